This is an optimization exercise on Yosys and OpenROAD, whose aim is small area and a short achievable clock period, not a production implementation. In this exercise RTL edits were held to simulation tests only and were not proved equivalent to the original. Order is by start time. A run may have started before the one above it ended, and the first run may already hold edits. Not every run is shown, and edits may drop behaviour that the tests do not exercise. No activity file was given, so power comes from the tool's default toggle rates. No driver is modelled on the clock port, so clocking that relies on it looks cheaper here than on a real chip.

<file path="flow/run.sh">
#!/bin/bash
# synth_recipe.tcl (not shown) runs the flow's synth.tcl, then flattens the netlist and writes it again
# the make line also repeats each setting of config.mk as NAME=value (left out here)
make -C /OpenROAD-flow-scripts/flow DESIGN_CONFIG=/design/flow/config.mk WORK_HOME=/design/flow/orfs CLKGATE_MAP_FILE= SYNTH_SCRIPT=/design/flow/synth_recipe.tcl finish
</file>
<file path="flow/config.mk">
export PLATFORM = sky130hd
export DESIGN_NAME = byte_ring_fifo_packet_admit_top
export DESIGN_NICKNAME = byte_ring_fifo_packet_admit_top
export VERILOG_FILES = /design/flow/design.v
export SDC_FILE = /design/flow/constraint.sdc
export NUM_CORES = 4
export LEC_CHECK = 0
export CAP_MARGIN = 20
export CORE_MARGIN = 2
export CORE_UTILIZATION = 35
export SLEW_MARGIN = 20
</file>
<file path="flow/constraint.sdc">
create_clock -name core_clock -period 5.5 [get_ports {clk_i}]
set_input_delay 1.1000 -clock core_clock [delete_from_list [all_inputs] [get_ports {clk_i}]]
set_output_delay 1.1000 -clock core_clock [all_outputs]
set_load 0.01 [all_outputs]
</file>
<file path="flow/design.v">
package brfpa_pkg;
  localparam int DATA_W = 8;
  localparam int LEN_W  = 11;
  localparam int FILL_W = 11;
  localparam int CL_W   = 4;
  localparam int ADDR_W = 3;
  localparam logic [CL_W-1:0] CAP_LOG2_RESET = 4'd10;
  localparam logic            REG_CAP_LOG2   = 1'b0;
  typedef enum logic [1:0] {
    KIND_WRITE  = 2'd0,
    KIND_READ   = 2'd1,
    KIND_FLUSH  = 2'd2,
    KIND_PACKET = 2'd3
  } kind_e;
  typedef enum logic [1:0] {
    ST_OK    = 2'd0,
    ST_FULL  = 2'd1,
    ST_EMPTY = 2'd2,
    ST_SEQ   = 2'd3
  } status_e;
  typedef struct packed {
    logic [1:0]       kind;
    logic [DATA_W-1:0] data_byte;
    logic             packet_first;
    logic [LEN_W-1:0] packet_length;
  } cmd_t;
  typedef struct packed {
    logic [1:0]        status;
    logic [DATA_W-1:0] read_data;
    logic [FILL_W-1:0] fill_level;
    logic [FILL_W-1:0] capacity;
    logic              packet_open;
  } result_t;
  typedef struct packed {
    logic push;
    logic pop;
    logic flush;
    logic load_rem;
    logic dec_rem;
    logic reserve;
  } dp_ctl_t;
  typedef struct packed {
    logic empty;
    logic write_room;
    logic pkt_fits;
    logic rem_is_one;
    logic len_is_zero;
    logic len_is_one;
  } dp_stat_t;
endpackage
import brfpa_pkg::*;
module brfpa_regs (
  input  logic                        clk_i,
  input  logic                        rst_ni,
  input  logic                        psel,
  input  logic                        penable,
  input  logic                        pwrite,
  input  logic [brfpa_pkg::ADDR_W-1:0] paddr,
  input  logic [31:0]                 pwdata,
  output logic [31:0]                 prdata,
  output logic                        pready,
  output logic [brfpa_pkg::CL_W-1:0]  cap_log2_o,
  output logic                        clear_o
);
  logic [CL_W-1:0] cap_log2_q, cap_log2_d;
  logic            hit;
  assign pready  = 1'b1;
  assign hit     = (paddr[2] == REG_CAP_LOG2);
  assign clear_o = psel && penable && pwrite && pready && hit;
  always_comb begin
    cap_log2_d = cap_log2_q;
    if (clear_o) begin
      cap_log2_d = pwdata[CL_W-1:0];
    end
  end
  always_ff @(posedge clk_i or negedge rst_ni) begin
    if (!rst_ni) begin
      cap_log2_q <= CAP_LOG2_RESET;
    end else begin
      cap_log2_q <= cap_log2_d;
    end
  end
  assign prdata     = hit ? {{(32-CL_W){1'b0}}, cap_log2_q} : 32'd0;
  assign cap_log2_o = cap_log2_q;
endmodule
import brfpa_pkg::*;
module brfpa_ctrl (
  input  logic                 clk_i,
  input  logic                 rst_ni,
  input  logic                 accept_i,
  input  logic                 clear_i,
  input  logic [1:0]           kind_i,
  input  logic                 first_i,
  input  brfpa_pkg::dp_stat_t  stat_i,
  output brfpa_pkg::dp_ctl_t   ctl_o,
  output logic                 valid_o,
  output logic [1:0]           status_o,
  output logic                 rd_ok_o,
  output logic                 open_o
);
  typedef enum logic [1:0] {
    PKT_NONE,
    PKT_ADMIT,
    PKT_DROP
  } pkt_state_e;
  pkt_state_e state_q, state_d;
  logic [1:0] status_q, status_d;
  logic       valid_q, rd_ok_q, rd_ok_d;
  always_comb begin
    state_d  = state_q;
    status_d = ST_OK;
    rd_ok_d  = 1'b0;
    ctl_o    = '0;
    ctl_o.reserve = (state_q == PKT_ADMIT);
    if (accept_i) begin
      case (kind_i)
        KIND_WRITE: begin
          if (stat_i.write_room) ctl_o.push = 1'b1;
          else status_d = ST_FULL;
        end
        KIND_READ: begin
          if (stat_i.empty) begin
            status_d = ST_EMPTY;
          end else begin
            ctl_o.pop = 1'b1;
            rd_ok_d   = 1'b1;
          end
        end
        KIND_FLUSH: ctl_o.flush = 1'b1;
        KIND_PACKET: begin
          if (first_i) begin
            if (state_q != PKT_NONE) begin
              status_d = ST_SEQ;
            end else if (stat_i.len_is_zero) begin
              status_d = ST_FULL;
            end else if (!stat_i.pkt_fits) begin
              status_d       = ST_FULL;
              ctl_o.load_rem = 1'b1;
              if (!stat_i.len_is_one) state_d = PKT_DROP;
            end else begin
              ctl_o.push     = 1'b1;
              ctl_o.load_rem = 1'b1;
              if (!stat_i.len_is_one) state_d = PKT_ADMIT;
            end
          end else begin
            case (state_q)
              PKT_ADMIT: begin
                ctl_o.push    = 1'b1;
                ctl_o.dec_rem = 1'b1;
                if (stat_i.rem_is_one) state_d = PKT_NONE;
              end
              PKT_DROP: begin
                status_d      = ST_FULL;
                ctl_o.dec_rem = 1'b1;
                if (stat_i.rem_is_one) state_d = PKT_NONE;
              end
              default: status_d = ST_SEQ;
            endcase
          end
        end
        default: status_d = ST_OK;
      endcase
    end
    if (clear_i) state_d = PKT_NONE;
  end
  always_ff @(posedge clk_i or negedge rst_ni) begin
    if (!rst_ni) begin
      state_q  <= PKT_NONE;
      valid_q  <= 1'b0;
      status_q <= ST_OK;
      rd_ok_q  <= 1'b0;
    end else begin
      state_q  <= state_d;
      valid_q  <= accept_i;
      status_q <= status_d;
      rd_ok_q  <= rd_ok_d;
    end
  end
  assign valid_o  = valid_q;
  assign status_o = status_q;
  assign rd_ok_o  = rd_ok_q;
  assign open_o   = (state_q != PKT_NONE);
endmodule
import brfpa_pkg::*;
module brfpa_dp #(
  parameter int MAX_DEPTH = 256
) (
  input  logic                           clk_i,
  input  logic                           rst_ni,
  input  logic                           clear_i,
  input  logic [brfpa_pkg::CL_W-1:0]     cap_log2_i,
  input  logic [brfpa_pkg::DATA_W-1:0]   data_i,
  input  logic [brfpa_pkg::LEN_W-1:0]    len_i,
  input  brfpa_pkg::dp_ctl_t             ctl_i,
  output brfpa_pkg::dp_stat_t            stat_o,
  output logic [brfpa_pkg::DATA_W-1:0]   rd_data_o,
  output logic [$clog2(MAX_DEPTH+1)-1:0] count_o,
  output logic [$clog2(MAX_DEPTH+1)-1:0] cap_o
);
  localparam int CW  = $clog2(MAX_DEPTH + 1);
  localparam int IW  = CW - 1;    
  localparam int SW  = ((CW > LEN_W) ? CW : LEN_W) + 1;
  logic [DATA_W-1:0] mem [2**IW];
  logic [DATA_W-1:0] rd_q;
  logic [IW-1:0]    head_q, head_d, tail_q, tail_d, mask;
  logic [CW-1:0]    count_q, count_d, cap;
  logic [LEN_W-1:0] rem_q, rem_d, reserved;
  logic [CL_W-1:0]  eff_log2;
  assign eff_log2 = (32'(cap_log2_i) > IW) ? CL_W'(IW) : cap_log2_i;
  assign cap      = CW'(1) << eff_log2;
  assign mask     = IW'(cap - CW'(1));
  assign reserved = ctl_i.reserve ? rem_q : '0;
  assign stat_o.empty       = (count_q == '0);
  assign stat_o.write_room  = (SW'(count_q) + SW'(reserved)) < SW'(cap);
  assign stat_o.pkt_fits    = (SW'(count_q) + SW'(len_i)) <= SW'(cap);
  assign stat_o.rem_is_one  = (rem_q == LEN_W'(1));
  assign stat_o.len_is_zero = (len_i == '0);
  assign stat_o.len_is_one  = (len_i == LEN_W'(1));
  always_comb begin
    head_d  = head_q;
    tail_d  = tail_q;
    count_d = count_q;
    rem_d   = rem_q;
    if (ctl_i.push) begin
      head_d  = IW'(head_q + IW'(1)) & mask;
      count_d = count_q + CW'(1);
    end
    if (ctl_i.pop) begin
      tail_d  = IW'(tail_q + IW'(1)) & mask;
      count_d = count_q - CW'(1);
    end
    if (ctl_i.flush) begin
      tail_d  = head_q;
      count_d = '0;
    end
    if (ctl_i.load_rem) rem_d = len_i - LEN_W'(1);
    if (ctl_i.dec_rem)  rem_d = rem_q - LEN_W'(1);
    if (clear_i) begin
      head_d  = '0;
      tail_d  = '0;
      count_d = '0;
      rem_d   = '0;
    end
  end
  always_ff @(posedge clk_i or negedge rst_ni) begin
    if (!rst_ni) begin
      head_q  <= '0;
      tail_q  <= '0;
      count_q <= '0;
      rem_q   <= '0;
    end else begin
      head_q  <= head_d;
      tail_q  <= tail_d;
      count_q <= count_d;
      rem_q   <= rem_d;
    end
  end
  always_ff @(posedge clk_i) begin
    if (ctl_i.push) mem[head_q] <= data_i;
    if (ctl_i.pop)  rd_q <= mem[tail_q];
  end
  assign rd_data_o = rd_q;
  assign count_o   = count_q;
  assign cap_o     = cap;
endmodule
import brfpa_pkg::*;
module byte_ring_fifo_packet_admit_top (
  input  logic                         clk_i,
  input  logic                         rst_ni,
  input  logic                         start,
  output logic                         busy,
  input  logic [21:0]                  cmd_i,
  output logic                         result_valid_o,
  output logic [32:0]                  result_o,
  input  logic                         psel,
  input  logic                         penable,
  input  logic                         pwrite,
  input  logic [brfpa_pkg::ADDR_W-1:0] paddr,
  input  logic [31:0]                  pwdata,
  output logic [31:0]                  prdata,
  output logic                         pready
);
  localparam int MAX_DEPTH = 256;
  localparam int CW = $clog2(MAX_DEPTH + 1);
  brfpa_pkg::cmd_t    cmd;
  brfpa_pkg::result_t res;
  logic              accept, clear, rd_ok, pkt_open;
  logic [CL_W-1:0]   cap_log2;
  logic [1:0]        status;
  logic [DATA_W-1:0] rd_data;
  logic [CW-1:0]     count, cap;
  brfpa_pkg::dp_ctl_t  ctl;
  brfpa_pkg::dp_stat_t stat;
  assign cmd      = brfpa_pkg::cmd_t'(cmd_i);
  assign result_o = res;
  assign busy   = 1'b0;
  assign accept = start && !busy;
  brfpa_regs u_regs (
    .clk_i      (clk_i),
    .rst_ni     (rst_ni),
    .psel       (psel),
    .penable    (penable),
    .pwrite     (pwrite),
    .paddr      (paddr),
    .pwdata     (pwdata),
    .prdata     (prdata),
    .pready     (pready),
    .cap_log2_o (cap_log2),
    .clear_o    (clear)
  );
  brfpa_ctrl u_ctrl (
    .clk_i    (clk_i),
    .rst_ni   (rst_ni),
    .accept_i (accept),
    .clear_i  (clear),
    .kind_i   (cmd.kind),
    .first_i  (cmd.packet_first),
    .stat_i   (stat),
    .ctl_o    (ctl),
    .valid_o  (result_valid_o),
    .status_o (status),
    .rd_ok_o  (rd_ok),
    .open_o   (pkt_open)
  );
  brfpa_dp #(
    .MAX_DEPTH (MAX_DEPTH)
  ) u_dp (
    .clk_i      (clk_i),
    .rst_ni     (rst_ni),
    .clear_i    (clear),
    .cap_log2_i (cap_log2),
    .data_i     (cmd.data_byte),
    .len_i      (cmd.packet_length),
    .ctl_i      (ctl),
    .stat_o     (stat),
    .rd_data_o  (rd_data),
    .count_o    (count),
    .cap_o      (cap)
  );
  assign res.status      = status;
  assign res.read_data   = rd_ok ? rd_data : '0;
  assign res.fill_level  = FILL_W'(count);
  assign res.capacity    = FILL_W'(cap);
  assign res.packet_open = pkt_open;
endmodule
</file>
==> impl_metrics.py, run 1 <==
metrics = {
    "outcome": {
        "status": "timing/DRC/antenna clean",
    },
    "worst_setup_path": {
        "cp_slowest_stage_delay_ps": 490,
        "worstSetupStartpointType": "flop",
        "cp-startpoint": "u_ctrl.state_q[1]",
        "crit_type": "reg -> reg",
        "cp.required_ps": 6050,
        "cp_max_fo": 16,
        "slowest_stage": "or3_1",
        "rr_startpoint": "u_ctrl.state_q[1]",
        "crit_chain": "inv_1 -> ha_2 -> and2_1 -> ha_1 -> inv_1 -> fa_1 -> nor2b_1 -> o31a_1 -> a21oi_1 -> ha_1 -> a21o_1 -> a2111oi_2 -> nor4_1 -> or3_4 -> o32ai_4 -> buf_12 -> o21ai_2 -> or3_1 -> buf_12 -> nor2_1 -> buf_4",
        "arrival_ps": 5850,
        "endpoint_kind": "flop",
    },
    "yosys": {
        "avgSynthCellArea_sq_um": 21.7,
        "ys_warn_count": 3,
        "syn-cell-area_sq_mm": 0.0842,
        "syn_inst": 3887,
        "synth_edf_count": 2056,
        "synthDistinctLibCells": 71,
        "synthTopCellsByArea": "edfxtp_1, mux4_2, nor2_1",
        "synthFlopType": "edfxtp_1",
        "ys_async_sr_fraction_pct": 2.19,
        "post-synth-top-area-fraction_pct": 73.4,
        "yosysSeqAreaShare_pct": 74.7,
        "yosys_register_bits": 2102,
        "yosys.area.top_type": "edfxtp_1",
    },
    "floorplanning": {
        "placeableCoreArea_sq_mm": 0.240,
        "fp.dieW_um": 494,
        "boundaryPins": 131,
        "dieArea_sq_mm": 0.244,
        "row_count": 180,
        "initial_core_util_pct": 35.1,
        "die_h_um": 494,
    },
    "power": {
        "irDropWorstVdd_mv": 0.368,
        "p_total_mw": 43.7,
        "power_leakage_nw": 31.2,
        "powerDensity_mw_per_mm2": 443,
    },
    "global_routing": {
        "grt_pass1_vias": 41300,
        "grt_max_degree": 147,
        "grtUsageTotal_pct": 16.6,
        "grt-ovfl-total": 0,
        "antenna_found_initial": 13,
        "grt_pass1_wl_mm": 295,
    },
    "cells_and_area": {
        "layout.cells.non_filler": 7784,
        "post-route-util_pct": 41.1,
        "nets": 4550,
        "final_cell_mix": "edfxtp_1, mux4_2, buf_4",
        "layout_commonest_cell": "edfxtp_1",
        "drive_gt1_share_pct": 33.1,
        "areaGrowthSynthToFinish_pct": 17.1,
    },
    "routing": {
        "vias": 41000,
        "firstDrtPassIters": 6,
        "drt-initial-drc-count": 4432,
        "ant_nets": 0,
        "routed_wl_mm": 205,
        "viasPerCell": 5.27,
        "wl_per_cell_um": 26.4,
        "drc": 0,
    },
    "timing": {
        "fin_tns_setup_ps": 0,
        "fin_crit_ps": 5300,
        "fin_skew_ps": 46.2,
        "final_hold_viol_count": 0,
        "fin_crit_sh_pct": 96.3,
        "relSlewSlack_pct": 25.2,
        "worst_pin_slew_ps": 1120,
        "hold-worst-slack_ps": 370,
        "finalSetupViolations": 0,
        "drv_slew": 0,
        "fmax_mhz": 189,
    },
    "place": {
        "port_buffers": 66,
        "hpwl_mm": 124,
        "dp.cells": 7404,
        "gp_congestion": 0.803,
    },
    "clocking": {
        "cts_buffers": 206,
        "h-tree-depth": 4,
        "ctsRootBufferMaster": "clkbuf_16",
        "cts_buffer_depth": 3,
        "cts.sink_count": 2102,
        "hold_buffers": 0,
        "cts_tree": "built",
        "clk_pin_slew_ps": 60,
        "clk_latency_ps": 850,
    },
    "run": {
        "cap_viol_max_count": 0,
    },
    "worst_hold_path": {
        "holdCritPathClass": "in -> async",
    },
}
flip-flops by register name, indices dropped and copies added, names as in the netlist, 2 cells and up:
signal and flops:
u_dp.mem 2048, u_dp.tail_q 8, u_dp.rd_q 8, u_regs.cap_log2_q 4, u_dp.rem_q 11, u_dp.head_q 8
u_ctrl.status_q 2, u_dp.count_q 9, u_ctrl.state_q 2
per-stage QoR:
stage	cell area [sq um]	setup WS [ps]
floorplan	84300	138
global placement	92000	-680
detailed placement	92000	-718
CTS	98500	139
global route	98600	-9.47
finish	98600	203
cells by family (layout without fill, tap and decap cells):
group | Yosys count | in the layout | share of synthesized area (%)
fa+ha+maj | 56 | 56 | 0.859
mux | 691 | 691 | 18.3
xor+xnor | 26 | 26 | 0.287
simple gates | 543 | 543 | 2.92
buf+inv | 302 | 979 | 1.60
other cells | 2 | 35 | 0.00892
flops | 2102 | 2102 | 74.7
compound gates | 165 | 167 | 1.26
power by group:
| group | internal, mW | switching, mW | leakage (nW) |
|---|---|---|---|
| logic | 5.75 | 6.08 | 9.01 |
| registers | 17.8 | 0.508 | 19.1 |
| clock network | 7.62 | 5.98 | 3.11 |
final cells by class:
type	count	area (sq um)
antenna	1	2.50
clock inverter	116	1100
fill	20800	141000
inverter	36	135
tap	3185	3990
timing repair buffer	568	4890
multi-input combinational	1517	20200
sequential	2102	62900
clock buffer	259	5400
timing repair:
action,CTS,global route
setup endpoints to repair,0,2029
setup buffers,0,2
resized for setup,0,15
layer usage:
metal / wire length [um] / vias to the layer above / GRT usage (%)
met4: 4400 / 0 / 4.11
met5: 0 / - / 0
li1: - / 17300 / -
met1: 85400 / 22000 / 23.0
met2: 100000 / 1559 / 27.0
met3: 15500 / 225 / 3.22
critical path: cells and delay by family, from the launching register on:
family / cells / cell delay [ps]
AND/OR/NAND/NOR: 6 / 1580
AO/OA/AOI/OAI: 6 / 1180
adder cells (fa/ha/maj): 4 / 1120
buffers and inverters: 5 / 740
flip-flops: 1 / 370
Yosys cell counts, types with 5 or more instances:
library cell  number
a211oi_1           8
a21o_1             8
a21oi_1           43
a31oi_1            9
and2_1            18
and3_1             5
buf_1             53
buf_2             11
buf_4             37
buf_6              8
clkbuf_1         157
dfrtp_1           44
edfxtp_1        2056
ha_1              53
inv_1             36
mux2i_1           11
mux4_2           680
nand2_1           82
nand2b_1          10
nand3_1           25
nand4_1            8
nor2_1           306
nor2b_1           10
nor3_1            16
nor4_1             8
o211ai_1           6
o21a_1             6
o21ai_0           50
o21bai_1           7
or2_2              7
or3_1             23
or4_1              7
xnor2_1           20
xor2_1             5
worst paths after layout:
path,end,depth (start not counted),slack [ps]
max,u_dp.mem[207][3],21,200
min,u_regs.cap_log2_q[0],2,370
max reg2reg,u_dp.mem[207][3],21,200
min reg2reg,u_ctrl.state_q[1],2,520
max in group asynchronous,u_dp.tail_q[1],2,4600
min in group core_clock,u_ctrl.state_q[1],2,520
==> run 2, diff against run 1 <==
==> flow/design.v (replaced) <==
package brfpa_pkg;
  localparam int DATA_W = 8;
  localparam int LEN_W  = 11;
  localparam int FILL_W = 11;
  localparam int CL_W   = 4;
  localparam int ADDR_W = 3;
  localparam logic [CL_W-1:0] CAP_LOG2_RESET = 4'd10;
  localparam logic            REG_CAP_LOG2   = 1'b0;
  typedef enum logic [1:0] {
    KIND_WRITE  = 2'd0,
    KIND_READ   = 2'd1,
    KIND_FLUSH  = 2'd2,
    KIND_PACKET = 2'd3
  } kind_e;
  typedef enum logic [1:0] {
    ST_OK    = 2'd0,
    ST_FULL  = 2'd1,
    ST_EMPTY = 2'd2,
    ST_SEQ   = 2'd3
  } status_e;
  typedef struct packed {
    logic [1:0]       kind;
    logic [DATA_W-1:0] data_byte;
    logic             packet_first;
    logic [LEN_W-1:0] packet_length;
  } cmd_t;
  typedef struct packed {
    logic [1:0]        status;
    logic [DATA_W-1:0] read_data;
    logic [FILL_W-1:0] fill_level;
    logic [FILL_W-1:0] capacity;
    logic              packet_open;
  } result_t;
  typedef struct packed {
    logic push;
    logic pop;
    logic flush;
    logic load_rem;
    logic dec_rem;
    logic reserve;
  } dp_ctl_t;
  typedef struct packed {
    logic empty;
    logic write_room;
    logic pkt_fits;
    logic rem_is_one;
    logic len_is_zero;
    logic len_is_one;
  } dp_stat_t;
endpackage
module brfpa_hold (
  input  logic sh_i,
  input  logic q_i,
  input  logic en_i,
  input  logic en_ni,
  output logic d_o
);
  assign d_o = (sh_i & en_i) | (q_i & en_ni);
endmodule
module brfpa_aoi222 (
  input  logic [2:0] a_i,
  input  logic [2:0] s_i,
  output logic       y_no
);
  assign y_no = ~|(a_i & s_i);
endmodule
module brfpa_aoi22 (
  input  logic [1:0] a_i,
  input  logic [1:0] s_i,
  output logic       y_no
);
  assign y_no = ~|(a_i & s_i);
endmodule
module brfpa_nand86 (
  input  logic [85:0] a_i,
  output logic        y_o
);
  assign y_o = ~&a_i;
endmodule
import brfpa_pkg::*;
module byte_ring_fifo_packet_admit_top (
  input  logic                         clk_i,
  input  logic                         rst_ni,
  input  logic                         start,
  output logic                         busy,
  input  logic [21:0]                  cmd_i,
  output logic                         result_valid_o,
  output logic [32:0]                  result_o,
  input  logic                         psel,
  input  logic                         penable,
  input  logic                         pwrite,
  input  logic [brfpa_pkg::ADDR_W-1:0] paddr,
  input  logic [31:0]                  pwdata,
  output logic [31:0]                  prdata,
  output logic                         pready
);
  localparam int DEPTH = 256;
  logic [1:0]  kind;
  logic [7:0]  data;
  logic        first;
  logic [10:0] len;
  assign kind  = cmd_i[21:20];
  assign data  = cmd_i[19:12];
  assign first = cmd_i[11];
  assign len   = cmd_i[10:0];
  logic [3:0]  cap_log2_q;
  logic [8:0]  count_q;           
  logic [8:0]  free_q;            
  logic [10:0] rp_q;              
  logic        adm_q, drp_q;      
  logic        valid_q;
  logic [1:0]  status_q;
  logic [7:0]  rd_q;              
  logic        we_q, we_nq;       
  logic [7:0]  wd_q;              
  logic [8:0]  ridx_q;            
  logic [7:0]  mem_q [DEPTH];
  logic clear;
  assign clear  = psel & penable & pwrite & ~paddr[2];
  assign pready = 1'b1;
  assign prdata = paddr[2] ? 32'd0 : {28'd0, cap_log2_q};
  function automatic logic [8:0] ring_size(input logic [3:0] cl);
    ring_size = cl[3] ? 9'd256 : (9'd1 << cl[2:0]);
  endfunction
  logic is_wr, is_rd, is_fl, is_pk, open_q;
  logic empty, wroom, fits, len_zero, len_one, rem_one;
  logic push, pop, pk_first, pk_next;
  logic [1:0] status_d;
  assign open_q   = adm_q | drp_q;
  assign is_wr    = start & (kind == 2'd0);
  assign is_rd    = start & (kind == 2'd1);
  assign is_fl    = start & (kind == 2'd2);
  assign is_pk    = start & (kind == 2'd3);
  assign pk_first = is_pk & first;
  assign pk_next  = is_pk & ~first;
  assign empty    = (count_q == 9'd0);
  assign wroom    = adm_q ? (rp_q[8:0] <= free_q) : (free_q != 9'd0);
  assign fits     = (len[10:9] == 2'b00) & (len[8:0] <= free_q);
  assign len_zero = (len == 11'd0);
  assign len_one  = (len == 11'd1);
  assign rem_one  = (rp_q == 11'd2);
  assign push = (is_wr & wroom)
              | (pk_first & ~open_q & ~len_zero & fits)
              | (pk_next & adm_q);
  assign pop  = is_rd & ~empty;
  always_comb begin
    status_d = ST_OK;
    if (is_wr & ~wroom) status_d = ST_FULL;
    if (is_rd & empty)  status_d = ST_EMPTY;
    if (pk_first) begin
      if (open_q)                     status_d = ST_SEQ;
      else if (len_zero | ~fits)      status_d = ST_FULL;
    end
    if (pk_next) begin
      if (drp_q)                      status_d = ST_FULL;
      else if (~adm_q)                status_d = ST_SEQ;
    end
  end
  logic adm_d, drp_d;
  always_comb begin
    adm_d = adm_q;
    drp_d = drp_q;
    if (pk_first & ~open_q & ~len_zero & ~len_one) begin
      adm_d = fits;
      drp_d = ~fits;
    end
    if (pk_next & rem_one) begin
      adm_d = 1'b0;
      drp_d = 1'b0;
    end
    if (clear) begin
      adm_d = 1'b0;
      drp_d = 1'b0;
    end
  end
  always_ff @(posedge clk_i or negedge rst_ni) begin
    if (!rst_ni) begin
      cap_log2_q <= 4'd10;
      count_q    <= 9'd0;
      free_q     <= 9'd256;
      adm_q      <= 1'b0;
      drp_q      <= 1'b0;
      valid_q    <= 1'b0;
    end else begin
      valid_q <= start;
      adm_q   <= adm_d;
      drp_q   <= drp_d;
      if (clear) begin
        cap_log2_q <= pwdata[3:0];
        count_q    <= 9'd0;
        free_q     <= ring_size(pwdata[3:0]);
      end else if (is_fl) begin
        count_q    <= 9'd0;
        free_q     <= ring_size(cap_log2_q);
      end else if (push) begin
        count_q    <= count_q + 9'd1;
        free_q     <= free_q - 9'd1;
      end else if (pop) begin
        count_q    <= count_q - 9'd1;
        free_q     <= free_q + 9'd1;
      end
    end
  end
  always_ff @(posedge clk_i) begin
    if (!open_q)      rp_q <= len;
    else if (pk_next) rp_q <= rp_q - 11'd1;
    status_q <= status_d;
    we_q     <= push;
    we_nq    <= ~push;
    wd_q     <= data;
    ridx_q   <= pop ? (count_q - 9'd2) : (count_q - 9'd1);
    rd_q     <= pop ? (ridx_q[8] ? wd_q : rd_mux) : 8'd0;
  end
  logic [15:0]  sel_hi, sel_lo;
  logic [255:0] sel;
  logic [7:0]   rd_mux;
  always_comb begin
    sel_hi = '0;
    sel_lo = '0;
    sel_hi[ridx_q[7:4]] = 1'b1;
    sel_lo[ridx_q[3:0]] = 1'b1;
    for (int i = 0; i < DEPTH; i++) sel[i] = sel_hi[i/16] & sel_lo[i%16];
  end
  for (genvar b = 0; b < 8; b++) begin : g_rd
    logic [85:0] t_n;       
    for (genvar k = 0; k < 84; k++) begin : g_t3
      brfpa_aoi222 u_t (
        .a_i ({mem_q[3*k+2][b], mem_q[3*k+1][b], mem_q[3*k][b]}),
        .s_i (sel[3*k +: 3]),
        .y_no(t_n[k])
      );
    end
    for (genvar k = 0; k < 2; k++) begin : g_t2
      brfpa_aoi22 u_t (
        .a_i ({mem_q[252+2*k+1][b], mem_q[252+2*k][b]}),
        .s_i (sel[252+2*k +: 2]),
        .y_no(t_n[84+k])
      );
    end
    brfpa_nand86 u_or (.a_i(t_n), .y_o(rd_mux[b]));
  end
  logic [7:0] mem_d [DEPTH];
  for (genvar i = 0; i < DEPTH; i++) begin : g_ent
    logic [7:0] sh_in;
    if (i == 0) begin : g_first
      assign sh_in = wd_q;
    end else begin : g_next
      assign sh_in = mem_q[i-1];
    end
    for (genvar b = 0; b < 8; b++) begin : g_bit
      brfpa_hold u_h (.sh_i(sh_in[b]), .q_i(mem_q[i][b]), .en_i(we_q), .en_ni(we_nq),
                      .d_o(mem_d[i][b]));
    end
  end
  always_ff @(posedge clk_i) begin
    for (int i = 0; i < DEPTH; i++) mem_q[i] <= mem_d[i];
  end
  assign busy           = 1'b0;
  assign result_valid_o = valid_q;
  assign result_o       = {status_q, rd_q, 2'b00, count_q, 2'b00,
                           ring_size(cap_log2_q), open_q};
endmodule
--- a/flow/config.mk
+++ b/flow/config.mk
@@ -9,3 +9,6 @@
 export CORE_MARGIN = 2
-export CORE_UTILIZATION = 35
+export CORE_UTILIZATION = 50
+export SETUP_SLACK_MARGIN = 2.3
 export SLEW_MARGIN = 20
+export SYNTH_HIERARCHICAL = 1
+export SYNTH_MINIMUM_KEEP_SIZE = 0
==> run 2 against run 1 <==
Clock-buffer cell count rose by 47. Clock skew fell by 24 ps. Still clean on timing, DRC and antenna. Global-route usage rose by 13 points. Final cell count rose by 8.7%. Largest cell class unchanged. Area after synthesis fell by 13%. Worst hold slack improved by 130 ps. Via count rose by 44%. Wire length rose by 14%. Sequential power fell by 11%.
==> impl_metrics.py, run 2 <==
metrics = {
    "global_routing": {
        "busiest_layer": "met1",
        "grtUsageMet1_pct": 44.5,
        "antenna_found_initial": 5,
        "grt_util_met2_pct": 44.3,
        "grt_pass1_wl_mm": 347,
        "grt_pass1_vias": 53200,
        "grtUsageTotal_pct": 30.0,
        "grt_use_met3_pct": 4.61,
        "grt-ovfl-total": 0,
        "grt_max_degree": 243,
    },
    "run": {
        "cap_viol_max_count": 0,
    },
    "floorplanning": {
        "fp.dieW_um": 386,
        "row_count": 140,
        "dieArea_sq_mm": 0.149,
        "placeableCoreArea_sq_mm": 0.145,
        "initial_core_util_pct": 50.3,
        "boundaryPins": 131,
        "die_h_um": 386,
    },
    "cells_and_area": {
        "drive_gt1_share_pct": 13.9,
        "final_cell_mix": "dfxtp_1, a22o_1, a222oi_1",
        "top_register": "mem_q",
        "areaGrowthSynthToFinish_pct": 19.5,
        "largest_reg_flops": 2048,
        "layout_commonest_cell": "dfxtp_1",
        "nets": 6472,
        "largestRegisters": "mem_q (2048), rp_q (11)",
    },
    "worst_setup_path": {
        "endpoint_kind": "flop",
        "critPathBufInv": 3,
        "arrival_ps": 4780,
        "slowest_stage": "a222oi_1",
        "cp_slowest_stage_delay_ps": 660,
        "cp.required_ps": 6210,
        "cp_max_fo": 8,
        "crit_type": "reg -> reg",
        "crit_family": "simple AND/OR/NAND/NOR gates",
        "worstSetupStartpointType": "flop",
        "crit_chain": "nor2_4 -> xnor2_4 -> nor2_2 -> nand2_2 -> o21ai_4 -> nand2_2 -> buf_12 -> buf_12 -> nor2_4 -> a222oi_1 -> nand4_1 -> nor4_2 -> buf_4 -> nand4_1 -> or4_4 -> mux2i_1 -> nor2_1",
    },
    "yosys": {
        "synth_edf_count": 11,
        "syn-cell-area_sq_mm": 0.0731,
        "avgSynthCellArea_sq_um": 12.5,
        "synthTopCellsByArea": "dfxtp_1, a22o_1, a222oi_1",
        "yosysSeqAreaShare_pct": 58.2,
        "ys_top_cells_by_count": "dfxtp_1, a22o_1, a222oi_1, nor2_1, nand4_1",
        "post-synth-top-area-fraction_pct": 56.9,
        "synthFlopType": "dfxtp_1",
        "ys_async_sr_fraction_pct": 1.18,
        "synthDistinctLibCells": 65,
        "yosysMostFrequentCell": "dfxtp_1",
        "syn_inst": 5867,
        "ys_warn_count": 10,
        "yosys.area.top_type": "dfxtp_1",
        "yosys_register_bits": 2113,
    },
    "clocking": {
        "cts_buffers": 210,
        "ctsRootBufferMaster": "clkbuf_16",
        "clk_pin_slew_ps": 70,
        "h-tree-depth": 4,
        "clk_latency_ps": 820,
        "cts.sink_count": 2113,
        "cts_tree": "built",
        "hold_buffers": 0,
        "cts_buffer_depth": 3,
    },
    "timing": {
        "fin_tns_setup_ps": 0,
        "fmax_mhz": 246,
        "final_hold_viol_count": 0,
        "fin_crit_ps": 4070,
        "finalSetupViolations": 0,
        "drv_slew": 0,
        "fin_crit_sh_pct": 73.9,
        "worst_pin_slew_ps": 1160,
        "relSlewSlack_pct": 22.5,
        "fin_skew_ps": 22.3,
        "rsz0062_at_grt": "true",
    },
    "routing": {
        "routed_wl_mm": 234,
        "drt-initial-drc-count": 9691,
        "vias": 59000,
        "drc": 0,
        "ant_nets": 0,
        "viasPerCell": 6.97,
        "firstDrtPassIters": 13,
        "wl_per_cell_um": 27.7,
    },
    "place": {
        "port_buffers": 66,
        "hpwl_mm": 153,
        "gp_congestion": 0.879,
    },
    "outcome": {
        "status": "timing/DRC/antenna clean",
    },
    "power": {
        "powerDensity_mw_per_mm2": 419,
        "p_sw_mw": 10.1,
        "p_total_mw": 36.6,
        "p_sw_share_pct": 27.6,
        "irDropWorstVdd_mv": 0.338,
        "pwr-share-seq_pct": 44.5,
        "comb_power_share_pct": 15.1,
        "power_frac_clock_pct": 40.3,
        "power_leakage_nw": 32.5,
        "power.internal_mw": 26.5,
    },
    "worst_hold_path": {
        "holdCritPathClass": "reg -> reg",
    },
}
## run 2: cell type report
type	count	area, sq um
Fill cell	11800	58000
Sequential cell	2113	42600
Multi-Input combinational cell	3671	31500
Clock buffer	306	6170
Timing Repair Buffer	345	3630
Tap cell	1917	2400
Clock inverter	80	1000
Inverter	27	106
Antenna cell	2	5.00
## run 2: final timing paths
kind	startpoint	slack, ps	cells past startpoint	endpoint
worst min register to register	mem_q[255][7]	500	1	mem_q[255][7]
worst max-delay path	ridx_q[5]	1430	17	rd_q[1]
worst min-delay path	mem_q[255][7]	500	1	mem_q[255][7]
worst max register to register	ridx_q[5]	1430	17	rd_q[1]
min in group asynchronous	rst_ni	650	2	count_q[5]
max in group asynchronous	rst_ni	4520	2	free_q[8]
## run 2: logic make-up after synthesis
group           after synthesis  share of synthesized area (%)
other cells                   2                         0.0103
simple gates                708                           4.76
compound gates             2842                           34.9
mux                          20                          0.296
xor+xnor                     24                          0.288
flops                      2113                           58.2
buf+inv                     117                          0.798
fa+ha+maj                    41                          0.712
## run 2: modules after synthesis (local to each module, per instance)
module	flops+latches	cell area [sq um]	cells inside	copies in the design
byte_ring_fifo_packet_admit_top	2113	46800	2899	1
brfpa_nand86	0	181	29	8
brfpa_hold	0	8.76	1	2048
brfpa_aoi222	0	10.0	1	672
brfpa_aoi22	0	12.5	1	16
## run 2: power groups by stage
stage	clock [mW]	combinational (mW)	sequential [mW]
after floorplan	0	1.79	16.8
after global placement	0	3.72	16.6
after detailed placement	0	3.75	16.6
after CTS	15.0	5.00	16.3
after global routing	15.6	5.78	16.4
final	14.8	5.54	16.3
## run 2: metrics by stage
| stage | utilization, % | hold slack [ps] | instances | cell area [sq um] | setup WS, ps |
|---|---|---|---|---|---|
| floorplan | - | 455 | 5899 | 73200 | -5610 |
| global placement | 53.1 | 476 | 7935 | 77100 | 725 |
| detailed placement | 53.1 | 476 | 7935 | 77100 | 645 |
| CTS | 59.6 | 497 | 8428 | 86700 | 1620 |
| global route | 60.1 | 513 | 8459 | 87300 | 1400 |
| finish | 60.1 | 496 | 8461 | 87300 | 1430 |
## run 2: repair_timing
action | 4_1_cts | 5_1_grt
cloned | 2 | 1
gates resized for setup | 344 | 115
endpoints found under the setup margin | 35 | 23
pin swaps | 227 | 137
setup buffers | 105 | 30
## run 2: metal layers
metal | wire, um | vias to the layer above
met1 | 105000 | 29700
met4 | 8100 | 6
li1 | - | 26500
met3 | 17300 | 390
met2 | 103000 | 2414
met5 | 36 | -
==> run 3, diff against run 2 <==
--- a/flow/design.v
+++ b/flow/design.v
@@ -73,7 +73,66 @@
 endmodule
-module brfpa_nand86 (
-  input  logic [85:0] a_i,
-  output logic        y_o
+module brfpa_nand #(parameter int W = 2) (
+  input  logic [W-1:0] a_i,
+  output logic         y_o
 );
   assign y_o = ~&a_i;
+endmodule
+module brfpa_nor #(parameter int W = 2) (
+  input  logic [W-1:0] a_i,
+  output logic         y_o
+);
+  assign y_o = ~|a_i;
+endmodule
+module brfpa_dec16n (
+  input  logic [3:0]  a_i,
+  output logic [15:0] y_no
+);
+  for (genvar k = 0; k < 16; k++) begin : g_k
+    assign y_no[k] = (a_i != 4'(k));
+  end
+endmodule
+module brfpa_rdcol (
+  input  logic [255:0] d_i,
+  input  logic [255:0] s_i,
+  output logic         y_no
+);
+  logic [85:0] t_n;    
+  logic [21:0] g;      
+  logic [10:0] h_n;    
+  logic [2:0]  k;      
+  for (genvar j = 0; j < 84; j++) begin : g_t3
+    brfpa_aoi222 u_t (.a_i(d_i[3*j +: 3]), .s_i(s_i[3*j +: 3]), .y_no(t_n[j]));
+  end
+  for (genvar j = 0; j < 2; j++) begin : g_t2
+    brfpa_aoi22 u_t (.a_i(d_i[252+2*j +: 2]), .s_i(s_i[252+2*j +: 2]), .y_no(t_n[84+j]));
+  end
+  for (genvar j = 0; j < 21; j++) begin : g_l2
+    brfpa_nand #(.W(4)) u_g (.a_i(t_n[4*j +: 4]), .y_o(g[j]));
+  end
+  brfpa_nand #(.W(2)) u_g21 (.a_i(t_n[85:84]), .y_o(g[21]));
+  for (genvar j = 0; j < 11; j++) begin : g_l3
+    brfpa_nor #(.W(2)) u_h (.a_i(g[2*j +: 2]), .y_o(h_n[j]));
+  end
+  brfpa_nand #(.W(4)) u_k0 (.a_i(h_n[3:0]),  .y_o(k[0]));
+  brfpa_nand #(.W(4)) u_k1 (.a_i(h_n[7:4]),  .y_o(k[1]));
+  brfpa_nand #(.W(3)) u_k2 (.a_i(h_n[10:8]), .y_o(k[2]));
+  brfpa_nor  #(.W(3)) u_y  (.a_i(k), .y_o(y_no));
+endmodule
+module brfpa_inc #(parameter int W = 9) (
+  input  logic [W-1:0] a_i,
+  output logic [W-1:0] y_o
+);
+  assign y_o = a_i + W'(1);
+endmodule
+module brfpa_dec #(parameter int W = 9) (
+  input  logic [W-1:0] a_i,
+  output logic [W-1:0] y_o
+);
+  assign y_o = a_i - W'(1);
+endmodule
+module brfpa_dec2 #(parameter int W = 9) (
+  input  logic [W-1:0] a_i,
+  output logic [W-1:0] y_o
+);
+  assign y_o = a_i - W'(2);
 endmodule
@@ -106,2 +165,3 @@
   logic [3:0]  cap_log2_q;
+  logic [8:0]  cap_q;             
   logic [8:0]  count_q;           
@@ -110,2 +170,3 @@
   logic        adm_q, drp_q;      
+  logic        open_q;            
   logic        valid_q;
@@ -115,3 +176,4 @@
   logic [7:0]  wd_q;              
-  logic [8:0]  ridx_q;            
+  logic        rbyp_q;            
+  logic [15:0] hi_nq, lo_nq;      
   logic [7:0]  mem_q [DEPTH];
@@ -124,3 +186,3 @@
   endfunction
-  logic is_wr, is_rd, is_fl, is_pk, open_q;
+  logic is_wr, is_rd, is_fl, is_pk;
   logic empty, wroom, fits, len_zero, len_one, rem_one;
@@ -128,3 +190,2 @@
   logic [1:0] status_d;
-  assign open_q   = adm_q | drp_q;
   assign is_wr    = start & (kind == 2'd0);
@@ -158,2 +219,10 @@
   end
+  logic [8:0]  count_p1, count_m1, count_m2, free_p1, free_m1;
+  logic [10:0] rp_m1;
+  brfpa_inc  #(.W(9))  u_count_p1 (.a_i(count_q), .y_o(count_p1));
+  brfpa_dec  #(.W(9))  u_count_m1 (.a_i(count_q), .y_o(count_m1));
+  brfpa_dec2 #(.W(9))  u_count_m2 (.a_i(count_q), .y_o(count_m2));
+  brfpa_inc  #(.W(9))  u_free_p1  (.a_i(free_q),  .y_o(free_p1));
+  brfpa_dec  #(.W(9))  u_free_m1  (.a_i(free_q),  .y_o(free_m1));
+  brfpa_dec  #(.W(11)) u_rp_m1    (.a_i(rp_q),    .y_o(rp_m1));
   logic adm_d, drp_d;
@@ -178,2 +247,3 @@
       cap_log2_q <= 4'd10;
+      cap_q      <= 9'd256;
       count_q    <= 9'd0;
@@ -182,2 +252,3 @@
       drp_q      <= 1'b0;
+      open_q     <= 1'b0;
       valid_q    <= 1'b0;
@@ -187,4 +258,6 @@
       drp_q   <= drp_d;
+      open_q  <= adm_d | drp_d;
       if (clear) begin
         cap_log2_q <= pwdata[3:0];
+        cap_q      <= ring_size(pwdata[3:0]);
         count_q    <= 9'd0;
@@ -193,9 +266,9 @@
         count_q    <= 9'd0;
-        free_q     <= ring_size(cap_log2_q);
+        free_q     <= cap_q;
       end else if (push) begin
-        count_q    <= count_q + 9'd1;
-        free_q     <= free_q - 9'd1;
+        count_q    <= count_p1;
+        free_q     <= free_m1;
       end else if (pop) begin
-        count_q    <= count_q - 9'd1;
-        free_q     <= free_q + 9'd1;
+        count_q    <= count_m1;
+        free_q     <= free_p1;
       end
@@ -203,5 +276,6 @@
   end
+  logic [7:0] rd_mux_n;
   always_ff @(posedge clk_i) begin
     if (!open_q)      rp_q <= len;
-    else if (pk_next) rp_q <= rp_q - 11'd1;
+    else if (pk_next) rp_q <= rp_m1;
     status_q <= status_d;
@@ -210,32 +284,22 @@
     wd_q     <= data;
-    ridx_q   <= pop ? (count_q - 9'd2) : (count_q - 9'd1);
-    rd_q     <= pop ? (ridx_q[8] ? wd_q : rd_mux) : 8'd0;
-  end
-  logic [15:0]  sel_hi, sel_lo;
+    rbyp_q   <= ridx_d[8];
+    hi_nq    <= hi_n;
+    lo_nq    <= lo_n;
+    rd_q     <= pop ? (rbyp_q ? wd_q : ~rd_mux_n) : 8'd0;
+  end
+  logic [8:0]   ridx_d;
+  logic [15:0]  hi_n, lo_n;
   logic [255:0] sel;
-  logic [7:0]   rd_mux;
-  always_comb begin
-    sel_hi = '0;
-    sel_lo = '0;
-    sel_hi[ridx_q[7:4]] = 1'b1;
-    sel_lo[ridx_q[3:0]] = 1'b1;
-    for (int i = 0; i < DEPTH; i++) sel[i] = sel_hi[i/16] & sel_lo[i%16];
+  assign ridx_d = pop ? count_m2 : count_m1;
+  brfpa_dec16n u_dec_hi (.a_i(ridx_d[7:4]), .y_no(hi_n));
+  brfpa_dec16n u_dec_lo (.a_i(ridx_d[3:0]), .y_no(lo_n));
+  for (genvar i = 0; i < DEPTH; i++) begin : g_sel
+    brfpa_nor #(.W(2)) u_sel (.a_i({hi_nq[i/16], lo_nq[i%16]}), .y_o(sel[i]));
   end
   for (genvar b = 0; b < 8; b++) begin : g_rd
-    logic [85:0] t_n;       
-    for (genvar k = 0; k < 84; k++) begin : g_t3
-      brfpa_aoi222 u_t (
-        .a_i ({mem_q[3*k+2][b], mem_q[3*k+1][b], mem_q[3*k][b]}),
-        .s_i (sel[3*k +: 3]),
-        .y_no(t_n[k])
-      );
-    end
-    for (genvar k = 0; k < 2; k++) begin : g_t2
-      brfpa_aoi22 u_t (
-        .a_i ({mem_q[252+2*k+1][b], mem_q[252+2*k][b]}),
-        .s_i (sel[252+2*k +: 2]),
-        .y_no(t_n[84+k])
-      );
-    end
-    brfpa_nand86 u_or (.a_i(t_n), .y_o(rd_mux[b]));
+    logic [255:0] col;
+    for (genvar i = 0; i < DEPTH; i++) begin : g_col
+      assign col[i] = mem_q[i][b];
+    end
+    brfpa_rdcol u_col (.d_i(col), .s_i(sel), .y_no(rd_mux_n[b]));
   end
@@ -259,4 +323,3 @@
   assign result_valid_o = valid_q;
-  assign result_o       = {status_q, rd_q, 2'b00, count_q, 2'b00,
-                           ring_size(cap_log2_q), open_q};
-endmodule
+  assign result_o       = {status_q, rd_q, 2'b00, count_q, 2'b00, cap_q, open_q};
+endmodule
--- a/flow/config.mk
+++ b/flow/config.mk
@@ -9,4 +9,4 @@
 export CORE_MARGIN = 2
-export CORE_UTILIZATION = 50
-export SETUP_SLACK_MARGIN = 2.3
+export CORE_UTILIZATION = 45
+export SETUP_SLACK_MARGIN = 2.8
 export SLEW_MARGIN = 20
==> run 3 against run 2 <==
Setup slack better by 1200 ps. Wire length down 13%. Sequential power increased by 4%. Via count down 2.0%. Die area increased by 12%. Worst hold slack lost 41 ps. Critical endpoint is now rd_q[0].
==> impl_metrics.py, run 3 <==
metrics = {
    "outcome": {
        "status": "timing/DRC/antenna clean",
    },
    "place": {
        "dp_slack_ps": 1610,
        "port_buffers": 66,
        "dp.cells": 8201,
        "place_area_sq_mm": 0.0779,
        "hpwl_mm": 125,
        "gp_congestion": 0.857,
    },
    "cells_and_area": {
        "n_fill_cell": 14000,
        "final_cell_area_sq_mm": 0.0874,
        "final_cell_mix": "dfxtp_1, a22o_1, a222oi_1",
        "layout_commonest_cell": "dfxtp_1",
        "largest_reg_flops": 2048,
        "largestRegisters": "mem_q (2048), hi_nq (16), lo_nq (16)",
        "post-route-util_pct": 53.6,
        "multiInputGateArea_sq_mm": 0.0311,
        "nets": 6438,
        "seq_area_sq_mm": 0.0434,
        "top_register": "mem_q",
        "areaGrowthSynthToFinish_pct": 18.0,
        "drive_gt1_share_pct": 12.4,
        "layout.cells.non_filler": 8705,
        "n_antenna_cell": 0,
    },
    "yosys": {
        "avgSynthCellArea_sq_um": 12.5,
        "synth-xor-area-share_pct": 0.473,
        "ys_warn_count": 10,
        "synth_compound_area_share_pct": 34.3,
        "synthFlopType": "dfxtp_1",
        "yosysMostFrequentCell": "dfxtp_1",
        "synth_edf_count": 11,
        "yosys.area.top_type": "dfxtp_1",
        "syn-cell-area_sq_mm": 0.0741,
        "synth_comb_area_leader": "compound AO/OA/AOI/OAI gates",
        "post-synth-top-area-fraction_pct": 56.8,
        "synthMuxAreaShare_pct": 0.274,
        "synthTopCellsByArea": "dfxtp_1, a22o_1, a222oi_1",
        "yosysSeqAreaShare_pct": 58.4,
        "ys_top_cells_by_count": "dfxtp_1, a22o_1, a222oi_1, nor2_1, nand4_1",
        "yosys.area_share.simple_pct": 5.43,
        "synth_fa_ha_area_share_pct": 0.405,
        "yosys_register_bits": 2146,
        "ys_async_sr_fraction_pct": 1.58,
        "syn_inst": 5928,
        "synthDistinctLibCells": 64,
    },
    "clocking": {
        "hold_buffers": 0,
        "h-tree-depth": 4,
        "cts_tree": "built",
        "cts.sink_count": 2146,
        "clk_latency_ps": 860,
        "ctsRootBufferMaster": "clkbuf_16",
        "cts_buffer_depth": 3,
        "cts_buffers": 217,
        "clk_pin_slew_ps": 60,
    },
    "timing": {
        "fin_tns_setup_ps": 0,
        "worst_pin_slew_ps": 1220,
        "fmax_mhz": 344,
        "layout_setup_ws_ps": 2590,
        "fin_skew_ps": 30.7,
        "final_hold_viol_count": 0,
        "drv_slew": 0,
        "relSlewSlack_pct": 18.8,
        "finalSetupViolations": 0,
        "hold-worst-slack_ps": 456,
        "fin_crit_sh_pct": 52.8,
        "rsz0062_at_grt": "true",
        "fin_crit_ps": 2910,
    },
    "routing": {
        "viasPerCell": 6.64,
        "wl_per_cell_um": 23.5,
        "drt-initial-drc-count": 8271,
        "vias": 57800,
        "firstDrtPassIters": 13,
        "routed_wl_mm": 204,
        "drc": 0,
        "ant_nets": 0,
    },
    "run": {
        "cap_viol_max_count": 0,
    },
    "global_routing": {
        "grt_max_degree": 246,
        "grt-ovfl-total": 0,
        "antenna_found_initial": 1,
        "grtUsageTotal_pct": 23.1,
        "grt_pass1_wl_mm": 316,
        "grt_pass1_vias": 53700,
    },
    "power": {
        "irDropWorstVdd_mv": 0.371,
        "p_total_mw": 37.8,
        "power_leakage_nw": 32.4,
        "powerDensity_mw_per_mm2": 433,
    },
    "worst_setup_path": {
        "arrival_ps": 3640,
        "endpoint_kind": "flop",
        "crit_type": "reg -> reg",
        "cp.required_ps": 6240,
        "cp_max_fo": 8,
        "worstSetupStartpointType": "flop",
    },
    "floorplanning": {
        "placeableCoreArea_sq_mm": 0.163,
        "die_h_um": 410,
        "fp.dieW_um": 410,
        "row_count": 148,
        "dieArea_sq_mm": 0.168,
        "boundaryPins": 131,
        "initial_core_util_pct": 45.4,
    },
    "worst_hold_path": {
        "holdCritPathClass": "reg -> reg",
    },
}
==> run 3: cell types whose count changed after synthesis, moves of 13 or more <==
cell and change:
nor2_1 +100, clkbuf_1 -33, nor4_1 -29, dfxtp_1 +24
o21ai_0 -19, xor2_1 +19, nor3_1 -17, ha_1 -16
or4_1 -16, nor3_2 +13
==> run 3: worst paths after layout <==
kind                                     from            end  slack (ps)  cells past startpoint
worst max register to register       hi_nq[8]        rd_q[0]        2590                      9
min in group asynchronous              rst_ni         open_q         670                      2
worst min register to register  cap_log2_q[1]  cap_log2_q[1]         460                      2
max in group asynchronous              rst_ni     count_q[3]        4450                      2
worst max-delay path                 hi_nq[8]        rd_q[0]        2590                      9
worst min-delay path            cap_log2_q[1]  cap_log2_q[1]         460                      2
==> run 3: final cells by class <==
type                            count  area share (%)
Multi-Input combinational cell   3722            35.6
Timing Repair Buffer              232            2.92
Sequential cell                  2146            49.6
Clock buffer                      321            7.43
Clock inverter                     77            1.19
Inverter                           32           0.167
Tap cell                         2175            3.11
==> run 3: routing by layer <==
layer	GRT usage, %	up-vias	wire (um)
met5	0	-	115
met3	3.74	295	13500
met4	7.35	2	5440
met2	33.7	1924	88900
li1	-	26500	-
met1	34.5	29100	96100
==> run 3: per-module statistics from Yosys (local to each module, per instance), excerpt <==
| module | flip-flops and latches | times used | cells inside | area, sq um |
|---|---|---|---|---|
| brfpa_aoi222 | 0 | 672 | 1 | 10.0 |
| byte_ring_fifo_packet_admit_top | 2146 | 1 | 2476 | 45300 |
| brfpa_dec16n | 0 | 2 | 20 | 186 |
| brfpa_hold | 0 | 2048 | 1 | 8.76 |
| brfpa_aoi22 | 0 | 16 | 1 | 12.5 |
==> run 3: logic make-up after synthesis <==
| group | after synthesis |
|---|---|
| other | 2 |
| XOR/XNOR | 40 |
| AO/OA/AOI/OAI | 2812 |
| buffers and inverters | 92 |
| adder cells (fa/ha/maj) | 24 |
| multiplexers | 19 |
| flip-flops | 2146 |
| AND/OR/NAND/NOR | 793 |
==> run 3: timing repair <==
item | 4_1_cts | 5_1_grt
resized for setup | 285 | 92
endpoints found under the hold margin | 0 | 0
setup endpoints to repair | 92 | 45
setup buffers | 83 | 23
pin swaps | 101 | 71
==> run 3: critical path, cell delays in order, from the launching register on <==
cell	delay (ps)
dfxtp_4	430
nor2_2	130
a222oi_1	440
nand4_1	360
nor2_4	300
nand4_1	420
nor3_4	420
nor2_1	70
a21oi_1	150
nor2_1	60
==> run 3: power by group <==
part,switching (mW),total (mW),internal (mW)
Combinational,3.80,5.66,1.86
Sequential,0.813,16.9,16.1
Clock,6.26,15.2,8.95
==> run 4, diff against run 3 <==
==> flow/flow/run.sh (new file) <==
#!/bin/bash
set -euo pipefail
export BUFFER_PORTS_ARGS="-buffer_cell sky130_fd_sc_hd__buf_2"
export CTS_ARGS="-sink_clustering_enable -repair_clock_nets -dont_use_dummy_load -sink_clustering_size 30 -sink_clustering_max_diameter 120"
bash standard.sh finish > standard.log 2>&1
==> flow/standard.sh (new file) <==
#!/bin/bash
# synth_recipe.tcl (not shown) runs the flow's synth.tcl, then flattens the netlist and writes it again
# the make line also repeats each setting of config.mk as NAME=value (left out here)
make -C /OpenROAD-flow-scripts/flow DESIGN_CONFIG=/design/flow/config.mk WORK_HOME=/design/flow/orfs CLKGATE_MAP_FILE= SYNTH_SCRIPT=/design/flow/synth_recipe.tcl "${@:-finish}"
removed: flow/run.sh
==> run 4 against run 3 <==
Synthesized cell count is the same. Register-to-register slack gained 90 ps. Worst hold slack gained 14 ps. Clock-buffer cell count shrank 240. Final area shrank 6.8%. Global-route usage shrank 0.81 points. Via count shrank 2.0%. Setup slack gained 86 ps. Final cell count shrank 3.8%. Non-clock buffer count shrank 11. Flip-flop and latch count is the same. Largest cell class unchanged. Highest routed layer is now met4. Clock power shrank 52%.
==> impl_metrics.py, run 4 <==
metrics = {
    "timing": {
        "final_hold_viol_count": 0,
        "finalSetupViolations": 0,
        "fin_skew_ps": 74.4,
        "fin_crit_sh_pct": 51.3,
        "fin_crit_ps": 2820,
        "fin_tns_setup_ps": 0,
        "relSlewSlack_pct": 15.8,
        "drv_slew": 0,
        "fmax_mhz": 355,
        "rsz0062_at_grt": "true",
        "worst_pin_slew_ps": 1260,
    },
    "global_routing": {
        "antenna_found_initial": 1,
        "grt_pass1_vias": 51600,
        "grt_max_degree": 246,
        "grt-ovfl-total": 0,
        "grt_pass1_wl_mm": 306,
        "grtUsageTotal_pct": 22.3,
    },
    "worst_setup_path": {
        "arrival_ps": 3440,
        "endpoint_kind": "flop",
        "cp_max_fo": 8,
        "crit_type": "reg -> reg",
        "cp-startpoint": "lo_nq[4]",
        "worstSetupStartpointType": "flop",
        "cp.required_ps": 6120,
        "crit_family": "simple AND/OR/NAND/NOR gates",
        "rr_startpoint": "lo_nq[4]",
        "cp_slowest_stage_delay_ps": 500,
        "crit_chain": "buf_12 -> buf_12 -> nor2_1 -> a222oi_1 -> nand4_1 -> nor2_1 -> nand3_1 -> nor3_2 -> nor2_2 -> a21oi_2 -> nor2_1",
        "slowest_stage": "a222oi_1",
        "critPathBufInv": 2,
        "path_common_cell": "nor2_1",
    },
    "cells_and_area": {
        "final_cell_mix": "dfxtp_1, a22o_1, a222oi_1",
        "layout.cells.non_filler": 8378,
        "post-route-util_pct": 49.9,
        "n_fill_cell": 14500,
        "nets": 6291,
        "seq_area_sq_mm": 0.0434,
        "top_register": "mem_q",
        "layout_commonest_cell": "dfxtp_1",
        "drive_gt1_share_pct": 8.77,
        "largest_reg_flops": 2048,
        "areaGrowthSynthToFinish_pct": 10.0,
        "largestRegisters": "mem_q (2048), hi_nq (16), lo_nq (16)",
        "multiInputGateArea_sq_mm": 0.0310,
    },
    "worst_hold_path": {
        "holdCritPathClass": "reg -> reg",
        "holdCritStartpoint": "cap_log2_q[1]",
    },
    "floorplanning": {
        "placeableCoreArea_sq_mm": 0.163,
        "row_count": 148,
        "boundaryPins": 131,
        "die_h_um": 410,
        "initial_core_util_pct": 45.4,
        "dieArea_sq_mm": 0.168,
        "fp.dieW_um": 410,
    },
    "clocking": {
        "cts_buffers": 81,
        "cts.sink_count": 2146,
        "h-tree-depth": 3,
        "cts_buffer_depth": 3,
        "clk_pin_slew_ps": 110,
        "ctsRootBufferMaster": "clkbuf_16",
        "hold_buffers": 0,
        "cts_tree": "built",
        "clk_latency_ps": 750,
    },
    "power": {
        "power_leakage_nw": 29.5,
        "p_total_mw": 29.7,
        "powerDensity_mw_per_mm2": 364,
        "irDropWorstVdd_mv": 0.294,
    },
    "yosys": {
        "ys_warn_count": 10,
        "yosysSeqAreaShare_pct": 58.4,
        "ys_top_cells_by_count": "dfxtp_1, a22o_1, a222oi_1, nor2_1, nand4_1",
        "syn_inst": 5928,
        "synthTopCellsByArea": "dfxtp_1, a22o_1, a222oi_1",
        "ys_async_sr_fraction_pct": 1.58,
        "synthFlopType": "dfxtp_1",
        "avgSynthCellArea_sq_um": 12.5,
        "yosys_register_bits": 2146,
        "yosys.area.top_type": "dfxtp_1",
        "syn-cell-area_sq_mm": 0.0741,
        "yosysMostFrequentCell": "dfxtp_1",
        "post-synth-top-area-fraction_pct": 56.8,
        "synth_edf_count": 11,
        "synthDistinctLibCells": 64,
    },
    "routing": {
        "ant_nets": 0,
        "drt-initial-drc-count": 8569,
        "firstDrtPassIters": 13,
        "drc": 0,
        "wl_met1_mm": 94.4,
        "highest_layer": "met4",
        "wl_per_cell_um": 23.7,
        "dr_wl_met3_mm": 11.5,
        "viasPerCell": 6.76,
        "wl_met2_mm": 87.3,
        "vias": 56600,
        "routed_wl_mm": 198,
    },
    "place": {
        "dp.cells": 8195,
        "hpwl_mm": 123,
        "gp_congestion": 0.887,
        "port_buffers": 66,
    },
    "outcome": {
        "status": "timing/DRC/antenna clean",
    },
    "run": {
        "cap_viol_max_count": 0,
    },
}
[run 4: per-module statistics from Yosys (local to each module, per instance), excerpt]
module                           flip-flops and latches  cells
byte_ring_fifo_packet_admit_top                    2146   2476
brfpa_dec16n                                          0     20
brfpa_aoi22                                           0      1
brfpa_hold                                            0      1
brfpa_aoi222                                          0      1
[run 4: through the flow]
step	setup WS (ps)	instance area, sq um	hold slack, ps
after floorplan	-5610	74200	436
after global placement	1760	77500	448
after CTS	2670	81100	414
final	2680	81500	470
after global routing	2570	81500	415
after detailed placement	1790	77500	456
[run 4: report_power, final]
group / leakage [nW] / total, mW / internal, mW / switching, mW
Sequential: 17.5 / 17.0 / 16.1 / 0.914
Combinational: 11.1 / 5.36 / 1.79 / 3.57
Clock: 0.998 / 7.30 / 2.67 / 4.63
Total: 29.5 / 29.7 / 20.6 / 9.11
[run 4: area by class of cell]
class	instances	area share, %
clock buffers	81	2.49
repair buffers	221	2.78
inverters	32	0.163
diodes	1	0.00307
multi-input cells	3722	38.0
flip-flops and latches	2146	53.2
well taps	2175	3.34
[run 4: worst paths after layout]
path / end / slack (ps) / cells after the start
worst max-delay path: rd_q[4] / 2680 / 11
worst max register to register: rd_q[4] / 2680 / 11
worst min-delay path: cap_log2_q[1] / 470 / 2
max in group asynchronous: count_q[4] / 4370 / 1
worst min register to register: cap_log2_q[1] / 470 / 2
min in group asynchronous: drp_q / 500 / 1
[run 4: timing repair]
item                       4_1_cts  5_1_grt
setup endpoints to repair       58       38
gates resized for setup        191       53
pin swaps                       96       52
setup buffers                   80       21
[run 4: worst register-to-register path: stages (launching register included)]
cell	delay, ps
dfxtp_4	410
buf_12	150
buf_12	160
nor2_1	190
a222oi_1	510
nand4_1	290
nor2_1	290
nand3_1	220
nor3_2	250
nor2_2	110
a21oi_2	150
nor2_1	50
[run 4: kinds of logic (layout without fill, tap and decap cells)]
kind of cell	count (synthesis)	after routing	share of synthesized area, %
other cells	2	35	0.0101
fa+ha+maj	24	24	0.405
compound gates	2812	2812	34.3
simple gates	793	793	5.43
buf+inv	92	334	0.716
xor+xnor	40	40	0.473
flops	2146	2146	58.4
mux	19	19	0.274
[run 4: per-layer routing]
layer | track usage (%) | up-vias
met5 | 0 | -
met4 | 6.04 | 0
met3 | 2.55 | 215
met2 | 33.2 | 1810
met1 | 33.8 | 28600
li1 | - | 26000
==> run 5, diff against run 4 <==
--- a/flow/design.v
+++ b/flow/design.v
@@ -96,3 +96,3 @@
   input  logic [255:0] s_i,
-  output logic         y_no
+  output logic [2:0]   k_o
 );
@@ -101,3 +101,2 @@
   logic [10:0] h_n;    
-  logic [2:0]  k;      
   for (genvar j = 0; j < 84; j++) begin : g_t3
@@ -115,6 +114,5 @@
   end
-  brfpa_nand #(.W(4)) u_k0 (.a_i(h_n[3:0]),  .y_o(k[0]));
-  brfpa_nand #(.W(4)) u_k1 (.a_i(h_n[7:4]),  .y_o(k[1]));
-  brfpa_nand #(.W(3)) u_k2 (.a_i(h_n[10:8]), .y_o(k[2]));
-  brfpa_nor  #(.W(3)) u_y  (.a_i(k), .y_o(y_no));
+  brfpa_nand #(.W(4)) u_k0 (.a_i(h_n[3:0]),  .y_o(k_o[0]));
+  brfpa_nand #(.W(4)) u_k1 (.a_i(h_n[7:4]),  .y_o(k_o[1]));
+  brfpa_nand #(.W(3)) u_k2 (.a_i(h_n[10:8]), .y_o(k_o[2]));
 endmodule
@@ -167,2 +165,3 @@
   logic [8:0]  count_q;           
+  logic        empty_q;           
   logic [8:0]  free_q;            
@@ -196,3 +195,3 @@
   assign pk_next  = is_pk & ~first;
-  assign empty    = (count_q == 9'd0);
+  assign empty    = empty_q;
   assign wroom    = adm_q ? (rp_q[8:0] <= free_q) : (free_q != 9'd0);
@@ -249,2 +248,3 @@
       count_q    <= 9'd0;
+      empty_q    <= 1'b1;
       free_q     <= 9'd256;
@@ -259,2 +259,5 @@
       open_q  <= adm_d | drp_d;
+      if (clear | is_fl)  empty_q <= 1'b1;
+      else if (push)      empty_q <= 1'b0;
+      else if (pop)       empty_q <= (count_q == 9'd1);
       if (clear) begin
@@ -276,3 +279,3 @@
   end
-  logic [7:0] rd_mux_n;
+  logic [7:0] rd_d;
   always_ff @(posedge clk_i) begin
@@ -287,3 +290,3 @@
     lo_nq    <= lo_n;
-    rd_q     <= pop ? (rbyp_q ? wd_q : ~rd_mux_n) : 8'd0;
+    rd_q     <= rd_d;
   end
@@ -293,4 +296,6 @@
   assign ridx_d = pop ? count_m2 : count_m1;
-  brfpa_dec16n u_dec_hi (.a_i(ridx_d[7:4]), .y_no(hi_n));
+  logic [15:0]  hi_dn;
+  brfpa_dec16n u_dec_hi (.a_i(ridx_d[7:4]), .y_no(hi_dn));
   brfpa_dec16n u_dec_lo (.a_i(ridx_d[3:0]), .y_no(lo_n));
+  assign hi_n = hi_dn | {16{ridx_d[8]}};
   for (genvar i = 0; i < DEPTH; i++) begin : g_sel
@@ -303,3 +308,5 @@
     end
-    brfpa_rdcol u_col (.d_i(col), .s_i(sel), .y_no(rd_mux_n[b]));
+    logic [2:0] k;
+    brfpa_rdcol u_col (.d_i(col), .s_i(sel), .k_o(k));
+    assign rd_d[b] = pop & (|k | (rbyp_q & wd_q[b]));
   end
==> run 5 against run 4 <==
Synthesized cell count grew 0.39%. Via count grew 0.21%. Final cell count grew 0.31%. Wire length grew 2.6%. Combinational power shrank 14%. Worst hold slack lost 2.8 ps. Register-to-register slack gained 20 ps. Highest routed layer is now met5. Global-route usage grew 0.57 points.
==> impl_metrics.py, run 5 <==
metrics = {
    "routing": {
        "viasPerCell": 6.75,
        "wl_per_cell_um": 24.2,
        "ant_nets": 0,
        "firstDrtPassIters": 11,
        "drc": 0,
        "vias": 56800,
        "drt-initial-drc-count": 9040,
        "routed_wl_mm": 203,
    },
    "cells_and_area": {
        "final_cell_area_sq_mm": 0.0816,
        "largestRegisters": "mem_q (2048), hi_nq (16), lo_nq (16)",
        "post-route-util_pct": 49.6,
        "seq_area_sq_mm": 0.0434,
        "n_fill_cell": 14600,
        "areaGrowthSynthToFinish_pct": 9.76,
        "nets": 6304,
        "largest_reg_flops": 2048,
        "multiInputGateArea_sq_mm": 0.0312,
        "top_register": "mem_q",
        "final_cell_mix": "dfxtp_1, a22o_1, a222oi_1",
        "drive_gt1_share_pct": 8.58,
        "n_antenna_cell": 0,
        "layout_commonest_cell": "dfxtp_1",
    },
    "global_routing": {
        "grt_pass1_vias": 51400,
        "grt_pass1_wl_mm": 312,
        "grt_max_degree": 266,
        "grt-ovfl-total": 0,
        "antenna_found_initial": 3,
        "grtUsageTotal_pct": 22.8,
    },
    "outcome": {
        "status": "timing/DRC/antenna clean",
    },
    "timing": {
        "fmax_mhz": 357,
        "worst_pin_slew_ps": 1280,
        "fin_skew_ps": 47.7,
        "rsz0062_at_grt": "true",
        "drv_slew": 0,
        "relSlewSlack_pct": 14.7,
        "fin_crit_sh_pct": 50.9,
        "layout_setup_ws_ps": 2700,
        "final_hold_viol_count": 0,
        "fin_tns_setup_ps": 0,
        "fin_crit_ps": 2800,
        "finalSetupViolations": 0,
    },
    "worst_setup_path": {
        "worstSetupStartpointType": "flop",
        "cp.required_ps": 6100,
        "crit_type": "reg -> reg",
        "reg2reg_slack_ps": 2700,
        "rr_endpoint": "rd_q[4]",
        "cp_max_fo": 8,
        "endpoint_kind": "flop",
        "arrival_ps": 3400,
        "rr_startpoint": "lo_nq[6]",
        "r2r_cells": 8,
    },
    "clocking": {
        "cts.sink_count": 2147,
        "clk_pin_slew_ps": 120,
        "ctsRootBufferMaster": "clkbuf_16",
        "cts_tree": "built",
        "cts_buffer_depth": 3,
        "cts_buffers": 81,
        "h-tree-depth": 3,
        "hold_buffers": 0,
        "clk_latency_ps": 750,
    },
    "worst_hold_path": {
        "min_path_cells": 1,
        "holdCritStartpoint": "cmd_i[15]",
        "holdCritPathClass": "in -> reg",
        "min_to": "wd_q[3]",
    },
    "floorplanning": {
        "dieArea_sq_mm": 0.168,
        "row_count": 149,
        "placeableCoreArea_sq_mm": 0.164,
        "boundaryPins": 131,
        "initial_core_util_pct": 45.2,
        "die_h_um": 410,
        "fp.dieW_um": 410,
    },
    "place": {
        "place_area_sq_mm": 0.0779,
        "hpwl_mm": 127,
        "dp_slack_ps": 1840,
        "gp_congestion": 0.830,
        "port_buffers": 66,
    },
    "yosys": {
        "syn-cell-area_sq_mm": 0.0743,
        "synthDistinctLibCells": 75,
        "ys_top_cells_by_count": "dfxtp_1, a22o_1, a222oi_1, nor2_1, nand4_1",
        "syn_inst": 5951,
        "post-synth-top-area-fraction_pct": 56.6,
        "avgSynthCellArea_sq_um": 12.5,
        "yosysSeqAreaShare_pct": 58.2,
        "yosysMostFrequentCell": "dfxtp_1",
        "ys_async_sr_fraction_pct": 1.63,
        "synth_edf_count": 11,
        "yosys_register_bits": 2147,
        "ys_warn_count": 10,
        "synthFlopType": "dfxtp_1",
        "synthTopCellsByArea": "dfxtp_1, a22o_1, a222oi_1",
        "yosys.area.top_type": "dfxtp_1",
    },
    "run": {
        "cap_viol_max_count": 0,
    },
    "power": {
        "powerDensity_mw_per_mm2": 354,
        "irDropWorstVdd_mv": 0.371,
        "power_leakage_nw": 29.5,
    },
}
==> run 5: repair_timing <==
action                     in CTS  in global routing
setup buffers                  56                 23
resized for setup             174                 61
gates cloned                    0                  1
setup endpoints to repair      45                 47
pin swaps                      64                 50
==> run 5: where the power goes <==
part           switching [mW]  internal (mW)
Clock                    4.66           2.67
Combinational            3.01           1.61
Sequential              0.841           16.1
Total                    8.51           20.4
==> run 5: layer usage <==
layer | vias up | routed length, um | global-route usage [%]
met5 | - | 13 | 0
met4 | 2 | 5890 | 5.98
met3 | 257 | 12800 | 3.05
met2 | 1869 | 87400 | 33.5
met1 | 28500 | 97200 | 34.9
li1 | 26100 | - | -
==> run 5: stage by stage <==
step | power (mW) | cells | hold WS [ps]
final | 28.9 | 8404 | 467
after global routing | 30.0 | 8404 | 420
after CTS | 28.8 | 8380 | 417
after detailed placement | 21.1 | 8243 | 476
after global placement | 21.0 | 8243 | 466
after floorplan | 19.5 | 5983 | 451
==> run 5: critical path, cell delays in order (launching register included) <==
cell       delay (ps)
dfxtp_4           400
buf_4             270
nor2_2            170
a222oi_1          330
nand4_1           290
nor2_4            240
nand4_1           420
a2111oi_4         420
nor2_2            130
==> run 5: Yosys stat by module (local to each module, per instance), a selection <==
| module | cells inside | cell area, sq um | flops+latches |
|---|---|---|---|
| brfpa_aoi22 | 1 | 12.5 | 0 |
| brfpa_dec16n | 20 | 186 | 0 |
| brfpa_hold | 1 | 8.76 | 0 |
| brfpa_aoi222 | 1 | 10.0 | 0 |
| byte_ring_fifo_packet_admit_top | 2507 | 45700 | 2147 |
==> run 5: worst max path at each step <==
stage,start,endpoint,depth (start not counted)
2_1_floorplan,we_nq,mem_q[0][0],1
3_3_place_gp,lo_nq[0],rd_q[4],7
3_5_place_dp,lo_nq[0],rd_q[4],7
4_1_cts,hi_nq[15],rd_q[4],7
5_1_grt,lo_nq[9],rd_q[3],10
6_report,lo_nq[6],rd_q[4],8
==> run 5: kinds of logic (layout without fill, tap and decap cells) <==
logic type / count (synthesis) / after routing / share of synthesized area [%]
AO/OA/AOI/OAI: 2829 / 2830 / 34.5
XOR/XNOR: 40 / 40 / 0.471
adder cells (fa/ha/maj): 24 / 24 / 0.404
buffers and inverters: 96 / 327 / 0.715
flip-flops: 2147 / 2147 / 58.2
multiplexers: 15 / 15 / 0.226
other: 2 / 34 / 0.0101
AND/OR/NAND/NOR: 798 / 798 / 5.46
==> run 5: area by class of cell <==
class / count / area share [%]
timing repair buffer: 212 / 2.59
tap: 2189 / 3.36
inverter: 34 / 0.160
multi-input combinational: 3741 / 38.2
clock buffer: 81 / 2.48
sequential: 2147 / 53.2
==> run 6, diff against run 5 <==
==> flow/flow/run.sh (replaced) <==
#!/bin/bash
set -euo pipefail
export BUFFER_PORTS_ARGS="-buffer_cell sky130_fd_sc_hd__buf_2"
export CTS_ARGS="-sink_clustering_enable -repair_clock_nets -dont_use_dummy_load -sink_clustering_size 26 -sink_clustering_max_diameter 100"
bash standard.sh finish > standard.log 2>&1
--- a/flow/config.mk
+++ b/flow/config.mk
@@ -9,3 +9,3 @@
 export CORE_MARGIN = 2
-export CORE_UTILIZATION = 45
+export CORE_UTILIZATION = 55
 export SETUP_SLACK_MARGIN = 2.8
==> run 6 against run 5 <==
Still clean. Register-to-register slack better by 20 ps. Non-clock buffer count stayed put. First-iteration DRC count is 2.4% lower. Wire length is 0.67% higher. Final area is 0.29% lower. Synthesized cell count stayed put. Maximum frequency is 0.82% higher. Clock-buffer cell count is 11 higher. Final cell count is 4.9% lower. Combinational power hardly changed. Flip-flop and latch count stayed put. Critical endpoint is now rd_q[7].
==> impl_metrics.py, run 6 <==
metrics = {
    "worst_setup_path": {
        "cp.required_ps": 6110,
        "cp_max_fo": 5,
        "r2r_cells": 9,
        "crit_chain": "buf_12 -> nor2_4 -> buf_4 -> a222oi_1 -> nand4_1 -> nor2_1 -> nand4_1 -> a2111oi_0 -> nor2_1",
        "path_depth": 9,
        "cp_slowest_stage_delay_ps": 520,
        "crit_type": "reg -> reg",
        "crit_family": "simple AND/OR/NAND/NOR gates",
        "critPathBufInv": 2,
        "cp-startpoint": "lo_nq[9]",
        "slowest_stage": "a222oi_1",
        "endpoint_kind": "flop",
        "rr_startpoint": "lo_nq[9]",
        "worstSetupStartpointType": "flop",
        "reg2reg_slack_ps": 2720,
        "arrival_ps": 3390,
    },
    "floorplanning": {
        "placeableCoreArea_sq_mm": 0.134,
        "dieArea_sq_mm": 0.138,
        "initial_core_util_pct": 55.6,
        "fp.dieW_um": 372,
        "die_h_um": 372,
        "row_count": 134,
        "boundaryPins": 131,
    },
    "cells_and_area": {
        "top_register": "mem_q",
        "largestRegisters": "mem_q (2048), hi_nq (16), lo_nq (16)",
        "largest_reg_flops": 2048,
        "final_cell_mix": "dfxtp_1, a22o_1, a222oi_1",
        "n_fill_cell": 10900,
        "nets": 6315,
        "final_cell_area_sq_mm": 0.0813,
        "layout_commonest_cell": "dfxtp_1",
        "areaGrowthSynthToFinish_pct": 9.44,
        "drive_gt1_share_pct": 8.51,
    },
    "place": {
        "port_buffers": 66,
        "gp_congestion": 0.846,
        "hpwl_mm": 127,
        "place_area_sq_mm": 0.0774,
    },
    "timing": {
        "fin_skew_ps": 40.8,
        "fin_crit_ps": 2780,
        "finalSetupViolations": 0,
        "fin_crit_sh_pct": 50.5,
        "worst_pin_slew_ps": 1090,
        "fin_tns_setup_ps": 0,
        "hold-worst-slack_ps": 480,
        "drv_slew": 0,
        "final_hold_viol_count": 0,
        "relSlewSlack_pct": 27.2,
        "fmax_mhz": 360,
        "rsz0062_at_grt": "true",
    },
    "clocking": {
        "h-tree-depth": 3,
        "clk_pin_slew_ps": 100,
        "hold_buffers": 0,
        "cts_buffer_depth": 3,
        "cts_tree": "built",
        "cts_buffers": 92,
        "cts.sink_count": 2147,
        "clk_latency_ps": 730,
        "ctsRootBufferMaster": "clkbuf_16",
    },
    "routing": {
        "drc": 0,
        "vias": 57200,
        "wl_per_cell_um": 25.6,
        "ant_nets": 0,
        "routed_wl_mm": 205,
        "firstDrtPassIters": 13,
        "viasPerCell": 7.15,
        "drt-initial-drc-count": 8822,
    },
    "yosys": {
        "synthFlopType": "dfxtp_1",
        "avgSynthCellArea_sq_um": 12.5,
        "ys_top_cells_by_count": "dfxtp_1, a22o_1, a222oi_1, nor2_1, nand4_1",
        "syn_inst": 5951,
        "synthTopCellsByArea": "dfxtp_1, a22o_1, a222oi_1",
        "synthDistinctLibCells": 75,
        "synth_edf_count": 11,
        "yosysSeqAreaShare_pct": 58.2,
        "ys_async_sr_fraction_pct": 1.63,
        "post-synth-top-area-fraction_pct": 56.6,
        "yosys_register_bits": 2147,
        "yosys.area.top_type": "dfxtp_1",
        "syn-cell-area_sq_mm": 0.0743,
        "yosysMostFrequentCell": "dfxtp_1",
        "ys_warn_count": 10,
    },
    "power": {
        "irDropWorstVdd_mv": 0.253,
        "powerDensity_mw_per_mm2": 359,
        "power_leakage_nw": 29.7,
        "p_total_mw": 29.2,
    },
    "worst_hold_path": {
        "holdCritPathClass": "in -> reg",
        "min_path_cells": 1,
        "holdCritStartpoint": "cmd_i[12]",
    },
    "global_routing": {
        "antenna_found_initial": 2,
        "grt_pass1_vias": 51800,
        "grt-ovfl-total": 0,
        "grt_max_degree": 214,
        "grt_pass1_wl_mm": 313,
        "grtUsageTotal_pct": 28.2,
    },
    "outcome": {
        "status": "timing/DRC/antenna clean",
    },
    "run": {
        "cap_viol_max_count": 0,
    },
}
==> run 6: cell counts after synthesis <==
Identical to the previous run, type by type.
==> run 6: cell families after synthesis <==
kind of cell | after synthesis | share of synthesized area (%)
AOI/OAI and AO/OA | 2829 | 34.5
xor gates and xnor gates | 40 | 0.471
adders and majority gates | 24 | 0.404
buffers and inverters | 96 | 0.715
DFF | 2147 | 58.2
muxes | 15 | 0.226
other | 2 | 0.0101
and+or+nand+nor | 798 | 5.46
==> run 6: path summary, 6_finish.rpt <==
kind                                      end
worst min register to register  mem_q[137][7]
worst min-delay path                  wd_q[0]
max in group asynchronous           free_q[7]
worst max-delay path                  rd_q[7]
worst max register to register        rd_q[7]
min in group asynchronous               adm_q
==> run 6: cell type report <==
cell class                 count  area [sq um]  area share [%]
clock buffer                  92          2300            2.83
inverter                      34           133           0.163
sequential                  2147         43400            53.4
multi-input combinational   3741         31100            38.2
antenna                        1          2.50         0.00308
timing repair buffer         212          2200            2.71
tap                         1768          2210            2.72
==> run 6: timing repair <==
item                                    4_1_cts  5_1_grt
gates cloned                                  0        1
gates resized for setup                     112      103
endpoints found under the setup margin       40       37
setup buffers                                60       24
pin swaps                                    39       89
endpoints found under the hold margin         0        0
==> run 6: stage by stage <==
| stage | worst slack, ps | cells | util, % |
|---|---|---|---|
| 6_report | 2720 | 7995 | 60.8 |
| 5_1_grt | 2780 | 7994 | 60.8 |
| 4_1_cts | 2770 | 7969 | 60.3 |
| 3_5_place_dp | 1850 | 7817 | 57.9 |
| 3_3_place_gp | 1900 | 7817 | 57.9 |
| 2_1_floorplan | -5610 | 5983 | - |
==> run 6: power by group <==
| part | total, mW | internal [mW] | switching, mW |
|---|---|---|---|
| registers | 16.9 | 16.1 | 0.849 |
| clock network | 7.68 | 3.01 | 4.67 |
| logic | 4.59 | 1.61 | 2.99 |
==> run 6: layer usage <==
| metal | track usage (%) | share of wire (%) |
|---|---|---|
| met1 | 42.0 | 46 |
| met2 | 43.2 | 45 |
| met3 | 3.29 | 5.9 |
| met4 | 7.65 | 2.7 |
| met5 | 0 | 0 |
==> run 6: worst register-to-register path, cell delays in order (launching register included) <==
cell       delay (ps)
dfxtp_4           390
buf_12            140
nor2_4             70
buf_4             140
a222oi_1          530
nand4_1           330
nor2_1            210
nand4_1           390
a2111oi_0         420
nor2_1             80
==> run 6: Yosys stat by module, one instance, submodules excluded, a selection <==
module / cell area, sq um / times used / flops+latches / cells
byte_ring_fifo_packet_admit_top: 45700 / 1 / 2147 / 2507
brfpa_dec16n: 186 / 2 / 0 / 20
brfpa_aoi22: 12.5 / 16 / 0 / 1
brfpa_aoi222: 10.0 / 672 / 0 / 1
brfpa_hold: 8.76 / 2048 / 0 / 1
==> run 7, diff against run 6 <==
--- a/flow/design.v
+++ b/flow/design.v
@@ -136,2 +136,10 @@
 endmodule
+module brfpa_a21oi (
+  input  logic a1_i,
+  input  logic a2_i,
+  input  logic b1_i,
+  output logic y_no
+);
+  assign y_no = ~((a1_i & a2_i) | b1_i);
+endmodule
 import brfpa_pkg::*;
@@ -166,2 +174,3 @@
   logic        empty_q;           
+  logic        wroom_q;           
   logic [8:0]  free_q;            
@@ -196,3 +205,3 @@
   assign empty    = empty_q;
-  assign wroom    = adm_q ? (rp_q[8:0] <= free_q) : (free_q != 9'd0);
+  assign wroom    = wroom_q;
   assign fits     = (len[10:9] == 2'b00) & (len[8:0] <= free_q);
@@ -243,2 +252,24 @@
   end
+  logic rp_le_free_p1, rp_lt_free, rp_le_cap, free_ne0, free_ne1, len_lt_free;
+  logic wroom_d;
+  assign rp_le_free_p1 = (rp_q[8:0] <= free_p1);
+  assign rp_lt_free    = (rp_q[8:0] <  free_q);
+  assign rp_le_cap     = (rp_q[8:0] <= cap_q);
+  assign free_ne0      = (free_q != 9'd0);
+  assign free_ne1      = (free_q != 9'd1);
+  assign len_lt_free   = (len[8:0]  <  free_q);
+  always_comb begin
+    if (clear)               wroom_d = 1'b1;
+    else if (!adm_d) begin
+      if (is_fl)             wroom_d = 1'b1;
+      else if (push)         wroom_d = free_ne1;
+      else if (pop)          wroom_d = 1'b1;
+      else                   wroom_d = free_ne0;
+    end
+    else if (!adm_q)         wroom_d = len_lt_free;
+    else if (is_fl)          wroom_d = rp_le_cap;
+    else if (is_wr & wroom)  wroom_d = rp_lt_free;
+    else if (pop)            wroom_d = rp_le_free_p1;
+    else                     wroom_d = wroom_q;
+  end
   always_ff @(posedge clk_i or negedge rst_ni) begin
@@ -249,2 +280,3 @@
       empty_q    <= 1'b1;
+      wroom_q    <= 1'b1;
       free_q     <= 9'd256;
@@ -259,2 +291,3 @@
       open_q  <= adm_d | drp_d;
+      wroom_q <= wroom_d;
       if (clear | is_fl)  empty_q <= 1'b1;
@@ -309,4 +342,7 @@
     logic [2:0] k;
+    logic       y_n, bw_n;
     brfpa_rdcol u_col (.d_i(col), .s_i(sel), .k_o(k));
-    assign rd_d[b] = pop & (|k | (rbyp_q & wd_q[b]));
+    brfpa_nor #(.W(3)) u_y (.a_i(k), .y_o(y_n));
+    assign bw_n = ~(rbyp_q & wd_q[b]);
+    brfpa_a21oi u_rd (.a1_i(y_n), .a2_i(bw_n), .b1_i(~pop), .y_no(rd_d[b]));
   end
==> run 7 against run 6 <==
Sequential share of layout area down 0.062 points. Highest routed layer unchanged. Combinational power down 25%. Largest power group unchanged. Synthesized cell count up 0.72%. Worst hold slack worse by 22 ps. Flip-flop and latch count up 1. Clock skew up 4.9 ps. Final cell count up 0.59%. Utilization down 0.49 points. Register-to-register slack worse by 30 ps. Global-route usage down 0.65 points. Wire length down 1.8%. Sequential power about the same.
==> impl_metrics.py, run 7 <==
metrics = {
    "outcome": {
        "status": "timing/DRC/antenna clean",
    },
    "yosys": {
        "yosys.area.top_type": "dfxtp_1",
        "syn-cell-area_sq_mm": 0.0747,
        "syn_inst": 5994,
        "synthDistinctLibCells": 80,
        "synthMuxAreaShare_pct": 0.298,
        "synthTopCellsByArea": "dfxtp_1, a22o_1, a222oi_1",
        "yosysSeqAreaShare_pct": 58.0,
        "avgSynthCellArea_sq_um": 12.5,
        "yosysMostFrequentCell": "dfxtp_1",
        "synthFlopType": "dfxtp_1",
        "synth_comb_area_leader": "compound AO/OA/AOI/OAI gates",
        "synth_compound_area_share_pct": 34.4,
        "synth_edf_count": 11,
        "ys_async_sr_fraction_pct": 1.68,
        "yosys.area_share.simple_pct": 5.45,
        "post-synth-top-area-fraction_pct": 56.3,
        "synth-xor-area-share_pct": 0.469,
        "yosys_register_bits": 2148,
        "ys_warn_count": 10,
        "ys_top_cells_by_count": "dfxtp_1, a22o_1, a222oi_1, nor2_1, nand4_1",
        "synth_fa_ha_area_share_pct": 0.687,
    },
    "timing": {
        "fin_crit_ps": 2810,
        "rsz0062_at_grt": "true",
        "fin_crit_sh_pct": 51.1,
        "finalSetupViolations": 0,
        "worst_pin_slew_ps": 1240,
        "relSlewSlack_pct": 17.6,
        "fmax_mhz": 356,
        "layout_setup_ws_ps": 2690,
        "drv_slew": 0,
        "final_hold_viol_count": 0,
        "hold-worst-slack_ps": 458,
        "fin_skew_ps": 45.7,
        "fin_tns_setup_ps": 0,
    },
    "clocking": {
        "hold_buffers": 0,
        "h-tree-depth": 3,
        "clk_pin_slew_ps": 100,
        "clk_latency_ps": 730,
        "cts_tree": "built",
        "ctsRootBufferMaster": "clkbuf_16",
        "cts.sink_count": 2148,
        "cts_buffers": 92,
        "cts_buffer_depth": 3,
    },
    "global_routing": {
        "grtUsageTotal_pct": 27.6,
        "grt_max_degree": 268,
        "grt_pass1_vias": 50600,
        "antenna_found_initial": 1,
        "grt_pass1_wl_mm": 307,
        "grt-ovfl-total": 0,
    },
    "cells_and_area": {
        "largestRegisters": "mem_q (2048), hi_nq (16), lo_nq (16)",
        "nets": 6366,
        "seq_area_sq_mm": 0.0434,
        "areaGrowthSynthToFinish_pct": 9.07,
        "final_cell_mix": "dfxtp_1, a22o_1, a222oi_1",
        "post-route-util_pct": 60.3,
        "top_register": "mem_q",
        "n_fill_cell": 11200,
        "layout_commonest_cell": "dfxtp_1",
        "drive_gt1_share_pct": 8.27,
        "largest_reg_flops": 2048,
        "multiInputGateArea_sq_mm": 0.0314,
    },
    "floorplanning": {
        "boundaryPins": 131,
        "fp.dieW_um": 373,
        "row_count": 135,
        "placeableCoreArea_sq_mm": 0.135,
        "dieArea_sq_mm": 0.139,
        "die_h_um": 373,
        "initial_core_util_pct": 55.3,
    },
    "routing": {
        "firstDrtPassIters": 10,
        "ant_nets": 0,
        "vias": 56500,
        "wl_per_cell_um": 25.0,
        "drt-initial-drc-count": 8360,
        "viasPerCell": 7.03,
        "routed_wl_mm": 201,
        "drc": 0,
    },
    "worst_setup_path": {
        "rr_endpoint": "rd_q[3]",
        "crit_type": "reg -> reg",
        "endpoint_kind": "flop",
        "reg2reg_slack_ps": 2690,
        "rr_startpoint": "lo_nq[5]",
        "cp_max_fo": 6,
        "worstSetupStartpointType": "flop",
        "r2r_cells": 8,
        "arrival_ps": 3430,
        "cp.required_ps": 6120,
    },
    "worst_hold_path": {
        "min_to": "wd_q[0]",
        "min_path_cells": 1,
        "holdCritStartpoint": "cmd_i[12]",
        "holdCritPathClass": "in -> reg",
    },
    "power": {
        "power_leakage_nw": 29.8,
        "p_total_mw": 27.9,
        "powerDensity_mw_per_mm2": 342,
        "irDropWorstVdd_mv": 0.246,
    },
    "run": {
        "cap_viol_max_count": 0,
    },
    "place": {
        "dp_slack_ps": 1860,
        "gp_congestion": 0.863,
        "hpwl_mm": 126,
        "port_buffers": 66,
    },
}
run 7: cell count changes after synthesis, moves of 7 or more:
cell and change:
a21o_1 +7, a21oi_2 +9, a2bb2oi_1 +8, a311oi_2 -9, ha_1 +17, inv_1 +13, mux2i_1 +10, nand2_1 -17
nor2_1 -8, nor3_2 +9, o221ai_1 +8
run 7: cell type report:
type | count | share of cell area, %
Sequential cell | 2148 | 53.3
Multi-Input combinational cell | 3772 | 38.6
Clock buffer | 92 | 2.83
Tap cell | 1781 | 2.73
Timing Repair Buffer | 200 | 2.36
Inverter | 48 | 0.224
Antenna cell | 1 | 0.00307
run 7: modules after synthesis, one instance, submodules excluded, a selection:
| module | cells inside | copies in the design | flops+latches |
|---|---|---|---|
| brfpa_a21oi | 1 | 8 | 0 |
| brfpa_aoi22 | 1 | 16 | 0 |
| brfpa_aoi222 | 1 | 672 | 0 |
| brfpa_dec16n | 20 | 2 | 0 |
| brfpa_hold | 1 | 2048 | 0 |
| byte_ring_fifo_packet_admit_top | 2534 | 1 | 2148 |
run 7: metal layers:
layer	global-route usage, %	routed length [um]	share of wire [%]
met5	0	0	0
met3	2.95	11500	5.7
met4	7.75	5180	2.6
met2	41.6	88900	44
met1	41.7	95400	47
run 7: power by group:
| part | leakage, nW | switching [mW] | internal [mW] |
|---|---|---|---|
| Clock | 1.13 | 4.68 | 3.01 |
| Sequential | 17.5 | 0.716 | 16.0 |
| Combinational | 11.2 | 2.22 | 1.25 |
| Total | 29.8 | 7.62 | 20.2 |
run 7: cells by family after synthesis:
family | Yosys count
buffers and inverters | 107
DFF | 2148
xor gates and xnor gates | 40
adders and majority gates | 41
AOI/OAI and AO/OA | 2847
other | 2
muxes | 21
and+or+nand+nor | 788
run 7: worst max path at each step:
stage | startpoint | endpoint | slack (ps) | cells after the start
6_report | lo_nq[5] | rd_q[3] | 2690 | 8
5_1_grt | lo_nq[5] | rd_q[3] | 2680 | 8
4_1_cts | lo_nq[5] | rd_q[0] | 2670 | 9
3_5_place_dp | start | hi_nq[0] | 1860 | 8
3_3_place_gp | start | hi_nq[0] | 1890 | 8
2_1_floorplan | we_nq | mem_q[0][0] | -5610 | 1
run 7: repair_timing:
item,CTS,global route
gates resized for setup,148,60
cloned,0,1
pin swaps,45,80
endpoints found under the setup margin,39,40
endpoints found under the hold margin,0,0
setup buffers,49,11
run 7: metrics by stage:
stage / instance area, sq um / cells
2_1_floorplan: 74800 / 6026
3_3_place_gp: 77800 / 7885
3_5_place_dp: 77800 / 7885
4_1_cts: 81100 / 8026
5_1_grt: 81500 / 8041
6_report: 81500 / 8042
run 7: worst max-delay path, stage by stage (launching register included):
cell,delay (ps)
dfxtp_4,450
buf_12,150
nor2_4,60
a222oi_1,610
nand4_1,300
nor2_4,240
nand4_1,370
nor3_4,400
a21oi_2,90
==> run 8, diff against run 7 <==
--- a/flow/config.mk
+++ b/flow/config.mk
@@ -14 +14,2 @@
 export SYNTH_MINIMUM_KEEP_SIZE = 0
+export TNS_END_PERCENT = 10
==> run 8 against run 7 <==
Still clean on timing, DRC and antenna. Synthesized cell count stayed put. Final area is 0.35% lower. Die area stayed put. First-iteration DRC count is 3.6% higher. Global-route usage hardly changed. Final cell count hardly changed. Via count hardly changed. Sequential share of layout area is 0.16 points higher. Total power is 0.25% lower. Flip-flop and latch count stayed put. Critical path type unchanged. Highest routed layer is now met5.
==> impl_metrics.py, run 8 <==
metrics = {
    "worst_setup_path": {
        "worstSetupStartpointType": "flop",
        "r2r_cells": 9,
        "cp-startpoint": "lo_nq[8]",
        "reg2reg_slack_ps": 2570,
        "rr_endpoint": "rd_q[0]",
        "endpoint": "rd_q[0]",
        "cp.required_ps": 6110,
        "rr_startpoint": "lo_nq[8]",
        "endpoint_kind": "flop",
        "cp_max_fo": 8,
        "arrival_ps": 3540,
        "crit_type": "reg -> reg",
    },
    "cells_and_area": {
        "layout_commonest_cell": "dfxtp_1",
        "drive_gt1_share_pct": 7.32,
        "final_cell_area_sq_mm": 0.0812,
        "n_fill_cell": 11200,
        "areaGrowthSynthToFinish_pct": 8.69,
        "nets": 6361,
        "final_cell_mix": "dfxtp_1, a22o_1, a222oi_1",
        "largestRegisters": "mem_q (2048), hi_nq (16), lo_nq (16)",
        "n_antenna_cell": 0,
        "top_register": "mem_q",
        "largest_reg_flops": 2048,
    },
    "power": {
        "irDropWorstVdd_mv": 0.259,
        "powerDensity_mw_per_mm2": 342,
        "comb_power_share_pct": 12.3,
        "power_leakage_nw": 29.8,
        "power_frac_clock_pct": 27.6,
        "power.internal_mw": 20.2,
        "p_sw_mw": 7.55,
        "pwr-share-seq_pct": 60.1,
        "p_total_mw": 27.8,
        "p_sw_share_pct": 27.2,
    },
    "clocking": {
        "cts.sink_count": 2148,
        "clk_latency_ps": 730,
        "hold_buffers": 0,
        "clk_pin_slew_ps": 100,
        "cts_tree": "built",
        "h-tree-depth": 3,
        "cts_buffer_depth": 3,
        "ctsRootBufferMaster": "clkbuf_16",
        "cts_buffers": 92,
    },
    "timing": {
        "fin_crit_sh_pct": 53.2,
        "fin_tns_setup_ps": 0,
        "hold-worst-slack_ps": 461,
        "relSlewSlack_pct": 18.4,
        "fin_skew_ps": 33.9,
        "fin_crit_ps": 2930,
        "finalSetupViolations": 0,
        "rsz0062_at_grt": "true",
        "layout_setup_ws_ps": 2570,
        "final_hold_viol_count": 0,
        "worst_pin_slew_ps": 1220,
        "fmax_mhz": 342,
        "drv_slew": 0,
    },
    "outcome": {
        "status": "timing/DRC/antenna clean",
    },
    "routing": {
        "drc": 0,
        "vias": 56500,
        "drt-initial-drc-count": 8658,
        "firstDrtPassIters": 13,
        "viasPerCell": 7.03,
        "wl_per_cell_um": 24.8,
        "ant_nets": 0,
        "routed_wl_mm": 199,
    },
    "place": {
        "port_buffers": 66,
        "hpwl_mm": 126,
        "place_area_sq_mm": 0.0779,
        "dp_slack_ps": 1860,
        "gp_congestion": 0.857,
    },
    "global_routing": {
        "grt_pass1_vias": 51300,
        "grt-ovfl-total": 0,
        "grt_pass1_wl_mm": 308,
        "grt_max_degree": 253,
        "antenna_found_initial": 4,
        "grtUsageTotal_pct": 27.6,
    },
    "floorplanning": {
        "fp.dieW_um": 373,
        "die_h_um": 373,
        "placeableCoreArea_sq_mm": 0.135,
        "dieArea_sq_mm": 0.139,
        "boundaryPins": 131,
        "initial_core_util_pct": 55.3,
        "row_count": 135,
    },
    "yosys": {
        "synthDistinctLibCells": 80,
        "avgSynthCellArea_sq_um": 12.5,
        "post-synth-top-area-fraction_pct": 56.3,
        "ys_async_sr_fraction_pct": 1.68,
        "yosysMostFrequentCell": "dfxtp_1",
        "synthTopCellsByArea": "dfxtp_1, a22o_1, a222oi_1",
        "yosysSeqAreaShare_pct": 58.0,
        "yosys_register_bits": 2148,
        "synthFlopType": "dfxtp_1",
        "syn-cell-area_sq_mm": 0.0747,
        "yosys.area.top_type": "dfxtp_1",
        "syn_inst": 5994,
        "ys_top_cells_by_count": "dfxtp_1, a22o_1, a222oi_1, nor2_1, nand4_1",
        "synth_edf_count": 11,
        "ys_warn_count": 10,
    },
    "run": {
        "cap_viol_max_count": 0,
    },
    "worst_hold_path": {
        "holdCritStartpoint": "cmd_i[19]",
        "holdCritPathClass": "in -> reg",
    },
}
[run 8: cell counts after synthesis]
No cell type changed its count.
[run 8: modules after synthesis, one instance, submodules excluded, excerpt]
module	flops+latches	copies in the design
brfpa_a21oi	0	8
brfpa_aoi22	0	16
brfpa_aoi222	0	672
brfpa_dec16n	0	2
brfpa_hold	0	2048
byte_ring_fifo_packet_admit_top	2148	1
[run 8: worst min path at each step]
stage / slack (ps) / end / depth (start not counted)
after floorplan: 440 / cap_log2_q[1] / 2
after global placement: 450 / cap_log2_q[1] / 2
after detailed placement: 460 / cap_log2_q[0] / 2
after CTS: 410 / wd_q[4] / 1
after global routing: 420 / wd_q[4] / 1
final: 460 / wd_q[7] / 1
[run 8: power groups by stage]
stage / logic, mW / clock network [mW] / registers (mW)
after floorplan: 1.42 / 0 / 17.1
after global placement: 2.60 / 0 / 17.3
after detailed placement: 2.64 / 0 / 17.3
after CTS: 3.29 / 7.91 / 16.7
after global routing: 3.63 / 8.39 / 16.8
final: 3.42 / 7.68 / 16.7
[run 8: per-stage QoR]
step	utilization [%]	std cells
6_report	60.1	8036
5_1_grt	60.1	8036
4_1_cts	60.0	8029
3_5_place_dp	57.6	7888
3_3_place_gp	57.6	7888
2_1_floorplan	-	6026
[run 8: routing by layer]
metal | up-vias | part of all wire [%] | global-route usage (%)
li1 | 26300 | - | -
met1 | 28200 | 47 | 41.8
met2 | 1756 | 44 | 41.5
met3 | 230 | 5.9 | 3.33
met4 | 2 | 2.7 | 7.06
met5 | - | 0.0060 | 0
[run 8: cells by family after synthesis]
logic type | Yosys count | synth area share, %
xor+xnor | 40 | 0.469
flops | 2148 | 58.0
mux | 21 | 0.298
buf+inv | 107 | 0.755
other cells | 2 | 0.0101
fa+ha+maj | 41 | 0.687
compound gates | 2847 | 34.4
simple gates | 788 | 5.45
[run 8: worst max-delay path, cell delays in order, from the launching register on]
cell,delay [ps]
dfxtp_4,430
buf_12,150
buf_4,220
nor2_1,200
a222oi_1,480
nand4_1,260
nor2_1,150
nand4_1,320
nor3_4,500
a21oi_2,100
[run 8: area by class of cell]
type                    count  area [sq um]  area share (%)
clock buffers              92          2300            2.84
flip-flops and latches   2148         43400            53.4
repair buffers            196          1870            2.31
multi-input cells        3771         31200            38.4
well taps                1781          2230            2.74
inverters                  48           180           0.222
[run 8: timing repair]
item | 4_1_cts | 5_1_grt
resized for setup | 99 | 19
pin swaps | 41 | 7
setup endpoints to repair | 42 | 45
setup buffers | 49 | 7
==> run 9, diff against run 8 <==
--- a/flow/config.mk
+++ b/flow/config.mk
@@ -10,2 +10,3 @@
 export CORE_UTILIZATION = 55
+export PLACE_DENSITY = 0.8
 export SETUP_SLACK_MARGIN = 2.8
@@ -14,2 +15 @@
 export SYNTH_MINIMUM_KEEP_SIZE = 0
-export TNS_END_PERCENT = 10
==> run 9 against run 8 <==
Clock skew rose by 71 ps. Clock-buffer cell count rose by 2. Setup slack improved by 140 ps. Non-clock buffer count fell by 2. First-iteration DRC count rose by 14%. Die area did not move. Final cell count did not move. Synthesized cell count did not move. Flip-flop and latch count did not move. Critical path type unchanged. Critical endpoint is now rd_q[5]. Largest power group unchanged. Highest routed layer unchanged.
==> impl_metrics.py, run 9 <==
metrics = {
    "worst_setup_path": {
        "slowest_stage": "a222oi_1",
        "path_depth": 8,
        "endpoint_kind": "flop",
        "r2r_cells": 8,
        "cp.required_ps": 6150,
        "crit_family": "simple AND/OR/NAND/NOR gates",
        "critPathBufInv": 1,
        "path_common_cell": "nand4_1",
        "cp_slowest_stage_delay_ps": 480,
        "cp_max_fo": 10,
        "worstSetupStartpointType": "flop",
        "rr_startpoint": "lo_nq[15]",
        "crit_type": "reg -> reg",
        "reg2reg_slack_ps": 2710,
        "arrival_ps": 3440,
        "crit_chain": "buf_6 -> nor2_2 -> a222oi_1 -> nand4_1 -> nor2_4 -> nand4_1 -> nor3_4 -> a21oi_2",
        "cp-startpoint": "lo_nq[15]",
        "rr_endpoint": "rd_q[5]",
    },
    "power": {
        "pwr-share-seq_pct": 60.3,
        "power.internal_mw": 20.2,
        "comb_power_share_pct": 12.0,
        "p_total_mw": 27.7,
        "irDropWorstVdd_mv": 0.287,
        "powerDensity_mw_per_mm2": 341,
        "power_leakage_nw": 29.8,
        "power_frac_clock_pct": 27.7,
        "p_sw_share_pct": 26.9,
        "p_sw_mw": 7.45,
    },
    "worst_hold_path": {
        "min_to": "wd_q[1]",
        "holdCritPathClass": "in -> reg",
        "holdCritStartpoint": "cmd_i[13]",
        "min_path_cells": 1,
    },
    "timing": {
        "relSlewSlack_pct": 20.2,
        "drv_slew": 0,
        "fin_tns_setup_ps": 0,
        "finalSetupViolations": 0,
        "rsz0062_at_grt": "true",
        "fmax_mhz": 359,
        "worst_pin_slew_ps": 1200,
        "fin_skew_ps": 105,
        "fin_crit_sh_pct": 50.7,
        "fin_crit_ps": 2790,
        "final_hold_viol_count": 0,
    },
    "yosys": {
        "yosys.area.top_type": "dfxtp_1",
        "synthDistinctLibCells": 80,
        "ys_warn_count": 10,
        "avgSynthCellArea_sq_um": 12.5,
        "syn_inst": 5994,
        "yosys_register_bits": 2148,
        "yosysMostFrequentCell": "dfxtp_1",
        "ys_async_sr_fraction_pct": 1.68,
        "post-synth-top-area-fraction_pct": 56.3,
        "synthFlopType": "dfxtp_1",
        "synth_edf_count": 11,
        "ys_top_cells_by_count": "dfxtp_1, a22o_1, a222oi_1, nor2_1, nand4_1",
        "syn-cell-area_sq_mm": 0.0747,
        "yosysSeqAreaShare_pct": 58.0,
        "synthTopCellsByArea": "dfxtp_1, a22o_1, a222oi_1",
    },
    "place": {
        "port_buffers": 66,
        "place_area_sq_mm": 0.0779,
        "gp_congestion": 0.866,
        "hpwl_mm": 123,
    },
    "routing": {
        "drt-initial-drc-count": 9903,
        "firstDrtPassIters": 14,
        "routed_wl_mm": 193,
        "ant_nets": 0,
        "viasPerCell": 7.16,
        "wl_per_cell_um": 24.0,
        "drc": 0,
        "vias": 57500,
    },
    "global_routing": {
        "grt_pass1_wl_mm": 302,
        "grt-ovfl-total": 0,
        "grtUsageTotal_pct": 26.6,
        "grt_pass1_vias": 53000,
        "antenna_found_initial": 3,
        "grt_max_degree": 246,
    },
    "floorplanning": {
        "dieArea_sq_mm": 0.139,
        "die_h_um": 373,
        "placeableCoreArea_sq_mm": 0.135,
        "initial_core_util_pct": 55.3,
        "boundaryPins": 131,
        "row_count": 135,
        "fp.dieW_um": 373,
    },
    "clocking": {
        "cts_buffers": 94,
        "cts_tree": "built",
        "cts_buffer_depth": 3,
        "ctsRootBufferMaster": "clkbuf_16",
        "h-tree-depth": 3,
        "cts.sink_count": 2148,
        "clk_pin_slew_ps": 90,
        "clk_latency_ps": 760,
        "hold_buffers": 0,
    },
    "cells_and_area": {
        "largestRegisters": "mem_q (2048), hi_nq (16), lo_nq (16)",
        "layout_commonest_cell": "dfxtp_1",
        "final_cell_area_sq_mm": 0.0812,
        "drive_gt1_share_pct": 7.47,
        "nets": 6361,
        "n_antenna_cell": 0,
        "largest_reg_flops": 2048,
        "top_register": "mem_q",
        "areaGrowthSynthToFinish_pct": 8.68,
        "final_cell_mix": "dfxtp_1, a22o_1, a222oi_1",
    },
    "outcome": {
        "status": "timing/DRC/antenna clean",
    },
    "run": {
        "cap_viol_max_count": 0,
    },
}
run 9: cell counts after synthesis:
No cell type changed its count.
run 9: Yosys stat by module (local to each module, per instance), a selection:
module                           copies in the design  cells inside  area, sq um
brfpa_dec16n                                        2            20          186
brfpa_aoi22                                        16             1         12.5
brfpa_hold                                       2048             1         8.76
brfpa_a21oi                                         8             1         8.76
brfpa_aoi222                                      672             1         10.0
byte_ring_fifo_packet_admit_top                     1          2534        45900
run 9: per-stage QoR:
stage / std cells / util [%] / setup slack [ps] / hold slack [ps]
2_1_floorplan: 6026 / - / -5610 / 436
3_3_place_gp: 7895 / 57.7 / 1900 / 453
3_5_place_dp: 7895 / 57.7 / 1840 / 462
4_1_cts: 8023 / 59.9 / 2780 / 378
5_1_grt: 8036 / 60.1 / 2750 / 399
6_report: 8036 / 60.1 / 2710 / 428
run 9: layer usage:
metal | global-route usage, % | wire length, um | vias to the layer above
met1 | 38.7 | 84800 | 28600
met3 | 4.61 | 15900 | 349
met2 | 40.0 | 85600 | 2322
met4 | 8.75 | 6520 | 2
li1 | - | - | 26200
met5 | 0 | 13 | -
run 9: repair_timing:
action | in CTS | in global routing
pin swaps | 22 | 39
setup endpoints to repair | 45 | 26
setup buffers | 34 | 12
resized for setup | 99 | 42
endpoints found under the hold margin | 0 | 0
run 9: layout make-up:
type	count	area [sq um]
Clock buffer	94	2350
Fill cell	10700	53900
Sequential cell	2148	43400
Timing Repair Buffer	194	1820
Multi-Input combinational cell	3771	31200
Tap cell	1781	2230
Inverter	48	183
run 9: how the worst max path moves through the flow:
stage / endpoint / slack (ps)
6_report: rd_q[5] / 2710
5_1_grt: hi_nq[4] / 2750
4_1_cts: rd_q[1] / 2780
3_5_place_dp: lo_nq[4] / 1840
3_3_place_gp: lo_nq[4] / 1900
2_1_floorplan: mem_q[0][0] / -5610
run 9: power by group through the flow:
stage,clock network [mW],registers (mW),logic [mW]
final,7.65,16.7,3.32
after global routing,8.30,16.7,3.49
after CTS,7.78,16.7,3.09
after detailed placement,0,17.2,2.68
after global placement,0,17.2,2.59
after floorplan,0,17.1,1.42
run 9: logic make-up (layout without fill, tap and decap cells):
group           count (synthesis)  after routing  synth area share, %
compound gates               2847           2847                 34.4
flops                        2148           2148                 58.0
simple gates                  788            788                 5.45
buf+inv                       107            336                0.755
fa+ha+maj                      41             41                0.687
xor+xnor                       40             40                0.469
mux                            21             21                0.298
other cells                     2             34               0.0101
==> run 10, diff against run 9 <==
--- a/flow/config.mk
+++ b/flow/config.mk
@@ -11,3 +11,3 @@
 export PLACE_DENSITY = 0.8
-export SETUP_SLACK_MARGIN = 2.8
+export SETUP_SLACK_MARGIN = 2.95
 export SLEW_MARGIN = 20
==> run 10 against run 9 <==
Highest routed layer is now met4. First-iteration DRC count decreased by 1.2%. Clock power about the same. Area after synthesis is the same. Flip-flop and latch count unchanged. Utilization rose by 0.81 points. Final cell count rose by 0.80%. Largest cell class unchanged. Register-to-register slack improved by 180 ps. Combinational power up 17%. Wire length is 1.3% higher.
==> impl_metrics.py, run 10 <==
metrics = {
    "outcome": {
        "status": "timing/DRC/antenna clean",
    },
    "floorplanning": {
        "initial_core_util_pct": 55.3,
        "dieArea_sq_mm": 0.139,
        "die_h_um": 373,
        "placeableCoreArea_sq_mm": 0.135,
        "boundaryPins": 131,
        "fp.dieW_um": 373,
        "row_count": 135,
    },
    "cells_and_area": {
        "final_cell_mix": "dfxtp_1, a22o_1, a222oi_1",
        "top_register": "mem_q",
        "layout_commonest_cell": "dfxtp_1",
        "drive_gt1_share_pct": 9.59,
        "final_cell_area_sq_mm": 0.0823,
        "n_fill_cell": 10500,
        "layout.cells.non_filler": 8100,
        "largest_reg_flops": 2048,
        "areaGrowthSynthToFinish_pct": 10.2,
        "nets": 6424,
        "multiInputGateArea_sq_mm": 0.0315,
        "largestRegisters": "mem_q (2048), hi_nq (16), lo_nq (16)",
        "seq_area_sq_mm": 0.0434,
    },
    "yosys": {
        "synth-xor-area-share_pct": 0.469,
        "synthTopCellsByArea": "dfxtp_1, a22o_1, a222oi_1",
        "synth_comb_area_leader": "compound AO/OA/AOI/OAI gates",
        "synth_edf_count": 11,
        "yosys.area.top_type": "dfxtp_1",
        "avgSynthCellArea_sq_um": 12.5,
        "post-synth-top-area-fraction_pct": 56.3,
        "synth_compound_area_share_pct": 34.4,
        "synth_fa_ha_area_share_pct": 0.687,
        "synthDistinctLibCells": 80,
        "ys_warn_count": 10,
        "ys_async_sr_fraction_pct": 1.68,
        "yosysSeqAreaShare_pct": 58.0,
        "yosysMostFrequentCell": "dfxtp_1",
        "syn_inst": 5994,
        "ys_top_cells_by_count": "dfxtp_1, a22o_1, a222oi_1, nor2_1, nand4_1",
        "synthFlopType": "dfxtp_1",
        "syn-cell-area_sq_mm": 0.0747,
        "yosys.area_share.simple_pct": 5.45,
        "synthMuxAreaShare_pct": 0.298,
        "yosys_register_bits": 2148,
    },
    "clocking": {
        "h-tree-depth": 3,
        "clk_pin_slew_ps": 90,
        "clk_latency_ps": 770,
        "ctsRootBufferMaster": "clkbuf_16",
        "cts_buffer_depth": 3,
        "cts.sink_count": 2148,
        "cts_tree": "built",
        "cts_buffers": 94,
    },
    "timing": {
        "fin_tns_setup_ps": 0,
        "relSlewSlack_pct": 24.3,
        "drv_slew": 0,
        "fmax_mhz": 384,
        "final_hold_viol_count": 0,
        "hold-worst-slack_ps": 426,
        "fin_crit_ps": 2610,
        "rsz0062_at_grt": "true",
        "finalSetupViolations": 0,
        "worst_pin_slew_ps": 1140,
        "fin_crit_sh_pct": 47.4,
        "fin_skew_ps": 106,
    },
    "place": {
        "place_area_sq_mm": 0.0779,
        "hpwl_mm": 123,
        "dp.cells": 7895,
        "port_buffers": 66,
        "gp_congestion": 0.866,
    },
    "worst_setup_path": {
        "cp_max_fo": 8,
        "arrival_ps": 3260,
        "rr_startpoint": "lo_nq[14]",
        "worstSetupStartpointType": "flop",
        "crit_type": "reg -> reg",
        "cp.required_ps": 6160,
        "cp-startpoint": "lo_nq[14]",
        "endpoint_kind": "flop",
    },
    "global_routing": {
        "grt_pass1_wl_mm": 304,
        "antenna_found_initial": 1,
        "grt_pass1_vias": 53400,
        "grt_max_degree": 246,
        "grt-ovfl-total": 0,
        "grtUsageTotal_pct": 26.8,
    },
    "run": {
        "cap_viol_max_count": 0,
    },
    "routing": {
        "drt-initial-drc-count": 9782,
        "wl_per_cell_um": 24.1,
        "viasPerCell": 7.16,
        "routed_wl_mm": 195,
        "ant_nets": 0,
        "vias": 58000,
        "drc": 0,
        "firstDrtPassIters": 12,
    },
    "power": {
        "power_leakage_nw": 30.2,
        "powerDensity_mw_per_mm2": 342,
        "irDropWorstVdd_mv": 0.288,
    },
    "worst_hold_path": {
        "holdCritPathClass": "in -> reg",
        "holdCritStartpoint": "cmd_i[13]",
    },
}
==> run 10: final cells by class <==
cell class              instances  share of cell area (%)
diodes                          1                 0.00304
repair buffers                257                    3.12
flip-flops and latches       2148                    52.8
clock buffers                  94                    2.86
multi-input cells            3771                    38.3
inverters                      48                   0.225
well taps                    1781                    2.71
==> run 10: worst paths after layout <==
check / to / slack (ps) / cells after the start
setup / recovery: rd_q[5] / 2890 / 8
hold / removal: wd_q[1] / 430 / 1
setup reg to reg: rd_q[5] / 2890 / 8
hold reg to reg: mem_q[41][7] / 470 / 1
max in group asynchronous: count_q[3] / 4370 / 1
min in group asynchronous: count_q[0] / 510 / 1
==> run 10: power by group <==
part	total [mW]	switching, mW	internal [mW]
clock network	7.65	4.59	3.06
registers	16.6	0.614	16.0
logic	3.87	2.42	1.45
==> run 10: cells by family (layout without fill, tap and decap cells) <==
logic type	after synthesis	count (layout)
muxes	21	21
DFF	2148	2148
buffers and inverters	107	399
and+or+nand+nor	788	788
xor gates and xnor gates	40	40
adders and majority gates	41	41
AOI/OAI and AO/OA	2847	2847
other	2	35
==> run 10: metal layers <==
| layer | global-route usage, % | up-vias | wire length, um | part of all wire, % |
|---|---|---|---|---|
| met5 | 0 | - | 0 | 0 |
| met3 | 4.87 | 362 | 16600 | 8.5 |
| met1 | 38.8 | 28800 | 85400 | 44 |
| met4 | 8.81 | 0 | 6290 | 3.2 |
| li1 | - | 26400 | - | - |
| met2 | 40.3 | 2504 | 87000 | 45 |
==> run 10: repair_timing <==
item,CTS,global route
hold buffers,0,0
hold endpoints to repair,0,0
resized for setup,162,119
setup buffers,64,43
endpoints found under the setup margin,69,51
pin swaps,44,77
cloned,0,2
==> run 10: modules after synthesis, one instance, submodules excluded, a selection <==
module,flops+latches,area (sq um),copies in the design,cells
brfpa_aoi22,0,12.5,16,1
brfpa_hold,0,8.76,2048,1
brfpa_a21oi,0,8.76,8,1
brfpa_aoi222,0,10.0,672,1
brfpa_dec16n,0,186,2,20
byte_ring_fifo_packet_admit_top,2148,45900,1,2534
==> run 10: critical path, cell delays in order, from the launching register on <==
cell      delay (ps)
dfxtp_4          460
buf_12           210
nor2_4            80
a222oi_1         340
nand4_1          290
nor2_4           220
nand4_1          470
nor3_4           390
a21oi_2           80
==> run 10: per-stage QoR <==
step / setup WS [ps] / util, % / power, mW
final: 2890 / 60.9 / 28.1
after global routing: 2820 / 60.9 / 29.0
after CTS: 2870 / 60.3 / 27.8
after detailed placement: 1840 / 57.7 / 19.9
after global placement: 1900 / 57.7 / 19.8
after floorplan: -5610 / - / 18.6

separate check: timing with driven ports:
The flow's constraints put no driver on any port. The routed layouts listed below were extracted and timed again, unchanged, in two steps.
Step 1: set_driving_cell puts a clkbuf_16 on clk_i and a buf_2 on each other input, an assumption about the parent block.
Step 2 moves the port delays by t, midway between the first and last clock arrival at a register: inputs arrive t later, outputs are due t later. That takes back most of the time a late clock gives input paths.
Three values: ideal ports, drivers, drivers and shift; two values: the first two.
run | t (ns) | setup WS [ns] | worst data-port slew with drivers (ns)
run 1 | 0.905 | 0.203 / 0.203 / -0.644 | 0.12
run 2 | 0.891 | 1.434 / 1.434 / 1.250 | 0.04
run 3 | 0.921 | 2.594 / 2.594 / 1.983 | 0.04
run 4 | 0.787 | 2.680 / 2.680 / 2.244 | 0.04
run 5 | 0.810 | 2.699 / 2.699 / 2.247 | 0.03
run 6 | 0.794 | 2.722 / 2.722 / 2.193 | 0.21
run 7 | 0.792 | 2.687 / 2.687 / 2.228 | 0.04
run 8 | 0.796 | 2.575 / 2.575 / 2.218 | 0.04
run 9 | 0.796 | 2.712 / 2.712 / 2.167 | 0.04
run 10 | 0.796 | 2.894 / 2.836 / 2.322 | 0.06
Met with ideal ports but missed after step 2: setup timing in run 1. For run 1, which loses most, drivers alone change the setup slack by 0.000 ns; drivers and shift together by -0.847 ns.
